This is an optimization exercise on Yosys and OpenROAD, whose aim is small area and a short achievable clock period, not a production implementation. Where RTL was checked, it was by simulation tests only, not by an equivalence proof against the original. Runs are listed by start time; runs that overlapped did not see each other's results, and the first one shown may already differ from the original design. Not every run is shown, and edits may drop behaviour that the tests do not exercise. No functional check of the RTL was part of runs 2, 3 and 13.

--- design.v ---
module mult_div_ctrl #(
  parameter int MULT_CYCLES = 5,
  parameter int DIV_CYCLES  = 10
) (
  input  logic        clk,
  input  logic        reset,
  input  logic        start,
  input  logic [2:0]  md_op,
  input  logic [31:0] rs_val,
  input  logic [31:0] rt_val,
  input  logic        md_use_D,
  output logic        busy,
  output logic        stall,
  output logic [31:0] HI,
  output logic [31:0] LO
);
  localparam int MAX_CYCLES = (MULT_CYCLES > DIV_CYCLES) ? MULT_CYCLES : DIV_CYCLES;
  localparam int CNT_W      = $clog2(MAX_CYCLES + 1);
  typedef enum logic {
    IDLE = 1'b0,
    RUN  = 1'b1
  } state_e;
  state_e           state_q, state_d;
  logic [CNT_W-1:0] cnt_q, cnt_d;
  logic [31:0]      hi_q, hi_d;
  logic [31:0]      lo_q, lo_d;
  logic [31:0]      shadow_hi_q, shadow_hi_d;
  logic [31:0]      shadow_lo_q, shadow_lo_d;
  logic        accept;
  logic [63:0] mul_a, mul_b, mul_p;
  logic        div_signed, neg_a, neg_b, div_by_zero;
  logic [31:0] mag_a, mag_b, div_b, q_mag, r_mag;
  logic [31:0] div_q, div_r;
  always_comb begin : mul_path
    mul_a = md_op[0] ? {32'd0, rs_val} : {{32{rs_val[31]}}, rs_val};
    mul_b = md_op[0] ? {32'd0, rt_val} : {{32{rt_val[31]}}, rt_val};
    mul_p = mul_a * mul_b;
  end
  always_comb begin : div_path
    div_signed  = ~md_op[0];
    div_by_zero = (rt_val == 32'd0);
    neg_a       = div_signed & rs_val[31];
    neg_b       = div_signed & rt_val[31];
    mag_a       = neg_a ? (~rs_val + 32'd1) : rs_val;
    mag_b       = neg_b ? (~rt_val + 32'd1) : rt_val;
    div_b       = div_by_zero ? 32'd1 : mag_b;
    q_mag       = mag_a / div_b;
    r_mag       = mag_a % div_b;
    if (div_by_zero) begin
      div_q = 32'hFFFF_FFFF;
      div_r = rs_val;
    end else begin
      div_q = (neg_a ^ neg_b) ? (~q_mag + 32'd1) : q_mag;
      div_r = neg_a ? (~r_mag + 32'd1) : r_mag;
    end
  end
  assign busy   = (state_q == RUN);
  assign accept = start && (state_q == IDLE) && (md_op <= 3'd5);
  always_comb begin : next_state
    state_d     = state_q;
    cnt_d       = cnt_q;
    hi_d        = hi_q;
    lo_d        = lo_q;
    shadow_hi_d = shadow_hi_q;
    shadow_lo_d = shadow_lo_q;
    case (state_q)
      IDLE: begin
        if (accept) begin
          case (md_op)
            3'd0, 3'd1: begin
              shadow_hi_d = mul_p[63:32];
              shadow_lo_d = mul_p[31:0];
              cnt_d       = CNT_W'(MULT_CYCLES);
              state_d     = RUN;
            end
            3'd2, 3'd3: begin
              shadow_hi_d = div_r;
              shadow_lo_d = div_q;
              cnt_d       = CNT_W'(DIV_CYCLES);
              state_d     = RUN;
            end
            3'd4:    hi_d = rs_val;
            3'd5:    lo_d = rs_val;
            default: ;
          endcase
        end
      end
      RUN: begin
        if (cnt_q == CNT_W'(1)) begin
          hi_d    = shadow_hi_q;
          lo_d    = shadow_lo_q;
          cnt_d   = '0;
          state_d = IDLE;
        end else begin
          cnt_d = cnt_q - CNT_W'(1);
        end
      end
      default: begin
        cnt_d   = '0;
        state_d = IDLE;
      end
    endcase
  end
  always_ff @(posedge clk or posedge reset) begin
    if (reset) begin
      state_q     <= IDLE;
      cnt_q       <= '0;
      hi_q        <= '0;
      lo_q        <= '0;
      shadow_hi_q <= '0;
      shadow_lo_q <= '0;
    end else begin
      state_q     <= state_d;
      cnt_q       <= cnt_d;
      hi_q        <= hi_d;
      lo_q        <= lo_d;
      shadow_hi_q <= shadow_hi_d;
      shadow_lo_q <= shadow_lo_d;
    end
  end
  assign stall = md_use_D & (busy | (start & (md_op <= 3'd3)));
  assign HI    = hi_q;
  assign LO    = lo_q;
endmodule
--- run.sh ---
#!/bin/bash
# synth_recipe.tcl (not shown) runs the flow's synth.tcl, then flattens the netlist and writes it again
# the make line also repeats each setting of config.mk as NAME=value (left out here)
make -C /OpenROAD-flow-scripts/flow DESIGN_CONFIG=/design/flow/config.mk WORK_HOME=/design/flow/orfs CLKGATE_MAP_FILE= SYNTH_SCRIPT=/design/flow/synth_recipe.tcl finish
--- config.mk ---
export PLATFORM = sky130hd
export DESIGN_NAME = mult_div_ctrl
export DESIGN_NICKNAME = mult_div_ctrl
export VERILOG_FILES = /design/flow/design.v
export SDC_FILE = /design/flow/constraint.sdc
export NUM_CORES = 4
export LEC_CHECK = 0
export CAP_MARGIN = 20
export CORE_MARGIN = 2
export CORE_UTILIZATION = 40
export SLEW_MARGIN = 20
--- constraint.sdc ---
create_clock -name core_clock -period 130.0 [get_ports {clk}]
set_input_delay 26.0000 -clock core_clock [delete_from_list [all_inputs] [get_ports {clk}]]
set_output_delay 26.0000 -clock core_clock [all_outputs]
set_load 0.01 [all_outputs]
==> results of run 1 <==
==> per-layer routing <==
layer	routed length, um	vias to the layer above	GRT usage (%)
met5	124	-	0
met4	33900	18	24.7
met3	40700	1166	8.47
met2	184000	4661	59.0
met1	163000	41400	48.1
li1	-	35200	-
==> synth_stat cells (133+ instances only) <==
master    instances  area [um^2]
and2_1          374         2340
clkbuf_1        348         1310
nor2_1          645         2420
o21ai_0         426         2130
dfrtp_1         133         3330
nor3_1          167          836
fa_1           1442        28900
nand3_1         204         1020
inv_1          1518         5700
a21o_1          173         1300
nand2_1        1496         5620
xor2_1          223         1950
ha_1            830        10400
a21oi_1         635         3180
xnor2_1         391         3420
==> worst paths after layout <==
path | end | slack, ns | cells past startpoint
max | shadow_lo_q[25] | 4.87 | 337
min | lo_q[6] | 0.48 | 2
max reg2reg | hi_q[2] | 127.44 | 4
min reg2reg | lo_q[6] | 0.48 | 2
max in group asynchronous | state_q | 102.35 | 3
min in group asynchronous | hi_q[2] | 25.98 | 2
==> state kept, by name, indices dropped and copies added (netlist names) <==
signal	flops
hi_q	32
lo_q	32
shadow_hi_q	32
shadow_lo_q	32
cnt_q	4
state_q	1
==> kinds of logic (layout without fill, tap and decap cells) <==
family	after synthesis	after routing	share of synthesized area, %
other	0	11	0
adder cells (fa/ha/maj)	2272	2272	45.4
buffers and inverters	2013	1927	8.82
flip-flops	133	133	3.85
AND/OR/NAND/NOR	3444	3444	18.6
XOR/XNOR	614	614	6.22
AO/OA/AOI/OAI	2183	2183	16.3
multiplexers	66	66	0.818
==> area by class of cell <==
class                      instances  area, um^2
tap                             2838        3550
antenna                           11        27.5
clock buffer                      18         439
multi-input combinational       8579       75900
inverter                        1521        5710
sequential                       133        3330
fill                           21700      123000
clock inverter                    14         135
timing repair buffer             374        2850
==> per-stage QoR <==
step                utilization [%]  cell area (um^2)  instances  hold WS (ns)
finish                         42.8             91900      13500         0.483
global route                   42.8             91900      13500         0.501
CTS                            42.8             91800      13500         0.488
detailed placement             42.5             91300      13400         0.470
global placement               42.5             91200      13400         0.460
floorplan                         -             86400      10700         0.446
==> timing repair <==
item                       in CTS  in global routing
hold endpoints to repair        0                  0
setup endpoints to repair       0                 64
setup buffers                   0                  0
hold buffers                    0                  0
gates resized for setup         0                 19
==> worst max-delay path, delay by kind of cell <==
kind / cells / cell delay, ns
buffers and inverters: 34 / 7.78
AOI/OAI and AO/OA: 150 / 46.43
adders and majority gates: 32 / 10.46
and+or+nand+nor: 115 / 32.76
muxes: 4 / 1.30
xor gates and xnor gates: 2 / 0.33
==> impl_metrics.ini, run 1 <==
[placed_design]
port-buffer-count = 136
hpwl_um = 338000
rd_place_congestion = 1.09
dp_slack_ns = 4.72

[cts]
clock_latency_ns = 0.54
cts_buf_count = 17
root_buffer = clkbuf_16
cts_buffer_depth = 2
cts.reportedPaths.clkPinSlew_ns = 0.08
clock_tree.htree_level_count = 4
number_of_clock_sinks = 133
tritoncts = built

[floorplan]
initial_utilization_pct = 40.3
die_height_um = 469
core_area_um2 = 215000
floorplan.die.width_um = 469
die-area_um2 = 220000
fp-row-count = 170
io_pins = 137

[flow_run]
cap_violations = 0

[logic_synthesis]
synthDistinctLibCells = 112
netlist_instances = 10700
synth.avg_cell_area_um2 = 8.06
postSynthRegisterBits = 133
synth-edff-count = 0
yosysWarningCount = 1
synthesis.area_um2 = 86400
ys.flop_type = dfrtp_1
mappedNetlistNets = 13100
async_flop_share_pct = 100
sequential_area_share_after_synthesis_pct = 3.85

[timing]
slew_viol_final = 0
fin_setup_tns_ns = 0
layout_min_cycle_time_ns = 125.13
post-route-period-util_pct = 96.3
skew_ns = 0.0261
worst_slack_ns = 4.87
tightestPinTransition_ns = 1.25
setup_viol = 0
final-hold-violation-count = 0
slew-limit-headroom_pct = 16.7
clock.fmax_ghz = 0.00799

[drt]
vias_per_cell = 6.12
drtIter0Drc = 8653
wl_per_cell_um = 31.3
num_vias = 82500
drt_pre_antenna_iters = 6
postRouteAntennaNets = 0
drc = 0
overall_routed_net_length_um = 422000

[global_route]
globalRoute.totalOverflow = 0
largest_net_degree_at_the_start_of_global_routing = 93
track_usage_pct = 38.2
grt_pass1_vias = 83900
grt_pass1_wl_um = 603000
grt_antenna_before_repair = 29

[critical_path]
worst-endpoint-required_ns = 130.36
timing.rr.start = state_q
critical_path_class = in2reg
launching_instance_or_port_of_the_critical_path = rt_val[0]
critical-path-top-cell-by-count = ha_1
timing.critical_path.to_type = flip-flop
crit_path_max_fanout = 49
crit_path_top_delay_cell = nor2_1
worst_path_largest_cell_delay_ns = 0.81
startpoint_type = input port
crit_arrival_ns = 125.50

[hold_path]
path_type_of_the_worst_min_delay_path = reg2reg
hold_path_startpoint = lo_q[6]

[finish]
final_common_cell = inv_1
final_nets = 13000
final_layout_size_suffix_gt1_share_pct = 5.40
layout_common_cells = inv_1, nand2_1, fa_1
area_delta_synth_final_pct = 6.36

[run_status]
run_status = no timing/DRC/antenna violations
Power of run 1 is not shown: default switching activity piles up to over one toggle a cycle in this logic, so the estimate is an artifact.
==> run 2, diff against run 1 <==
==> design.v (replaced) <==
module mult_div_ctrl #(
  parameter int MULT_CYCLES = 5,
  parameter int DIV_CYCLES  = 10
) (
  input  logic        clk,
  input  logic        reset,
  input  logic        start,
  input  logic [2:0]  md_op,
  input  logic [31:0] rs_val,
  input  logic [31:0] rt_val,
  input  logic        md_use_D,
  output logic        busy,
  output logic        stall,
  output logic [31:0] HI,
  output logic [31:0] LO
);
  localparam int W = 35;
  logic        busy_q;
  logic [3:0]  cnt_q;
  logic        div_q;       
  logic        sg_q;        
  logic        sa_q;        
  logic        sd_q;        
  logic        pb_q;        
  logic [32:0] a_q;         
  logic [31:0] b_q;         
  logic [31:0] m_q;         
  logic [32:0] m_ext;
  logic [31:0] hi_q, lo_q;
  logic accept;
  assign busy   = busy_q;
  assign accept = start & ~busy_q & (md_op <= 3'd5);
  assign m_ext = {sg_q & m_q[31], m_q};
  logic mul_run, div_run, div_fix1, fin;
  assign mul_run  = ~div_q & (cnt_q < 4'd4);
  assign div_run  =  div_q & (cnt_q < 4'd8);
  assign div_fix1 =  div_q & (cnt_q == 4'd8);
  assign fin      = busy_q & (div_q ? (cnt_q == 4'd9) : (cnt_q == 4'd4));
  logic [W-1:0] x [4];
  logic [W-1:0] s [4];
  logic [3:0]   neg, one, two;
  logic [3:0]   t;           
  logic         a_zero;
  assign a_zero = (a_q == 33'd0);
  always_comb begin
    for (int j = 0; j < 4; j++) begin
      logic [2:0]   bb;
      logic [W-1:0] y;
      bb = 3'b000;
      if (j == 0) begin
        if (div_run) x[j] = {a_q[32], a_q, b_q[31]};
        else         x[j] = {{2{a_q[32]}}, a_q};
      end else begin
        if (div_q)   x[j] = {s[j-1][32], s[j-1][32:0], b_q[31-j]};
        else         x[j] = {{2{s[j-1][W-1]}}, s[j-1][W-1:2]};
      end
      if (div_q) begin
        two[j] = 1'b0;
        if (div_run) begin
          neg[j] = ~(x[j][W-1] ^ sd_q);
          one[j] = 1'b1;
        end else if (div_fix1) begin
          neg[j] = sd_q;
          one[j] = a_q[32];
        end else begin
          neg[j] = ~sd_q;
          one[j] = sa_q & ~a_zero;
        end
      end else begin
        if (mul_run) bb = {b_q[2*j+1], b_q[2*j], (j == 0) ? pb_q : b_q[2*j-1]};
        else         bb = {1'b0, 1'b0, ~sg_q & pb_q};
        neg[j] = bb[2] & ~(bb[1] & bb[0]);
        one[j] = bb[1] ^ bb[0];
        two[j] = (bb[2] & ~bb[1] & ~bb[0]) | (~bb[2] & bb[1] & bb[0]);
      end
      y = one[j] ? {{2{m_ext[32]}}, m_ext} :
          two[j] ? {m_ext[32], m_ext, 1'b0} : {W{1'b0}};
      y = y ^ {W{neg[j]}};
      s[j] = x[j] + y + {{(W-1){1'b0}}, neg[j]};
      t[j] = ~(s[j][W-1] ^ sd_q);
    end
  end
  logic [31:0] lo_res;
  logic        lo_inc;
  assign lo_inc = div_q & (sd_q ^ (sa_q & ~a_zero));
  assign lo_res = b_q + {31'd0, lo_inc};
  logic d_zero;
  assign d_zero = (rt_val == 32'd0);
  always_ff @(posedge clk or posedge reset) begin
    if (reset) begin
      busy_q <= 1'b0;
      hi_q   <= '0;
      lo_q   <= '0;
    end else begin
      if (accept & (md_op <= 3'd3)) busy_q <= 1'b1;
      else if (fin)                 busy_q <= 1'b0;
      if (accept & (md_op == 3'd4)) hi_q <= rs_val;
      else if (fin)                 hi_q <= s[0][31:0];
      if (accept & (md_op == 3'd5)) lo_q <= rs_val;
      else if (fin)                 lo_q <= lo_res;
    end
  end
  always_ff @(posedge clk) begin
    if (!busy_q) begin
      cnt_q <= 4'd0;
      div_q <= md_op[1];
      sg_q  <= ~md_op[0];
      sa_q  <= md_op[1] & ~md_op[0] & rs_val[31];
      sd_q  <= ~md_op[0] & (rt_val[31] | (d_zero & rs_val[31]));
      pb_q  <= 1'b0;
      a_q   <= {33{md_op[1] & ~md_op[0] & rs_val[31]}};
      b_q   <= rs_val;
      m_q   <= rt_val;
    end else begin
      cnt_q <= cnt_q + 4'd1;
      if (div_q) begin
        if (div_run) begin
          a_q <= s[3][32:0];
          b_q <= {b_q[27:0], t[0], t[1], t[2], t[3]};
        end else if (div_fix1) begin
          a_q <= s[0][32:0];
        end
      end else begin
        pb_q <= b_q[7];
        a_q  <= s[3][W-1:2];
        b_q  <= {s[3][1:0], s[2][1:0], s[1][1:0], s[0][1:0], b_q[31:8]};
      end
    end
  end
  assign stall = md_use_D & (busy_q | (start & (md_op <= 3'd3)));
  assign HI    = hi_q;
  assign LO    = lo_q;
endmodule
==> run 2 against run 1 <==
  * Clock skew shrank 0.0097 ns
  * Die area shrank 77%
  * Global-route usage shrank 9.3 points
  * Core utilization grew 2.9 points
  * Critical endpoint is now stall
  * Register-to-register slack lost 16 ns
  * Sequential share of layout area grew 18 points
  * Synthesized cell count shrank 76%
  * Wire length shrank 82%
  * Worst hold slack gained 0.010 ns
  * Setup slack gained 72 ns
  * Non-clock buffer count shrank 199
==> impl_metrics.ini, run 2 <==
[critical_path]
worst-endpoint-required_ns = 104.00
worst-r2r-cell-count = 59
crit_path_max_fanout = 2
critical_path_class = in2out
timing.critical_path.to_type = primary output
crit_arrival_ns = 27.30
startpoint_type = input port

[logic_synthesis]
netlist_instances = 2578
sequential_area_share_after_synthesis_pct = 24.0
synth-edff-count = 101
yosysWarningCount = 3
synth_common_cells = nand2_1, a21oi_1, o21ai_0, xnor2_1, nor2_1
postSynthRegisterBits = 171
async_flop_share_pct = 38.0
synthDistinctLibCells = 77
synth.most_common_cell = nand2_1
synth_top_cells_by_area = edfxtp_1, ha_1, dfrtp_1, a21oi_1, xnor2_1
mappedNetlistNets = 2794
yosys.area.top_type_share_pct = 15.3
synth.avg_cell_area_um2 = 7.68
ys.flop_type = edfxtp_1
synthesis.area_um2 = 19800
yosys.area.top_type = edfxtp_1

[hold_path]
path_type_of_the_worst_min_delay_path = reg2reg
hold_depth = 2

[global_route]
track_usage_pct = 28.9
grt_pass1_vias = 19100
grt_pass1_wl_um = 113000
largest_net_degree_at_the_start_of_global_routing = 77
grt_antenna_before_repair = 1
globalRoute.totalOverflow = 0

[finish]
regMostFlops = a_q
multi_input_area_um2 = 14300
layout_common_cells = nand2_1, a21oi_1, o21ai_0
layout.filler_cells = 5076
final_common_cell = nand2_1
final_nets = 2826
design_area_um2 = 22300
antenna_cells_inserted = 0
final_layout_size_suffix_gt1_share_pct = 4.57
number_of_flip_flops_under_the_largest_register_name = 33
area_delta_synth_final_pct = 12.8
ff_latch_area_um2 = 4760

[timing]
post-route-period-util_pct = 41.0
slew-limit-headroom_pct = 23.8
setup_viol = 0
rsz_0062_raised_after_global_routing = no
final-hold-violation-count = 0
layout_min_cycle_time_ns = 53.30
slew_viol_final = 0
tightestPinTransition_ns = 1.14
skew_ns = 0.0164
worst_slack_ns = 76.70
clock.fmax_ghz = 0.0188
fin_setup_tns_ns = 0

[run_status]
run_status = no timing/DRC/antenna violations

[cts]
cts.reportedPaths.clkPinSlew_ns = 0.07
root_buffer = clkbuf_16
clock_latency_ns = 0.50
cts_hold_repair.buffers = 0
cts-resized-gates = 0
tritoncts = built
cts.repair_timing.setup_buffer_count = 0
cts_buffer_depth = 2
cts_buf_count = 17
number_of_clock_sinks = 171
clock_tree.htree_level_count = 4

[drt]
postRouteAntennaNets = 0
drtIter0Drc = 1818
overall_routed_net_length_um = 74200
drt_pre_antenna_iters = 8
wl_per_cell_um = 22.6
drc = 0
vias_per_cell = 5.98
num_vias = 19600

[floorplan]
floorplan.die.width_um = 226
core_area_um2 = 48800
die-area_um2 = 51300
die_height_um = 226
io_pins = 137
fp-row-count = 81
initial_utilization_pct = 40.5

[placed_design]
port-buffer-count = 136
hpwl_um = 57600
dp_slack_ns = 76.72
dpl-instance-area_um2 = 21700
rd_place_congestion = 1.01

[flow_run]
cap_violations = 0
==> run 2: layout make-up <==
cell class              instances  area share [%]
inverters                      51           0.863
clock buffers                  18            2.02
repair buffers                175            7.41
clock inverters                14           0.751
flip-flops and latches        171            21.3
well taps                     664            3.72
multi-input cells            2194            63.9
==> run 2: through the flow <==
step	hold slack (ns)	cells	util, %
6_report	0.493	3287	45.7
5_1_grt	0.518	3287	45.7
4_1_cts	0.492	3287	45.7
3_5_place_dp	0.471	3255	44.5
3_3_place_gp	0.466	3255	44.5
2_1_floorplan	0.445	2578	-
==> run 2: cells by family after synthesis <==
| kind of cell | Yosys count | share of synthesized area [%] |
|---|---|---|
| and+or+nand+nor | 881 | 21.3 |
| AOI/OAI and AO/OA | 811 | 24.9 |
| xor gates and xnor gates | 302 | 13.4 |
| buffers and inverters | 213 | 4.12 |
| DFF | 171 | 24.0 |
| adders and majority gates | 145 | 9.32 |
| muxes | 55 | 2.86 |
==> run 2: critical path: stages <==
cell and delay (ns):
clkdlybuf4s50_1 0.51, inv_1 0.05, a21oi_1 0.18, nor2b_1 0.07, clkdlybuf4s50_1 0.48
==> run 2: worst paths after layout <==
| path | start | slack (ns) | endpoint |
|---|---|---|---|
| max | md_op[2] | 76.70 | stall |
| min | hi_q[2] | 0.49 | hi_q[2] |
| max reg2reg | a_q[25] | 111.53 | b_q[0] |
| min reg2reg | hi_q[2] | 0.49 | hi_q[2] |
| max in group asynchronous | reset | 103.32 | busy_q |
| min in group asynchronous | reset | 26.06 | hi_q[22] |
==> run 2: routing by layer <==
layer	vias up	GRT usage, %	wire (um)
li1	9399	-	-
met1	9378	38.4	33400
met2	753	47.8	33900
met3	116	4.03	4810
met4	0	10.2	2170
met5	-	0	0
Power of run 2 is left out for the same reason.
==> run 3, diff against run 2 <==
--- a/design.v
+++ b/design.v
@@ -40,6 +40,7 @@
   logic [W-1:0] s [4];
   logic [3:0]   neg, one, two;
   logic [3:0]   t;           
+  logic [W-1:0] yv [4];
   logic         a_zero;
   assign a_zero = (a_q == 33'd0);
   always_comb begin
@@ -76,14 +77,27 @@
       y = one[j] ? {{2{m_ext[32]}}, m_ext} :
           two[j] ? {m_ext[32], m_ext, 1'b0} : {W{1'b0}};
       y = y ^ {W{neg[j]}};
-      s[j] = x[j] + y + {{(W-1){1'b0}}, neg[j]};
-      t[j] = ~(s[j][W-1] ^ sd_q);
+      yv[j] = y;
     end
+  end
+  for (genvar j = 0; j < 4; j++) begin : g_add
+    logic [W:0] c;
+    assign c[0] = neg[j];
+    for (genvar k = 0; k < W; k++) begin : g_bit
+      assign s[j][k]   = x[j][k] ^ yv[j][k] ^ c[k];
+      assign c[k+1]    = (x[j][k] & yv[j][k]) | (c[k] & (x[j][k] ^ yv[j][k]));
+    end
+    assign t[j] = ~(s[j][W-1] ^ sd_q);
   end
   logic [31:0] lo_res;
   logic        lo_inc;
   assign lo_inc = div_q & (sd_q ^ (sa_q & ~a_zero));
-  assign lo_res = b_q + {31'd0, lo_inc};
+  logic [32:0] lc;
+  assign lc[0] = lo_inc;
+  for (genvar k = 0; k < 32; k++) begin : g_inc
+    assign lo_res[k] = b_q[k] ^ lc[k];
+    assign lc[k+1]   = b_q[k] & lc[k];
+  end
   logic d_zero;
   assign d_zero = (rt_val == 32'd0);
   always_ff @(posedge clk or posedge reset) begin
==> run 3 against run 2 <==
  * Still clean on timing, DRC and antenna
  * Fmax shrank 20%
  * Sequential share of layout area grew 3.7 points
  * Clock skew grew 0.0012 ns
  * Via count shrank 36%
  * Wire length shrank 32%
  * Flip-flop and latch count is the same
  * Core utilization grew 0.73 points
  * Setup slack lost 13 ns
==> impl_metrics.ini, run 3 <==
[logic_synthesis]
synth_common_cells = mux2i_1, fa_1, and2_1, nand2_1, o21ai_0
synth.avg_cell_area_um2 = 10.1
synth-edff-count = 101
yosys.area.top_type = edfxtp_1
async_flop_share_pct = 38.0
synth_top_cells_by_area = edfxtp_1, mux2i_1, fa_1, dfrtp_1, and2_1
synthesis.area_um2 = 16700
netlist_instances = 1654
synth.most_common_cell = mux2i_1
sequential_area_share_after_synthesis_pct = 28.6
ys.flop_type = edfxtp_1
postSynthRegisterBits = 171
yosysWarningCount = 4
mappedNetlistNets = 1895
synthDistinctLibCells = 54
yosys.area.top_type_share_pct = 18.2

[floorplan]
io_pins = 137
fp-row-count = 74
core_area_um2 = 41000
floorplan.die.width_um = 208
die-area_um2 = 43300
initial_utilization_pct = 40.6
die_height_um = 208

[timing]
post-route-period-util_pct = 51.2
setup_viol = 0
layout_min_cycle_time_ns = 66.62
final-hold-violation-count = 0
rsz_0062_raised_after_global_routing = no
final.hold.worst_slack_ns = 0.473
skew_ns = 0.0176
clock.fmax_ghz = 0.0150
slew_viol_final = 0
tightestPinTransition_ns = 1.05
slew-limit-headroom_pct = 29.9
fin_setup_tns_ns = 0

[finish]
regMostFlops = a_q
layout_common_cells = mux2i_1, clkdlybuf4s50_1, fa_1
area_delta_synth_final_pct = 14.4
fin_util_pct = 46.5
ff_latch_area_um2 = 4760
final_common_cell = mux2i_1
multi_input_area_um2 = 11300
final_nets = 1962
final_cell_count_no_fill = 2266
final_layout_size_suffix_gt1_share_pct = 6.81
antenna_cells_inserted = 0
number_of_flip_flops_under_the_largest_register_name = 33
layout.filler_cells = 3872

[hold_path]
path_type_of_the_worst_min_delay_path = reg2reg

[global_route]
grt_pass1_wl_um = 78300
largest_net_degree_at_the_start_of_global_routing = 83
grt_pass1_vias = 12900
track_usage_pct = 23.6
grt_antenna_before_repair = 0
globalRoute.totalOverflow = 0

[placed_design]
hpwl_um = 38100
rd_place_congestion = 0.914
port-buffer-count = 136
placed_cells_incl_taps = 2234

[flow_run]
cap_violations = 0

[drt]
vias_per_cell = 5.54
drc = 0
overall_routed_net_length_um = 50400
drtIter0Drc = 933
num_vias = 12600
drt_pre_antenna_iters = 5
postRouteAntennaNets = 0
wl_per_cell_um = 22.3

[critical_path]
startpoint_type = flip-flop
timing.critical_path.to_type = flip-flop
critical-path-top-cell-by-count = fa_1
crit_path_top_delay_cell = or3_1
crit_path_max_fanout = 62
worst-endpoint-required_ns = 130.18
crit_arrival_ns = 66.80
worst_path_largest_cell_delay_ns = 0.61
critical_path_class = reg2reg

[cts]
root_buffer = clkbuf_16
cts_buffer_depth = 2
cts.reportedPaths.clkPinSlew_ns = 0.08
cts-resized-gates = 0
tritoncts = built
cts_buf_count = 17
clock_latency_ns = 0.46
cts_hold_repair.buffers = 0
number_of_clock_sinks = 171
cts.repair_timing.setup_buffer_count = 0
clock_tree.htree_level_count = 4

[run_status]
run_status = no timing/DRC/antenna violations
[run 3: worst paths after layout]
path                          start  endpoint  slack [ns]  cells past startpoint
max reg2reg                   div_q    b_q[0]       63.38                    171
min                        cnt_q[0]  cnt_q[0]        0.47                      1
max                           div_q    b_q[0]       63.38                    171
min reg2reg                cnt_q[0]  cnt_q[0]        0.47                      1
min in group asynchronous     reset  hi_q[14]       26.13                      3
max in group asynchronous     reset    busy_q      103.24                      3
[run 3: per-layer routing]
| metal | share of wire (%) | GRT usage, % | routed length (um) |
|---|---|---|---|
| met1 | 45 | 33.2 | 22900 |
| met3 | 5.4 | 2.57 | 2710 |
| met4 | 2.0 | 6.57 | 1030 |
| met2 | 47 | 38.7 | 23800 |
| met5 | 0 | 0 | 0 |
[run 3: through the flow]
step / instance area (um^2) / worst slack [ns]
global placement: 18500 / 63.51
global route: 19100 / 60.67
floorplan: 16700 / 66.01
finish: 19100 / 63.38
CTS: 19100 / 62.97
detailed placement: 18500 / 63.10
[run 3: final cells by class]
cell class              count  area share [%]
repair buffers            165            8.29
clock buffers              19            2.32
flip-flops and latches    171            25.0
well taps                 532            3.49
clock inverters            13           0.768
multi-input cells        1312            59.1
inverters                  54            1.06
[run 3: cell families (layout without fill, tap and decap cells)]
family	after synthesis	in the layout	synth area share (%)
compound gates	243	243	8.37
xor+xnor	148	148	7.78
fa+ha+maj	170	170	18.7
buf+inv	171	251	4.69
flops	171	171	28.6
mux	313	313	19.1
simple gates	438	438	12.8
[run 3: worst max-delay path, delay by kind of cell (launching register included)]
family	cells	cell delay, ns
xor gates and xnor gates	5	1.19
buffers and inverters	13	1.40
muxes	3	0.85
and+or+nand+nor	5	1.44
adders and majority gates	133	58.89
AOI/OAI and AO/OA	12	2.09
DFF	1	0.45
Power of run 3 is left out for the same reason.
==> run 4, diff against run 3 <==
==> design.v (replaced) <==
module mult_div_ctrl #(
  parameter int MULT_CYCLES = 5,
  parameter int DIV_CYCLES  = 10
) (
  input  logic        clk,
  input  logic        reset,
  input  logic        start,
  input  logic [2:0]  md_op,
  input  logic [31:0] rs_val,
  input  logic [31:0] rt_val,
  input  logic        md_use_D,
  output logic        busy,
  output logic        stall,
  output logic [31:0] HI,
  output logic [31:0] LO
);
  localparam int W = 35;
  logic        busy_q;
  logic [2:0]  cnt_q;       
  logic        run_q;       
  logic        fx1_q;       
  logic        fin_q;       
  logic        div_q;       
  logic        sg_q;        
  logic        sa_q;        
  logic        sd_q;        
  logic        pb_q;        
  logic [32:0] a_q;         
  logic [31:0] b_q;         
  logic [31:0] m_q;         
  logic [32:0] m_ext;
  logic [31:0] hi_q, lo_q;
  logic accept, go;
  assign busy   = busy_q;
  assign accept = start & ~busy_q & (md_op <= 3'd5);
  assign go     = start & ~busy_q & (md_op <= 3'd3);
  assign m_ext = {sg_q & m_q[31], m_q};
  logic div_run;
  assign div_run = div_q & run_q;
  logic [3:0][W-1:0] x, yv, s;
  logic [3:0]        neg, one, two;
  logic [3:0]   t;           
  logic         a_zero;
  assign a_zero = (a_q == 33'd0);
  for (genvar j = 0; j < 4; j++) begin : g_stage
    logic [2:0]   bb;
    logic [W-1:0] y;
    logic [W:0]   c;
    if (j == 0) begin : g_x0
      assign x[j] = div_run ? {a_q[32], a_q, b_q[31]} : {{2{a_q[32]}}, a_q};
    end else begin : g_xj
      assign x[j] = div_q ? {s[j-1][32], s[j-1][32:0], b_q[31-j]}
                          : {{2{s[j-1][W-1]}}, s[j-1][W-1:2]};
    end
    if (j == 0) begin : g_bb0
      assign bb = run_q ? {b_q[1], b_q[0], pb_q} : {2'b00, ~sg_q & pb_q};
    end else begin : g_bbj
      assign bb = {b_q[2*j+1], b_q[2*j], b_q[2*j-1]};
    end
    if (j == 3) begin : g_d3
      assign neg[j] = div_q ? (~run_q & (fx1_q ? sd_q : ~sd_q))
                            : bb[2] & ~(bb[1] & bb[0]);
    end else begin : g_dj
      assign neg[j] = div_q ? (run_q ? ~(x[j][W-1] ^ sd_q) : fx1_q ? sd_q : ~sd_q)
                            : bb[2] & ~(bb[1] & bb[0]);
    end
    assign one[j] = div_q ? (run_q | (fx1_q ? a_q[32] : sa_q & ~a_zero))
                          : bb[1] ^ bb[0];
    assign two[j] = ~div_q & ((bb[2] & ~bb[1] & ~bb[0]) | (~bb[2] & bb[1] & bb[0]));
    assign y     = one[j] ? {{2{m_ext[32]}}, m_ext} :
                   two[j] ? {m_ext[32], m_ext, 1'b0} : {W{1'b0}};
    assign yv[j] = y ^ {W{neg[j]}};
    assign c[0] = neg[j];
    for (genvar k = 0; k < W; k++) begin : g_bit
      assign s[j][k] = x[j][k] ^ yv[j][k] ^ c[k];
      assign c[k+1]  = (x[j][k] & yv[j][k]) | (c[k] & (x[j][k] ^ yv[j][k]));
    end
  end
  logic [32:0] xs, ys, ss, r3;
  logic [33:0] cs;
  logic        neg3;
  assign xs    = x[3][32:0];
  assign ys    = ~m_ext;
  assign cs[0] = 1'b1;
  for (genvar k = 0; k < 33; k++) begin : g_sub
    assign ss[k]   = xs[k] ^ ys[k] ^ cs[k];
    assign cs[k+1] = (xs[k] & ys[k]) | (cs[k] & (xs[k] ^ ys[k]));
  end
  assign neg3 = ~(s[2][32] ^ sd_q);
  assign r3   = neg3 ? ss : s[3][32:0];
  for (genvar j = 0; j < 3; j++) begin : g_t
    assign t[j] = ~(s[j][32] ^ sd_q);
  end
  assign t[3] = ~(r3[32] ^ sd_q);
  logic [31:0] lo_res;
  logic        lo_inc;
  assign lo_inc = div_q & (sd_q ^ (sa_q & ~a_zero));
  logic [32:0] lc;
  assign lc[0] = lo_inc;
  for (genvar k = 0; k < 32; k++) begin : g_inc
    assign lo_res[k] = b_q[k] ^ lc[k];
    assign lc[k+1]   = b_q[k] & lc[k];
  end
  logic d_zero;
  assign d_zero = (rt_val == 32'd0);
  always_ff @(posedge clk or posedge reset) begin
    if (reset) begin
      busy_q <= 1'b0;
      hi_q   <= '0;
      lo_q   <= '0;
    end else begin
      if (go)         busy_q <= 1'b1;
      else if (fin_q) busy_q <= 1'b0;
      if (accept & (md_op == 3'd4)) hi_q <= rs_val;
      else if (busy_q & fin_q)      hi_q <= s[0][31:0];
      if (accept & (md_op == 3'd5)) lo_q <= rs_val;
      else if (busy_q & fin_q)      lo_q <= lo_res;
    end
  end
  always_ff @(posedge clk) begin
    if (!busy_q) begin
      cnt_q <= 3'd0;
      run_q <= 1'b1;
      fx1_q <= 1'b0;
      fin_q <= 1'b0;
      div_q <= md_op[1];
      sg_q  <= ~md_op[0];
      sa_q  <= md_op[1] & ~md_op[0] & rs_val[31];
      sd_q  <= ~md_op[0] & (rt_val[31] | (d_zero & rs_val[31]));
      pb_q  <= 1'b0;
      a_q   <= {33{md_op[1] & ~md_op[0] & rs_val[31]}};
      b_q   <= rs_val;
      m_q   <= rt_val;
    end else begin
      cnt_q <= cnt_q + 3'd1;
      if (run_q && cnt_q == (div_q ? 3'd7 : 3'd3)) run_q <= 1'b0;
      fx1_q <= div_q & run_q & (cnt_q == 3'd7);
      fin_q <= div_q ? fx1_q : (run_q & (cnt_q == 3'd3));
      if (div_q) begin
        if (run_q) begin
          a_q <= r3;
          b_q <= {b_q[27:0], t[0], t[1], t[2], t[3]};
        end else begin
          a_q <= s[0][32:0];
        end
      end else begin
        pb_q <= b_q[7];
        a_q  <= s[3][W-1:2];
        b_q  <= {s[3][1:0], s[2][1:0], s[1][1:0], s[0][1:0], b_q[31:8]};
      end
    end
  end
  assign stall = md_use_D & (busy_q | (start & (md_op <= 3'd3)));
  assign HI    = hi_q;
  assign LO    = lo_q;
endmodule
==> run 4 against run 3 <==
  * Cell count is 5.6% lower
  * Die area up 2.6%
  * Sequential share of layout area is 1.7 points lower
  * Count of clock-buffer cells in the layout stayed put
  * Wire length up 2.0%
  * Flip-flop and latch count rose by 2
  * Synthesized cell count down 6.3%
  * First-iteration DRC count up 4.1%
  * Clock skew fell by 0.0064 ns
  * Setup slack gained 13 ns
  * Non-clock buffer count shrank 3
  * Highest routed layer unchanged
==> impl_metrics.ini, run 4 <==
[critical_path]
regToRegEndpoint = b_q[0]
worst_path_largest_cell_delay_ns = 0.56
worst-r2r-cell-count = 136
timing.rr.start = run_q
critical-path-top-cell-by-count = clkdlybuf4s50_1
worst-endpoint-required_ns = 104.00
critical_path.n_buffers_inverters = 2
timing.critical_path.to_type = primary output
crit_path_top_delay_cell = clkdlybuf4s50_1
crit_arrival_ns = 27.32
cp_top_family = buffers and inverters
cp_cell_sequence = clkdlybuf4s50_1, nand2b_1, a21boi_0, clkdlybuf4s50_1
startpoint_type = input port
critical_path_class = in2out
reg2reg_slack_ns = 79.65
crit_path_max_fanout = 2

[global_route]
grt_antenna_before_repair = 0
grt_pass1_wl_um = 79200
globalRoute.totalOverflow = 0
largest_net_degree_at_the_start_of_global_routing = 135
grt_pass1_vias = 12900
track_usage_pct = 23.7

[logic_synthesis]
netlist_instances = 1549
ys.flop_type = edfxtp_1
yosys.area.top_type_share_pct = 19.1
synthDistinctLibCells = 64
yosys.area.top_type = fa_1
sequential_area_share_after_synthesis_pct = 26.1
async_flop_share_pct = 37.6
mappedNetlistNets = 1822
synth_top_cells_by_area = fa_1, edfxtp_1, dfrtp_1, a22oi_2, mux2i_1
yosysWarningCount = 1
synth_common_cells = fa_1, mux2i_1, nor2_1, a22oi_2, nand2_1
postSynthRegisterBits = 173
synth-edff-count = 68
synth.most_common_cell = fa_1
synthesis.area_um2 = 17100
synth.avg_cell_area_um2 = 11.0

[drt]
met3_routed_wl_um = 2500
drc = 0
wl_per_cell_um = 24.1
metal2_wl_um = 25200
drt_pre_antenna_iters = 5
vias_per_cell = 5.77
wl_met1_um = 22400
highest-signal-layer = met4
overall_routed_net_length_um = 51500
drtIter0Drc = 971
num_vias = 12300
postRouteAntennaNets = 0

[timing]
clock.fmax_ghz = 0.0188
final-hold-violation-count = 0
setup_viol = 0
skew_ns = 0.0112
tightestPinTransition_ns = 1.09
slew_viol_final = 0
rsz_0062_raised_after_global_routing = no
layout_min_cycle_time_ns = 53.32
post-route-period-util_pct = 41.0
fin_setup_tns_ns = 0
slew-limit-headroom_pct = 27.3

[placed_design]
dpl-instance-area_um2 = 18700
hpwl_um = 37900
port-buffer-count = 136
rd_place_congestion = 0.885

[floorplan]
core_area_um2 = 42000
fp-row-count = 75
die_height_um = 211
floorplan.die.width_um = 211
die-area_um2 = 44400
initial_utilization_pct = 40.7
io_pins = 137

[cts]
cts.repair_timing.setup_buffer_count = 0
cts-resized-gates = 0
cts_hold_repair.buffers = 0
cts_buffer_depth = 2
number_of_clock_sinks = 173
cts.reportedPaths.clkPinSlew_ns = 0.07
tritoncts = built
root_buffer = clkbuf_16
clock_latency_ns = 0.48
clock_tree.htree_level_count = 4
cts_buf_count = 17

[finish]
area_delta_synth_final_pct = 12.5
antenna_cells_inserted = 0
final_common_cell = fa_1
design_area_um2 = 19200
number_of_flip_flops_under_the_largest_register_name = 33
final_layout_size_suffix_gt1_share_pct = 18.4
layout_common_cells = fa_1, clkdlybuf4s50_1, mux2i_1
regMostFlops = a_q
final_nets = 1860

[hold_path]
min_to = cnt_q[0]
hold_depth = 1
hold_path_startpoint = cnt_q[0]
path_type_of_the_worst_min_delay_path = reg2reg

[flow_run]
cap_violations = 0

[run_status]
run_status = no timing/DRC/antenna violations
run 4: changes by cell type after synthesis, sizes merged, moves of 35 or more:
| cell | change |
|---|---|
| buf | +35 |
| o21ai | -109 |
| and2 | -124 |
| mux2i | -152 |
| mux2 | +60 |
| a22oi | +156 |
| dfxtp | +35 |
run 4: how the worst max path moves through the flow:
stage                     startpoint     to  depth (start not counted)
after global routing        md_op[2]  stall                          4
after detailed placement    md_op[2]  stall                          4
after global placement      md_op[2]  stall                          4
after floorplan             md_op[2]  stall                          2
final                       md_op[2]  stall                          4
after CTS                   md_op[2]  stall                          4
run 4: worst register-to-register path, delay by kind of cell (launching register included):
kind | cells | cell delay (ns)
mux | 3 | 0.69
fa+ha+maj | 99 | 42.69
simple gates | 4 | 0.82
xor+xnor | 4 | 0.78
buf+inv | 16 | 3.15
flops | 1 | 0.32
compound gates | 10 | 1.75
run 4: final cells by class:
type	count	area, um^2
fillers	3906	22800
multi-input cells	1201	11800
repair buffers	162	1570
flip-flops and latches	173	4470
well taps	539	674
clock buffers	19	433
inverters	32	120
clock inverters	13	138
run 4: metal layers:
metal	global-route usage (%)	vias to the layer above
li1	-	5571
met1	31.3	6329
met2	39.9	370
met3	3.30	64
met4	8.14	0
met5	0	-
run 4: cells by family (layout without fill, tap and decap cells):
| group | Yosys count | count (layout) | synth area share [%] |
|---|---|---|---|
| flops | 173 | 173 | 26.1 |
| fa+ha+maj | 202 | 202 | 21.9 |
| buf+inv | 175 | 226 | 5.28 |
| simple gates | 294 | 294 | 8.03 |
| compound gates | 334 | 334 | 17.1 |
| xor+xnor | 150 | 150 | 7.81 |
| mux | 221 | 221 | 13.6 |
run 4: through the flow:
step / setup WS [ns] / hold slack, ns / instances / utilization (%)
finish: 76.68 / 0.414 / 2139 / 45.7
global route: 76.62 / 0.429 / 2139 / 45.7
CTS: 76.67 / 0.417 / 2139 / 45.7
detailed placement: 76.68 / 0.405 / 2107 / 44.4
global placement: 76.68 / 0.401 / 2107 / 44.4
floorplan: 77.56 / 0.390 / 1549 / -
Power of run 4 is left out for the same reason.
==> run 5, diff against run 4 <==
==> flow/run.sh (new file) <==
#!/bin/bash
# The standard layout, with every input and output port buffered by the smallest
# plain buffer (buf_1) instead of the cell buffer_ports picks by default.
set -euo pipefail
bash standard.sh BUFFER_PORTS_ARGS="-buffer_cell sky130_fd_sc_hd__buf_1" finish > standard.log 2>&1
==> standard.sh (new file) <==
#!/bin/bash
# synth_recipe.tcl (not shown) runs the flow's synth.tcl, then flattens the netlist and writes it again
# the make line also repeats each setting of config.mk as NAME=value (left out here)
make -C /OpenROAD-flow-scripts/flow DESIGN_CONFIG=/design/flow/config.mk WORK_HOME=/design/flow/orfs CLKGATE_MAP_FILE= SYNTH_SCRIPT=/design/flow/synth_recipe.tcl "${@:-finish}"
removed: run.sh
==> run 5 against run 4 <==
  * Largest cell class unchanged
  * Setup slack better by 0.74 ns
  * Still clean
  * Synthesized area unchanged
  * Register-to-register slack better by 0.09 ns
  * Clock skew up 0.0038 ns
  * Synthesized cell count unchanged
  * Global-route usage down 0.33 points
==> impl_metrics.ini, run 5 <==
[global_route]
globalRoute.totalOverflow = 0
grt_pass1_wl_um = 78100
largest_net_degree_at_the_start_of_global_routing = 93
grt_pass1_vias = 12900
track_usage_pct = 23.3
grt_antenna_before_repair = 3

[timing]
skew_ns = 0.0151
final-hold-violation-count = 0
slew_viol_final = 0
slew-limit-headroom_pct = 29.4
clock.fmax_ghz = 0.0190
rsz_0062_raised_after_global_routing = no
setup_viol = 0
layout_min_cycle_time_ns = 52.57
tightestPinTransition_ns = 1.06
fin_setup_tns_ns = 0
post-route-period-util_pct = 40.4

[floorplan]
die-area_um2 = 44400
floorplan.die.width_um = 211
die_height_um = 211
core_area_um2 = 42000
initial_utilization_pct = 40.7
fp-row-count = 75
io_pins = 137

[drt]
drtIter0Drc = 941
num_vias = 12400
postRouteAntennaNets = 0
overall_routed_net_length_um = 50600
drc = 0
metal2_wl_um = 24000
wl_per_cell_um = 23.6
wl_met1_um = 21400
highest-signal-layer = met5
drt_pre_antenna_iters = 5
vias_per_cell = 5.77
met3_routed_wl_um = 3390

[placed_design]
port-buffer-count = 136
rd_place_congestion = 0.883
hpwl_um = 37400

[critical_path]
cp_cell_sequence = buf_1, nand2b_1, a21boi_0, buf_1
worst-r2r-cell-count = 136
cp_top_family = buffers and inverters
critical_path.n_buffers_inverters = 2
critical-path-top-cell-by-count = buf_1
reg2reg_slack_ns = 79.74
worst-endpoint-required_ns = 104.00
critical_path_cell_count = 4
regToRegEndpoint = b_q[0]
crit_arrival_ns = 26.57
crit_path_max_fanout = 2
critical_path_class = in2out
launching_instance_or_port_of_the_critical_path = md_op[2]
timing.critical_path.to_type = primary output
timing.rr.start = run_q
worst_path_largest_cell_delay_ns = 0.17
startpoint_type = input port
crit_path_top_delay_cell = buf_1

[logic_synthesis]
yosysWarningCount = 1
yosys.area.top_type = fa_1
synth_common_cells = fa_1, mux2i_1, nor2_1, a22oi_2, nand2_1
yosys.area.top_type_share_pct = 19.1
sequential_area_share_after_synthesis_pct = 26.1
synth_top_cells_by_area = fa_1, edfxtp_1, dfrtp_1, a22oi_2, mux2i_1
postSynthRegisterBits = 173
synth.avg_cell_area_um2 = 11.0
synthesis.area_um2 = 17100
mappedNetlistNets = 1822
synthDistinctLibCells = 64
synth-edff-count = 68
netlist_instances = 1549
async_flop_share_pct = 37.6
synth.most_common_cell = fa_1
ys.flop_type = edfxtp_1

[finish]
layout_common_cells = fa_1, buf_1, mux2i_1
multi_input_area_um2 = 11800
final_common_cell = fa_1
final_layout_size_suffix_gt1_share_pct = 18.5
final_nets = 1861
regMostFlops = a_q
number_of_flip_flops_under_the_largest_register_name = 33
ff_latch_area_um2 = 4470
area_delta_synth_final_pct = 7.35
layout.filler_cells = 3977

[cts]
tritoncts = built
root_buffer = clkbuf_16
number_of_clock_sinks = 173
clock_latency_ns = 0.47
cts.repair_timing.setup_buffer_count = 0
cts.reportedPaths.clkPinSlew_ns = 0.07
cts-resized-gates = 0
cts_buf_count = 17
clock_tree.htree_level_count = 4
cts_buffer_depth = 2
cts_hold_repair.buffers = 0

[hold_path]
hold_path_startpoint = cnt_q[0]
hold_depth = 1
min_to = cnt_q[0]
path_type_of_the_worst_min_delay_path = reg2reg

[flow_run]
cap_violations = 0

[run_status]
run_status = no timing/DRC/antenna violations
==> run 5: per-layer routing <==
metal | vias to the layer above | global-route usage (%)
met5 | - | 0
met4 | 4 | 9.76
met3 | 89 | 5.14
met2 | 460 | 37.9
met1 | 6222 | 30.2
li1 | 5582 | -
==> run 5: worst max path at each step <==
stage	end	slack, ns
after global routing	stall	77.40
after floorplan	stall	77.56
after CTS	stall	77.42
after global placement	stall	77.44
final	stall	77.43
after detailed placement	stall	77.42
==> run 5: layout make-up <==
| class | count | share of cell area, % |
|---|---|---|
| antenna | 1 | 0.0136 |
| tap | 539 | 3.68 |
| multi-input combinational | 1201 | 64.4 |
| inverter | 32 | 0.655 |
| timing repair buffer | 163 | 3.95 |
| clock buffer | 20 | 2.43 |
| clock inverter | 12 | 0.484 |
| sequential | 173 | 24.4 |
==> run 5: per-stage QoR <==
| stage | instance area [um^2] | instances | worst slack (ns) | util (%) | hold slack [ns] |
|---|---|---|---|---|---|
| floorplan | 17100 | 1549 | 77.56 | - | 0.390 |
| finish | 18400 | 2141 | 77.43 | 43.6 | 0.415 |
| global route | 18300 | 2140 | 77.40 | 43.6 | 0.450 |
| global placement | 17800 | 2108 | 77.44 | 42.4 | 0.401 |
| CTS | 18300 | 2140 | 77.42 | 43.6 | 0.421 |
| detailed placement | 17800 | 2108 | 77.42 | 42.4 | 0.411 |
==> run 5: worst reg2reg max path: cells and delay by family, from the launching register on <==
kind,cells,cell delay (ns)
buffers and inverters,16,3.16
xor gates and xnor gates,4,0.66
AOI/OAI and AO/OA,10,1.68
and+or+nand+nor,4,0.76
DFF,1,0.31
adders and majority gates,99,42.65
muxes,3,0.75
==> run 5: kinds of logic (layout without fill, tap and decap cells) <==
group	count (synthesis)	after routing	synth area share, %
other	0	1	0
AND/OR/NAND/NOR	294	294	8.03
AO/OA/AOI/OAI	334	334	17.1
flip-flops	173	173	26.1
XOR/XNOR	150	150	7.81
adder cells (fa/ha/maj)	202	202	21.9
buffers and inverters	175	227	5.28
multiplexers	221	221	13.6
Power of run 5 is left out for the same reason.
==> run 6, diff against run 5 <==
==> flow/run.sh (replaced) <==
#!/bin/bash
# The standard layout with two changes:
#  - every input and output port is buffered by buf_1 instead of the cell buffer_ports picks;
#  - after the standard synthesis, combinational cells are set to their smallest drive strength
#    (flow/downsize.py) before the rest of the standard flow runs and repairs where needed.
set -euo pipefail
R=$PWD/orfs/results/sky130hd/mult_div_ctrl/base
LIB=$FLOW_HOME/platforms/sky130hd/lib/sky130_fd_sc_hd__tt_025C_1v80.lib
BP="BUFFER_PORTS_ARGS=-buffer_cell sky130_fd_sc_hd__buf_1"
bash standard.sh "$BP" $R/1_2_yosys.v > synth.log 2>&1
cp $R/1_2_yosys.v synth_netlist_before_downsize.v.log
python3 flow/downsize.py $R/1_2_yosys.v $LIB > downsize.log 2>&1
bash standard.sh "$BP" finish > standard.log 2>&1
==> flow/downsize.py (new file) <==
# Rewrites a Yosys netlist so that every combinational cell uses the smallest drive strength
# of its family (same function and pins, e.g. a22oi_2 -> a22oi_1). Registers keep their cells.
# The layout flow's repair steps upsize again wherever slew, capacitance or timing need it.
import re, sys, collections
net, lib = sys.argv[1], sys.argv[2]
libtxt = open(lib).read()
area = {}
for m in re.finditer(r'cell\s*\(\s*"sky130_fd_sc_hd__(\w+)"\s*\)', libtxt):
    a = re.search(r'area\s*:\s*([\d.]+)', libtxt[m.end():m.end() + 3000])
    if a:
        area[m.group(1)] = float(a.group(1))
dont = ('probe', 'lpflow', 'df', 'edf', 'sdf', 'dl', 'sdl', 'clk', 'conb', 'tap', 'fill',
        'decap', 'diode', 'mux2i_')
fam = collections.defaultdict(list)
for c in area:
    m = re.match(r'(.+)_(\d+)$', c)
    if m:
        fam[m.group(1)].append(c)
best = {}
for f, cells in fam.items():
    if f.startswith(dont):
        continue
    small = min(cells, key=lambda c: area[c])
    for c in cells:
        if c != small:
            best[c] = small
txt = open(net).read()
count = collections.Counter()
def sub(m):
    c = m.group(1)
    if c in best:
        count[c + '->' + best[c]] += 1
        return 'sky130_fd_sc_hd__' + best[c] + ' '
    return m.group(0)
txt = re.sub(r'sky130_fd_sc_hd__(\w+) ', sub, txt)
open(net, 'w').write(txt)
for k, v in sorted(count.items()):
    print(v, k)
==> run 6 against run 5 <==
  * Register-to-register slack worse by 0.27 ns
  * Cell count is 0.61% lower
  * Worst hold slack better by 0.0055 ns
  * Still clean on timing, DRC and antenna
  * Critical path type unchanged
  * Non-clock buffer count is 1 higher
  * Synthesized area is 5.4% lower
  * Final area is 3.3% lower
  * First-iteration DRC count is 5.0% lower
  * Largest cell class unchanged
  * Clock skew hardly changed
  * Die area is 5.3% lower
==> impl_metrics.ini, run 6 <==
[drt]
postRouteAntennaNets = 0
wl_per_cell_um = 22.8
drtIter0Drc = 894
num_vias = 12300
overall_routed_net_length_um = 48600
drt_pre_antenna_iters = 5
vias_per_cell = 5.77
drc = 0

[timing]
rsz_0062_raised_after_global_routing = no
slew-limit-headroom_pct = 26.4
setup_viol = 0
tightestPinTransition_ns = 1.10
layout_min_cycle_time_ns = 52.56
fin_setup_tns_ns = 0
worst_slack_ns = 77.44
post-route-period-util_pct = 40.4
clock.fmax_ghz = 0.0190
slew_viol_final = 0
final-hold-violation-count = 0
final.hold.worst_slack_ns = 0.420
skew_ns = 0.0152

[cts]
root_buffer = clkbuf_16
number_of_clock_sinks = 173
tritoncts = built
cts_hold_repair.buffers = 0
cts_buf_count = 17
cts-resized-gates = 0
cts.repair_timing.setup_buffer_count = 0
clock_latency_ns = 0.47
clock_tree.htree_level_count = 4
cts_buffer_depth = 2
cts.reportedPaths.clkPinSlew_ns = 0.07

[global_route]
largest_net_degree_at_the_start_of_global_routing = 97
grt_pass1_wl_um = 75200
grt_pass1_vias = 12500
grt_antenna_before_repair = 0
track_usage_pct = 23.7
globalRoute.totalOverflow = 0

[critical_path]
crit_path_max_fanout = 2
critical_path_class = in2out
startpoint_type = input port
cp_cell_sequence = buf_1, nand2b_1, a21boi_0, buf_1
crit_path_top_delay_cell = buf_1
crit_arrival_ns = 26.56
worst-endpoint-required_ns = 104.00
worst-r2r-cell-count = 133
worst_path_largest_cell_delay_ns = 0.17
critical-path-top-cell-by-count = buf_1
timing.rr.start = div_q
launching_instance_or_port_of_the_critical_path = md_op[2]
timing.critical_path.to_type = primary output

[finish]
multi_input_area_um2 = 11200
design_area_um2 = 17700
final_common_cell = fa_1
ff_latch_area_um2 = 4470
layout_common_cells = fa_1, a22oi_1, buf_1
number_of_flip_flops_under_the_largest_register_name = 33
final_layout_size_suffix_gt1_share_pct = 4.99
regMostFlops = a_q
final_nets = 1862
area_delta_synth_final_pct = 9.72
layout.filler_cells = 3843

[logic_synthesis]
mappedNetlistNets = 1822
yosysWarningCount = 1
synth.avg_cell_area_um2 = 10.4
netlist_instances = 1549
synthesis.area_um2 = 16200

[placed_design]
port-buffer-count = 136
dpl-instance-area_um2 = 17100
hpwl_um = 36500
rd_place_congestion = 0.867
dp_slack_ns = 77.43

[hold_path]
hold_path_startpoint = cnt_q[0]
path_type_of_the_worst_min_delay_path = reg2reg
hold_depth = 1

[floorplan]
fp-row-count = 73
initial_utilization_pct = 40.6
core_area_um2 = 39800
die-area_um2 = 42100
io_pins = 137
die_height_um = 205
floorplan.die.width_um = 205

[run_status]
run_status = no timing/DRC/antenna violations

[flow_run]
cap_violations = 0
## run 6: changes by cell type in the layout (fill, tap and decap cells not counted), moves of 5 or more
cell	previous run	this run
and2_0	0	5
a22oi_2	112	0
mux2_2	95	0
a22oi_1	43	157
mux2_1	0	95
## run 6: final cells by class
| class | count | area share [%] |
|---|---|---|
| Antenna cell | 1 | 0.0141 |
| Tap cell | 525 | 3.70 |
| Clock buffer | 20 | 2.52 |
| Timing Repair Buffer | 164 | 4.06 |
| Inverter | 32 | 0.677 |
| Sequential cell | 173 | 25.2 |
| Multi-Input combinational cell | 1201 | 62.9 |
| Clock inverter | 12 | 0.959 |
## run 6: per-layer routing
layer / GRT usage [%] / wire length [um] / vias to the layer above
met5: 0 / 0 / -
met4: 10.3 / 1850 / 0
met3: 3.48 / 3050 / 84
met2: 37.0 / 22100 / 472
met1: 32.8 / 21600 / 6129
li1: - / - / 5583
## run 6: worst max-delay path, delay by kind of cell
family	cells	cell delay [ns]
compound gates	1	0.16
simple gates	1	0.15
buf+inv	2	0.25
## run 6: metrics by stage
stage / cells / utilization (%)
after global routing: 2127 / 44.6
final: 2128 / 44.6
after floorplan: 1549 / -
after global placement: 2095 / 43.0
after detailed placement: 2095 / 43.0
after CTS: 2127 / 44.5
## run 6: final timing paths
check | to | slack (ns)
worst max-delay path | stall | 77.44
worst min-delay path | cnt_q[0] | 0.42
worst max register to register | b_q[0] | 79.47
worst min register to register | cnt_q[0] | 0.42
max in group asynchronous | busy_q | 103.59
min in group asynchronous | lo_q[18] | 25.76
Power of run 6 is left out for the same reason.
==> run 7, diff against run 6 <==
==> flow/run.sh (replaced) <==
#!/bin/bash
# The standard layout, with every input and output port buffered by the smallest
# plain buffer (buf_1) instead of the cell buffer_ports picks by default.
set -euo pipefail
bash standard.sh BUFFER_PORTS_ARGS="-buffer_cell sky130_fd_sc_hd__buf_1" finish > standard.log 2>&1
--- a/config.mk
+++ b/config.mk
@@ -8,4 +8,5 @@
 export CAP_MARGIN = 20
 export CORE_MARGIN = 2
 export CORE_UTILIZATION = 40
+export CTS_BUF_LIST = sky130_fd_sc_hd__clkbuf_8
 export SLEW_MARGIN = 20
removed: flow/downsize.py
==> run 7 against run 6 <==
  * Highest routed layer unchanged
  * Clock skew grew 0.0076 ns
  * Final area is 2.3% higher
  * Die area increased by 5.6%
  * Setup slack lost 0.017 ns
  * Wire length increased by 4.2%
  * Non-clock buffer count fell by 1
  * Worst hold slack worse by 0.0019 ns
  * Global-route usage decreased by 0.38 points
  * Flip-flop and latch count did not move
==> impl_metrics.ini, run 7 <==
[drt]
drt_pre_antenna_iters = 5
vias_per_cell = 5.78
drtIter0Drc = 893
num_vias = 12400
postRouteAntennaNets = 0
wl_per_cell_um = 23.6
overall_routed_net_length_um = 50600
drc = 0

[finish]
area_delta_synth_final_pct = 6.23
ff_latch_area_um2 = 4470
layout.filler_cells = 4005
regMostFlops = a_q
number_of_flip_flops_under_the_largest_register_name = 33
multi_input_area_um2 = 11800
final_nets = 1861
layout_common_cells = fa_1, buf_1, mux2i_1
final_common_cell = fa_1
final_layout_size_suffix_gt1_share_pct = 18.5

[logic_synthesis]
yosysWarningCount = 1
yosys.area.top_type = fa_1
synth.most_common_cell = fa_1
synth_top_cells_by_area = fa_1, edfxtp_1, dfrtp_1, a22oi_2, mux2i_1
mappedNetlistNets = 1822
synth.avg_cell_area_um2 = 11.0
sequential_area_share_after_synthesis_pct = 26.1
postSynthRegisterBits = 173
synthesis.area_um2 = 17100
netlist_instances = 1549
synth-edff-count = 68
async_flop_share_pct = 37.6
ys.flop_type = edfxtp_1
synthDistinctLibCells = 64
synth_common_cells = fa_1, mux2i_1, nor2_1, a22oi_2, nand2_1
yosys.area.top_type_share_pct = 19.1

[placed_design]
port-buffer-count = 136
rd_place_congestion = 0.883
hpwl_um = 37400

[hold_path]
path_type_of_the_worst_min_delay_path = reg2reg

[timing]
slew-limit-headroom_pct = 30.0
post-route-period-util_pct = 40.4
rsz_0062_raised_after_global_routing = no
fin_setup_tns_ns = 0
setup_viol = 0
slew_viol_final = 0
layout_min_cycle_time_ns = 52.58
tightestPinTransition_ns = 1.05
final-hold-violation-count = 0
clock.fmax_ghz = 0.0190
skew_ns = 0.0228

[cts]
root_buffer = clkbuf_8
clock_latency_ns = 0.53
cts.repair_timing.setup_buffer_count = 0
tritoncts = built
number_of_clock_sinks = 173
clock_tree.htree_level_count = 4
cts_buf_count = 17
cts_hold_repair.buffers = 0
cts_buffer_depth = 2
cts.reportedPaths.clkPinSlew_ns = 0.09
cts-resized-gates = 0

[floorplan]
die-area_um2 = 44400
fp-row-count = 75
io_pins = 137
core_area_um2 = 42000
initial_utilization_pct = 40.7
floorplan.die.width_um = 211
die_height_um = 211

[global_route]
grt_pass1_wl_um = 78500
largest_net_degree_at_the_start_of_global_routing = 93
globalRoute.totalOverflow = 0
grt_antenna_before_repair = 1
grt_pass1_vias = 12900
track_usage_pct = 23.4

[critical_path]
worst-endpoint-required_ns = 104.00
critical_path_class = in2out
timing.critical_path.to_type = primary output
crit_path_max_fanout = 2
startpoint_type = input port
crit_arrival_ns = 26.58

[flow_run]
cap_violations = 0

[run_status]
run_status = no timing/DRC/antenna violations
## run 7: per-stage QoR
stage / worst slack [ns] / utilization (%) / hold WS (ns) / std cells / instance area (um^2)
3_5_place_dp: 77.42 / 42.4 / 0.411 / 2108 / 17800
3_3_place_gp: 77.44 / 42.4 / 0.401 / 2108 / 17800
4_1_cts: 77.42 / 43.2 / 0.425 / 2140 / 18200
5_1_grt: 77.40 / 43.2 / 0.455 / 2140 / 18200
6_report: 77.42 / 43.2 / 0.418 / 2141 / 18200
2_1_floorplan: 77.56 / - / 0.390 / 1549 / 17100
## run 7: worst paths after layout
kind	slack, ns	endpoint	cells after the start	start
setup / recovery	77.42	stall	4	md_op[2]
hold / removal	0.42	cnt_q[0]	1	cnt_q[0]
setup reg to reg	79.74	b_q[0]	136	run_q
hold reg to reg	0.42	cnt_q[0]	1	cnt_q[0]
max in group asynchronous	103.69	busy_q	3	reset
min in group asynchronous	25.69	hi_q[18]	3	reset
## run 7: layout make-up
class	count	area share, %
clock inverters	14	0.531
clock buffers	18	1.36
diodes	1	0.0138
well taps	539	3.71
multi-input cells	1201	65.1
flip-flops and latches	173	24.6
inverters	32	0.661
repair buffers	163	4.00
## run 7: cells by family (layout without fill, tap and decap cells)
logic type,Yosys count,in the layout,share of synthesized area (%)
multiplexers,221,221,13.6
AND/OR/NAND/NOR,294,294,8.03
adder cells (fa/ha/maj),202,202,21.9
AO/OA/AOI/OAI,334,334,17.1
flip-flops,173,173,26.1
other,0,1,0
XOR/XNOR,150,150,7.81
buffers and inverters,175,227,5.28
## run 7: worst max-delay path: stages
cell      delay, ns
buf_1          0.08
nand2b_1       0.16
a21boi_0       0.16
buf_1          0.17
## run 7: routing by layer
metal | up-vias | global-route usage, % | part of all wire [%]
li1 | 5565 | - | -
met1 | 6283 | 31.0 | 43
met2 | 458 | 38.5 | 48
met3 | 75 | 4.30 | 6.5
met4 | 0 | 7.92 | 2.8
met5 | - | 0 | 0
Power of run 7 is left out for the same reason.
==> run 8, diff against run 7 <==
==> design.v (replaced) <==
module mult_div_ctrl #(
  parameter int MULT_CYCLES = 5,
  parameter int DIV_CYCLES  = 10
) (
  input  logic        clk,
  input  logic        reset,
  input  logic        start,
  input  logic [2:0]  md_op,
  input  logic [31:0] rs_val,
  input  logic [31:0] rt_val,
  input  logic        md_use_D,
  output logic        busy,
  output logic        stall,
  output logic [31:0] HI,
  output logic [31:0] LO
);
  localparam int W = 35;
  logic        busy_q;
  logic [3:0]  cnt_q;       
  logic        run_q;       
  logic        fin_q;       
  logic        div_q;       
  logic        sg_q;        
  logic        sa_q;        
  logic        sd_q;        
  logic        pb_q;        
  logic [32:0] a_q;         
  logic [31:0] b_q;         
  logic [31:0] m_q;         
  logic [3:0]  e_q;         
  logic [32:0] m_ext;
  logic [31:0] hi_q, lo_q;
  logic accept, go;
  assign busy   = busy_q;
  assign accept = start & ~busy_q & (md_op <= 3'd5);
  assign go     = start & ~busy_q & (md_op <= 3'd3);
  assign m_ext = {sg_q & m_q[31], m_q};
  logic div_run;
  assign div_run = div_q & run_q;
  logic [3:0][W-1:0] x, s;
  logic [3:0]        neg, one, two;
  logic [3:0]   t;           
  logic         a_zero;
  assign a_zero = (a_q == 33'd0);
  for (genvar j = 0; j < 4; j++) begin : g_stage
    logic [2:0]   bb;
    if (j == 0) begin : g_x0
      assign x[j] = div_run ? {a_q[32], a_q, e_q[3]} : {{2{a_q[32]}}, a_q};
    end else begin : g_xj
      assign x[j] = div_q ? {s[j-1][32], s[j-1][32:0], e_q[3-j]}
                          : {{2{s[j-1][W-1]}}, s[j-1][W-1:2]};
    end
    if (j == 0) begin : g_bb0
      assign bb = run_q ? {b_q[1], b_q[0], pb_q} : {2'b00, ~sg_q & pb_q};
    end else begin : g_bbj
      assign bb = {b_q[2*j+1], b_q[2*j], b_q[2*j-1]};
    end
    if (j == 3) begin : g_d3
      assign neg[j] = div_q ? 1'b0 : bb[2] & ~(bb[1] & bb[0]);
    end else begin : g_dj
      assign neg[j] = div_q ? ((run_q | sa_q) ? ~(x[j][W-1] ^ sd_q) : sd_q)
                            : bb[2] & ~(bb[1] & bb[0]);
    end
    assign one[j] = div_q ? (run_q | sa_q | a_q[32]) : bb[1] ^ bb[0];
    assign two[j] = ~div_q & ((bb[2] & ~bb[1] & ~bb[0]) | (~bb[2] & bb[1] & bb[0]));
    mdu_stage #(.W(W)) u_stage (
      .x(x[j]), .m(m_ext), .one(one[j]), .two(two[j]), .neg(neg[j]), .s(s[j])
    );
  end
  logic [32:0] xs, ys, ss, r3;
  logic [33:0] cs;
  logic        neg3;
  assign xs    = x[3][32:0];
  assign ys    = ~m_ext;
  assign cs[0] = 1'b1;
  for (genvar k = 0; k < 33; k++) begin : g_sub
    assign ss[k]   = xs[k] ^ ys[k] ^ cs[k];
    assign cs[k+1] = (xs[k] & ys[k]) | (cs[k] & (xs[k] ^ ys[k]));
  end
  assign neg3 = ~(s[2][32] ^ sd_q);
  assign r3   = neg3 ? ss : s[3][32:0];
  for (genvar j = 0; j < 3; j++) begin : g_t
    assign t[j] = ~(s[j][32] ^ sd_q);
  end
  assign t[3] = ~(r3[32] ^ sd_q);
  logic [31:0] lo_res;
  logic        lo_inc;
  logic s0_zero, r_zero, hi_keep;
  assign s0_zero = (s[0][32:0] == 33'd0);
  assign r_zero  = a_zero | (a_q[32] & s0_zero);             
  assign hi_keep = div_q & sa_q & (a_zero | (a_q[32] & ~s0_zero));
  assign lo_inc  = div_q & (sd_q ^ (sa_q & ~r_zero));
  logic [32:0] lc;
  assign lc[0] = lo_inc;
  for (genvar k = 0; k < 32; k++) begin : g_inc
    assign lo_res[k] = b_q[k] ^ lc[k];
    assign lc[k+1]   = b_q[k] & lc[k];
  end
  logic d_zero;
  assign d_zero = (rt_val == 32'd0);
  always_ff @(posedge clk or posedge reset) begin
    if (reset) begin
      busy_q <= 1'b0;
      hi_q   <= '0;
      lo_q   <= '0;
    end else begin
      if (go)         busy_q <= 1'b1;
      else if (fin_q) busy_q <= 1'b0;
      if (accept & (md_op == 3'd4)) hi_q <= rs_val;
      else if (busy_q & fin_q)      hi_q <= hi_keep ? a_q[31:0] : s[0][31:0];
      if (accept & (md_op == 3'd5)) lo_q <= rs_val;
      else if (busy_q & fin_q)      lo_q <= lo_res;
    end
  end
  always_ff @(posedge clk) begin
    if (!busy_q) begin
      cnt_q <= 4'd0;
      run_q <= 1'b1;
      fin_q <= 1'b0;
      div_q <= md_op[1];
      sg_q  <= ~md_op[0];
      sa_q  <= md_op[1] & ~md_op[0] & rs_val[31];
      sd_q  <= ~md_op[0] & (rt_val[31] | (d_zero & rs_val[31]));
      pb_q  <= 1'b0;
      a_q   <= {33{md_op[1] & ~md_op[0] & rs_val[31]}};
      b_q   <= rs_val;
      e_q   <= {4{md_op[1] & ~md_op[0] & rs_val[31]}};
      m_q   <= rt_val;
    end else begin
      cnt_q <= cnt_q + 4'd1;
      if (run_q && cnt_q == (div_q ? 4'd8 : 4'd3)) run_q <= 1'b0;
      fin_q <= run_q & (cnt_q == (div_q ? 4'd8 : 4'd3));
      e_q   <= b_q[31:28];
      if (div_q) begin
        a_q <= r3;
        b_q <= {b_q[27:0], t[0], t[1], t[2], t[3]};
      end else begin
        pb_q <= b_q[7];
        a_q  <= s[3][W-1:2];
        b_q  <= {s[3][1:0], s[2][1:0], s[1][1:0], s[0][1:0], b_q[31:8]};
      end
    end
  end
  assign stall = md_use_D & (busy_q | (start & (md_op <= 3'd3)));
  assign HI    = hi_q;
  assign LO    = lo_q;
endmodule
module mdu_stage #(
  parameter int W = 35
) (
  input  logic [W-1:0] x,
  input  logic [32:0]  m,
  input  logic         one,
  input  logic         two,
  input  logic         neg,
  output logic [W-1:0] s
);
  logic [W-1:0] y;
  logic [W:0]   c;
  assign y    = ((one ? {{(W-33){m[32]}}, m} : {W{1'b0}}) |
                 (two ? {{(W-34){m[32]}}, m, 1'b0} : {W{1'b0}})) ^ {W{neg}};
  assign c[0] = neg;
  for (genvar k = 0; k < W; k++) begin : g_bit
    assign s[k]   = x[k] ^ y[k] ^ c[k];
    assign c[k+1] = (x[k] & y[k]) | (c[k] & (x[k] ^ y[k]));
  end
endmodule
==> flow/run.sh (replaced) <==
#!/bin/bash
# The standard layout with two changes:
#  - every input and output port is buffered by buf_1 instead of the cell buffer_ports picks;
#  - after the standard synthesis, flow/netopt.py sets combinational cells to their smallest
#    drive strength and moves full-adder carries to the CIN pin, before the rest of the
#    standard flow runs (and repairs slew, capacitance and timing where needed).
set -euo pipefail
R=$PWD/orfs/results/sky130hd/mult_div_ctrl/base
LIB=$FLOW_HOME/platforms/sky130hd/lib/sky130_fd_sc_hd__tt_025C_1v80.lib
BP="BUFFER_PORTS_ARGS=-buffer_cell sky130_fd_sc_hd__buf_1"
bash standard.sh "$BP" $R/1_2_yosys.v > synth.log 2>&1
cp $R/1_2_yosys.v synth_netlist.v.log
python3 flow/netopt.py $R/1_2_yosys.v $LIB > netopt.log 2>&1
bash standard.sh "$BP" finish > standard.log 2>&1
==> flow/netopt.py (new file) <==
# Post-synthesis netlist clean-up, run between the standard synthesis and the rest of the
# standard flow. It changes no register and no logic function:
#  1. every combinational cell takes the smallest drive strength of its family (same function
#     and pins, e.g. a22oi_2 -> a22oi_1); the flow's repair steps upsize where needed;
#  2. full-adder carry chains are reconnected to the CIN pin, the fastest of the three
#     interchangeable inputs of sky130_fd_sc_hd__fa_1.
import re, sys, collections
net, lib = sys.argv[1], sys.argv[2]
libtxt = open(lib).read()
area = {}
for m in re.finditer(r'cell\s*\(\s*"sky130_fd_sc_hd__(\w+)"\s*\)', libtxt):
    a = re.search(r'area\s*:\s*([\d.]+)', libtxt[m.end():m.end() + 3000])
    if a:
        area[m.group(1)] = float(a.group(1))
keep = ('probe', 'lpflow', 'df', 'edf', 'sdf', 'dl', 'sdl', 'clk', 'conb', 'tap', 'fill',
        'decap', 'diode', 'mux2i_')
fam = collections.defaultdict(list)
for c in area:
    m = re.match(r'(.+)_(\d+)$', c)
    if m:
        fam[m.group(1)].append(c)
best = {}
for f, cs in fam.items():
    if f.startswith(keep):
        continue
    small = min(cs, key=lambda c: (area[c], c))
    for c in cs:
        if c != small:
            best[c] = small

txt = open(net).read()
inst_re = re.compile(r'(sky130_fd_sc_hd__(\w+))(\s+\S+\s*\()(.*?)(\);)', re.S)
cells = []
for m in inst_re.finditer(txt):
    pins = [(p, n) for p, n in re.findall(r'\.(\w+)\(([^()]*)\)', m.group(4))]
    cells.append((m, m.group(2), pins))
cout = set()
for m, typ, pins in cells:
    d = dict(pins)
    if typ.startswith('fa_') and 'COUT' in d:
        cout.add(d['COUT'].strip())
for m, typ, pins in cells:
    d = dict(pins)
    if typ.startswith(('inv_', 'clkinv_')) and d.get('A', '').strip() in cout:
        cout.add(d['Y'].strip())
out, last = [], 0
count = collections.Counter()
for m, typ, pins in cells:
    d = dict(pins)
    newtyp = best.get(typ, typ)
    if newtyp != typ:
        count[typ + '->' + newtyp] += 1
    if typ.startswith('fa_') and d['CIN'].strip() not in cout:
        for p in ('A', 'B'):
            if d[p].strip() in cout:
                d[p], d['CIN'] = d['CIN'], d[p]
                count['fa carry moved to CIN'] += 1
                break
    body = ',\n    '.join('.%s(%s)' % (p, d[p]) for p, _ in pins)
    out.append(txt[last:m.start()])
    out.append('sky130_fd_sc_hd__' + newtyp + m.group(3) + body + m.group(5))
    last = m.end()
out.append(txt[last:])
open(net, 'w').write(''.join(out))
for k, v in sorted(count.items()):
    print(v, k)
==> run 8 against run 7 <==
  * Global-route usage is 0.63 points higher
  * Final area decreased by 3.9%
  * Critical endpoint unchanged
  * Flip-flop and latch count rose by 4
  * First-iteration DRC count up 27%
  * Register-to-register slack improved by 3.9 ns
==> impl_metrics.ini, run 8 <==
[cts]
cts_hold_repair.buffers = 0
cts.repair_timing.setup_buffer_count = 0
cts-resized-gates = 0
cts_buf_count = 17
tritoncts = built
root_buffer = clkbuf_8
clock_tree.htree_level_count = 4
cts_buffer_depth = 2
number_of_clock_sinks = 177
cts.reportedPaths.clkPinSlew_ns = 0.10
clock_latency_ns = 0.51

[timing]
clock.fmax_ghz = 0.0190
slew_viol_final = 0
slew-limit-headroom_pct = 43.0
tightestPinTransition_ns = 0.844
setup_viol = 0
skew_ns = 0.0188
layout_min_cycle_time_ns = 52.55
final-hold-violation-count = 0
fin_setup_tns_ns = 0
worst_slack_ns = 77.45
rsz_0062_raised_after_global_routing = no
post-route-period-util_pct = 40.4
final.hold.worst_slack_ns = 0.466

[finish]
layout.filler_cells = 3871
area_delta_synth_final_pct = 7.64
antenna_cells_inserted = 0
ff_latch_area_um2 = 4230
final_layout_size_suffix_gt1_share_pct = 4.91
final_common_cell = nand2_1
number_of_flip_flops_under_the_largest_register_name = 33
regMostFlops = a_q
multi_input_area_um2 = 11300
design_area_um2 = 17500
layout_common_cells = nand2_1, fa_1, a22oi_1
final_nets = 1949

[logic_synthesis]
synthDistinctLibCells = 64
synth.avg_cell_area_um2 = 9.76
yosys.area.top_type = fa_1
mappedNetlistNets = 1933
synth-edff-count = 36
synth_common_cells = nand2_1, fa_1, a22oi_1, xor2_1, clkbuf_1
synthesis.area_um2 = 16200
postSynthRegisterBits = 177
sequential_area_share_after_synthesis_pct = 26.0
yosys.area.top_type_share_pct = 20.0
yosys_area_um2 = 16300
netlist_instances = 1662
synth_top_cells_by_area = fa_1, dfrtp_1, dfxtp_1, a22oi_1, xor2_1
yosysWarningCount = 1
async_flop_share_pct = 36.7
ys.flop_type = dfxtp_1
synth.most_common_cell = nand2_1

[critical_path]
timing.critical_path.to_type = primary output
reg2reg_slack_ns = 83.68
crit_arrival_ns = 26.55
critical_path_class = in2out
crit_path_max_fanout = 2
worst-endpoint-required_ns = 104.00
startpoint_type = input port

[placed_design]
hpwl_um = 37100
dp_slack_ns = 77.45
rd_place_congestion = 0.924
dpl-instance-area_um2 = 17100
port-buffer-count = 136

[floorplan]
initial_utilization_pct = 40.6
io_pins = 137
core_area_um2 = 39900
fp-row-count = 73
die_height_um = 205
floorplan.die.width_um = 205
die-area_um2 = 42200

[drt]
drt_pre_antenna_iters = 5
drtIter0Drc = 1137
wl_per_cell_um = 22.0
drc = 0
num_vias = 12900
overall_routed_net_length_um = 48900
vias_per_cell = 5.83
postRouteAntennaNets = 0

[global_route]
grt.busiest_layer = met2
met3_track_utilization_from_global_routing_pct = 3.07
grtUsageMet1_pct = 33.9
grt_pass1_wl_um = 77700
grt_pass1_vias = 13200
grt_antenna_before_repair = 0
largest_net_degree_at_the_start_of_global_routing = 115
globalRoute.totalOverflow = 0
globalRouteMet2Util_pct = 38.4
track_usage_pct = 24.0

[flow_run]
cap_violations = 0

[run_status]
run_status = no timing/DRC/antenna violations

[hold_path]
path_type_of_the_worst_min_delay_path = reg2reg
## run 8: final timing paths
kind,start,endpoint,cells after the start
max in group asynchronous,reset,busy_q,3
min reg2reg,cnt_q[0],cnt_q[0],1
min,cnt_q[0],cnt_q[0],1
max reg2reg,div_q,b_q[0],130
min in group asynchronous,reset,busy_q,3
max,start,stall,4
## run 8: layout make-up
class	count	area share, %
inverter	24	0.516
clock buffer	19	1.50
timing repair buffer	166	4.29
clock inverter	13	0.745
multi-input combinational	1292	64.9
sequential	177	24.2
tap	525	3.76
## run 8: metrics by stage
step | utilization (%) | instances
finish | 43.7 | 2216
global route | 43.7 | 2216
CTS | 43.7 | 2216
detailed placement | 42.7 | 2184
global placement | 42.7 | 2184
floorplan | - | 1662
## run 8: kinds of logic (layout without fill, tap and decap cells)
logic type	count (synthesis)	count (layout)	share of synthesized area (%)
buffers and inverters	193	222	4.97
AO/OA/AOI/OAI	386	386	16.2
multiplexers	144	144	9.52
AND/OR/NAND/NOR	414	414	12.5
flip-flops	177	177	26.0
adder cells (fa/ha/maj)	200	200	22.9
XOR/XNOR	148	148	7.96
## run 8: per-layer routing
| layer | vias to the layer above | share of wire [%] |
|---|---|---|
| met5 | - | 0 |
| met4 | 0 | 2.6 |
| met3 | 68 | 5.8 |
| met2 | 478 | 46 |
| met1 | 6439 | 45 |
| li1 | 5945 | - |
## run 8: worst max-delay path: stages
cell and delay, ns:
buf_1 0.08, nor2b_1 0.19, o21a_1 0.13, buf_1 0.15
Power of run 8 is left out for the same reason.
==> run 9, diff against run 8 <==
==> flow/run.sh (replaced) <==
#!/bin/bash
# The standard layout with three changes:
#  - every input and output port is buffered by buf_1 instead of the cell buffer_ports picks;
#  - after the standard synthesis, flow/netopt.py sets combinational cells to their smallest
#    drive strength and moves full-adder carries to the CIN pin, before the rest of the
#    standard flow runs (and repairs slew, capacitance and timing where needed);
#  - clock tree synthesis adds no dummy load cells.
set -euo pipefail
R=$PWD/orfs/results/sky130hd/mult_div_ctrl/base
LIB=$FLOW_HOME/platforms/sky130hd/lib/sky130_fd_sc_hd__tt_025C_1v80.lib
BP="BUFFER_PORTS_ARGS=-buffer_cell sky130_fd_sc_hd__buf_1"
CTS="CTS_ARGS=-sink_clustering_enable -repair_clock_nets -buf_list sky130_fd_sc_hd__clkbuf_8 -dont_use_dummy_load"
bash standard.sh "$BP" "$CTS" $R/1_2_yosys.v > synth.log 2>&1
cp $R/1_2_yosys.v synth_netlist.v.log
python3 flow/netopt.py $R/1_2_yosys.v $LIB > netopt.log 2>&1
bash standard.sh "$BP" "$CTS" finish > standard.log 2>&1
--- a/config.mk
+++ b/config.mk
@@ -8,5 +8,5 @@
 export CAP_MARGIN = 20
 export CORE_MARGIN = 2
 export CORE_UTILIZATION = 40
-export CTS_BUF_LIST = sky130_fd_sc_hd__clkbuf_8
+export GPL_TIMING_DRIVEN = 0
 export SLEW_MARGIN = 20
==> run 9 against run 8 <==
  * Still clean on timing, DRC and antenna
  * Setup slack got worse by 0.063 ns
  * Non-clock buffer count up 141
  * Worst hold slack improved by 0.0084 ns
  * Fmax decreased by 0.12%
==> impl_metrics.ini, run 9 <==
[timing]
final-hold-violation-count = 0
skew_ns = 0.0535
tightestPinTransition_ns = 1.13
slew-limit-headroom_pct = 24.5
fin_setup_tns_ns = 0
clock.fmax_ghz = 0.0190
post-route-period-util_pct = 40.5
rsz_0062_raised_after_global_routing = no
layout_min_cycle_time_ns = 52.61
setup_viol = 0
slew_viol_final = 0

[finish]
antenna_cells_inserted = 0
area_delta_synth_final_pct = 9.00
final_common_cell = nand2_1
final_layout_size_suffix_gt1_share_pct = 2.86
layout_common_cells = nand2_1, buf_1, fa_1
number_of_flip_flops_under_the_largest_register_name = 33
regMostFlops = a_q
final_nets = 2090

[critical_path]
critical-path-top-cell-by-count = buf_1
startpoint_type = input port
cp_cell_sequence = buf_1, nor2b_1, o21a_1, buf_1
worst-r2r-cell-count = 133
critical_path_class = in2out
reg2reg_slack_ns = 81.50
crit_arrival_ns = 26.61
worst_path_largest_cell_delay_ns = 0.23
timing.critical_path.to_type = primary output
crit_path_top_delay_cell = nor2b_1
crit_path_max_fanout = 2
regToRegEndpoint = b_q[0]
worst-endpoint-required_ns = 104.00
timing.rr.start = div_q

[drt]
num_vias = 13800
drtIter0Drc = 1276
drc = 0
postRouteAntennaNets = 0
overall_routed_net_length_um = 59000
vias_per_cell = 5.90
drt_pre_antenna_iters = 7
wl_per_cell_um = 25.2

[floorplan]
fp-row-count = 73
core_area_um2 = 39900
io_pins = 137
floorplan.die.width_um = 205
die_height_um = 205
die-area_um2 = 42200
initial_utilization_pct = 40.6

[logic_synthesis]
synth.most_common_cell = nand2_1
yosys_area_um2 = 16300
synth-edff-count = 36
synthesis.area_um2 = 16200
ys.flop_type = dfxtp_1
netlist_instances = 1662
yosys.area.top_type_share_pct = 20.0
synth_top_cells_by_area = fa_1, dfrtp_1, dfxtp_1, a22oi_1, xor2_1
synthDistinctLibCells = 64
postSynthRegisterBits = 177
yosys.area.top_type = fa_1
yosysWarningCount = 1
synth_common_cells = nand2_1, fa_1, a22oi_1, xor2_1, clkbuf_1
sequential_area_share_after_synthesis_pct = 26.0
async_flop_share_pct = 36.7
synth.avg_cell_area_um2 = 9.76
mappedNetlistNets = 1933

[cts]
clock_latency_ns = 0.52
tritoncts = built
clock_tree.htree_level_count = 4
cts_hold_repair.buffers = 0
root_buffer = clkbuf_8
cts_buffer_depth = 2
cts.repair_timing.setup_buffer_count = 0
number_of_clock_sinks = 177
cts_buf_count = 17
cts.reportedPaths.clkPinSlew_ns = 0.09
cts-resized-gates = 0

[flow_run]
cap_violations = 0

[global_route]
globalRoute.totalOverflow = 0
grt_pass1_wl_um = 88800
grt_antenna_before_repair = 0
grt_pass1_vias = 14200
track_usage_pct = 28.6
largest_net_degree_at_the_start_of_global_routing = 44

[placed_design]
hpwl_um = 47500
port-buffer-count = 136
rd_place_congestion = 0.972

[run_status]
run_status = no timing/DRC/antenna violations

[hold_path]
path_type_of_the_worst_min_delay_path = reg2reg
hold_path_startpoint = cnt_q[0]
hold_depth = 1
min_to = cnt_q[0]
==> run 9: changes by cell type in the layout (fill, tap and decap cells not counted), sizes merged <==
cell,previous run,this run
inv,30,24
clkinvlp,1,0
clkbuf,19,146
clkinv,5,0
bufinv,1,0
buf,166,178
==> run 9: worst max-delay path by stage <==
stage / from / endpoint / slack, ns
final: start / stall / 77.39
after global routing: start / stall / 77.32
after CTS: start / stall / 77.35
after detailed placement: start / stall / 77.37
after global placement: start / stall / 77.35
after floorplan: start / stall / 77.69
==> run 9: layout make-up <==
cell class	instances	area (um^2)
clock buffers	17	234
flip-flops and latches	177	4230
inverters	24	92.6
multi-input cells	1292	11200
fillers	3981	22200
repair buffers	138	558
plain buffers	169	674
well taps	525	657
==> run 9: worst max-delay path, delay by kind of cell <==
family | cells | cell delay [ns]
simple gates | 1 | 0.23
compound gates | 1 | 0.14
buf+inv | 2 | 0.24
==> run 9: cell families after synthesis <==
logic type / after synthesis / share of synthesized area [%]
xor+xnor: 148 / 7.96
simple gates: 414 / 12.5
compound gates: 386 / 16.2
fa+ha+maj: 200 / 22.9
mux: 144 / 9.52
buf+inv: 193 / 4.97
flops: 177 / 26.0
==> run 9: layer usage <==
layer	part of all wire [%]	GRT usage [%]	wire length (um)	vias to the layer above
li1	-	-	-	6218
met1	42	38.3	24900	6868
met2	47	46.2	27500	608
met3	7.3	4.86	4310	120
met4	3.9	11.0	2300	0
met5	0	0	0	-
==> run 9: stage by stage <==
stage	utilization, %	cell area, um^2	hold slack (ns)	std cells	setup slack, ns
2_1_floorplan	-	16200	0.424	1662	77.69
3_3_place_gp	43.6	17400	0.444	2323	77.35
3_5_place_dp	43.7	17400	0.461	2325	77.37
4_1_cts	44.3	17700	0.483	2342	77.35
5_1_grt	44.3	17700	0.501	2342	77.32
6_report	44.3	17700	0.475	2342	77.39
Power of run 9 is left out for the same reason.
==> run 10, diff against run 9 <==
--- a/config.mk
+++ b/config.mk
@@ -5,8 +5,7 @@
 export SDC_FILE = /design/flow/constraint.sdc
 export NUM_CORES = 4
 export LEC_CHECK = 0
-export CAP_MARGIN = 20
+export CAP_MARGIN = 0
 export CORE_MARGIN = 2
 export CORE_UTILIZATION = 40
-export GPL_TIMING_DRIVEN = 0
-export SLEW_MARGIN = 20
+export SLEW_MARGIN = 0
==> run 10 against run 9 <==
  * First-iteration DRC count fell by 10%
  * Flip-flop and latch count did not move
  * Sequential share of layout area is 0.55 points higher
  * Cell count decreased by 6.0%
  * Setup slack improved by 0.065 ns
  * Worst hold slack got worse by 0.010 ns
  * Count of clock-buffer cells in the layout unchanged
  * Register-to-register slack gained 2.2 ns
  * Non-clock buffer count down 141
  * Fmax up 0.12%
  * Synthesized area unchanged
  * Critical path type unchanged
  * Critical endpoint unchanged
  * Highest routed layer unchanged
==> impl_metrics.ini, run 10 <==
[cts]
cts_hold_repair.buffers = 0
clock_latency_ns = 0.51
number_of_clock_sinks = 177
cts_buffer_depth = 2
root_buffer = clkbuf_8
cts_buf_count = 17
cts.reportedPaths.clkPinSlew_ns = 0.10
clock_tree.htree_level_count = 4
tritoncts = built
cts-resized-gates = 0
cts.repair_timing.setup_buffer_count = 0

[logic_synthesis]
sequential_area_share_after_synthesis_pct = 26.0
yosysWarningCount = 1
yosys.area.top_type_share_pct = 20.0
synth-edff-count = 36
async_flop_share_pct = 36.7
synthDistinctLibCells = 64
yosys.area.top_type = fa_1
netlist_instances = 1662
synth.most_common_cell = nand2_1
yosys_area_um2 = 16300
synth_common_cells = nand2_1, fa_1, a22oi_1, xor2_1, clkbuf_1
synthesis.area_um2 = 16200
synth_top_cells_by_area = fa_1, dfrtp_1, dfxtp_1, a22oi_1, xor2_1
postSynthRegisterBits = 177
synth.avg_cell_area_um2 = 9.76
mappedNetlistNets = 1933
ys.flop_type = dfxtp_1

[finish]
final_common_cell = nand2_1
final_layout_size_suffix_gt1_share_pct = 4.06
design_area_um2 = 17300
regMostFlops = a_q
final_nets = 1949
area_delta_synth_final_pct = 6.63
antenna_cells_inserted = 0
number_of_flip_flops_under_the_largest_register_name = 33
layout_common_cells = nand2_1, fa_1, a22oi_1

[timing]
slew-limit-headroom_pct = 22.0
setup_viol = 0
fin_setup_tns_ns = 0
rsz_0062_raised_after_global_routing = no
layout_min_cycle_time_ns = 52.55
post-route-period-util_pct = 40.4
slew_viol_final = 0
clock.fmax_ghz = 0.0190
final-hold-violation-count = 0
tightestPinTransition_ns = 1.17
skew_ns = 0.0281

[global_route]
grt_pass1_vias = 13100
largest_net_degree_at_the_start_of_global_routing = 115
grt_antenna_before_repair = 0
grt_pass1_wl_um = 77400
track_usage_pct = 23.9
globalRoute.totalOverflow = 0

[critical_path]
crit_arrival_ns = 26.55
reg2reg_slack_ns = 83.67
critical_path.n_buffers_inverters = 2
worst-r2r-cell-count = 130
startpoint_type = input port
timing.rr.start = div_q
worst_path_largest_cell_delay_ns = 0.19
cp_top_family = buffers and inverters
critical_path_class = in2out
worst_setup_path_endpoint = stall
crit_path_top_delay_cell = nor2b_1
critical_path_cell_count = 4
regToRegEndpoint = b_q[0]
timing.critical_path.to_type = primary output
launching_instance_or_port_of_the_critical_path = start
critical-path-top-cell-by-count = buf_1
crit_path_max_fanout = 2
worst-endpoint-required_ns = 104.00
cp_cell_sequence = buf_1, nor2b_1, o21a_1, buf_1

[drt]
num_vias = 12900
drt_pre_antenna_iters = 5
metal2_wl_um = 22600
postRouteAntennaNets = 0
wl_met1_um = 22100
highest-signal-layer = met4
drtIter0Drc = 1143
drc = 0
overall_routed_net_length_um = 48800
vias_per_cell = 5.88
wl_per_cell_um = 22.2
met3_routed_wl_um = 2910

[floorplan]
core_area_um2 = 39900
initial_utilization_pct = 40.6
die_height_um = 205
die-area_um2 = 42200
fp-row-count = 73
floorplan.die.width_um = 205
io_pins = 137

[placed_design]
port-buffer-count = 136
rd_place_congestion = 0.924
hpwl_um = 37100
dpl-instance-area_um2 = 17100

[run_status]
run_status = no timing/DRC/antenna violations

[hold_path]
path_type_of_the_worst_min_delay_path = reg2reg

[flow_run]
cap_violations = 0
[run 10: cell count changes in the layout (fill, tap and decap cells not counted), sizes merged]
cell    change
clkbuf    -129
buf        -12
[run 10: worst register-to-register path: cells and delay by family (launching register included)]
family	cells	cell delay [ns]
AOI/OAI and AO/OA	10	2.74
xor gates and xnor gates	3	0.47
adders and majority gates	98	38.18
buffers and inverters	14	2.56
DFF	1	0.70
muxes	2	0.44
and+or+nand+nor	3	1.05
[run 10: layer usage]
layer  GRT usage, %  vias to the layer above
met3           3.10                       65
met2           38.5                      473
met4           7.09                        0
met1           33.7                     6479
met5              0                        -
li1               -                     5923
[run 10: how the worst min path moves through the flow]
stage,end,cells past startpoint,slack [ns],start
2_1_floorplan,busy_q,1,0.42,fin_q
3_3_place_gp,cnt_q[0],1,0.44,cnt_q[0]
3_5_place_dp,cnt_q[0],1,0.45,cnt_q[0]
4_1_cts,cnt_q[0],1,0.47,cnt_q[0]
5_1_grt,cnt_q[0],1,0.49,cnt_q[0]
6_report,cnt_q[0],1,0.46,cnt_q[0]
[run 10: cell type report]
| class | instances | area (um^2) |
|---|---|---|
| well taps | 525 | 657 |
| repair buffers | 166 | 748 |
| fillers | 3894 | 22600 |
| inverters | 24 | 90.1 |
| flip-flops and latches | 177 | 4230 |
| clock buffers | 17 | 234 |
| multi-input cells | 1292 | 11300 |
[run 10: kinds of logic (layout without fill, tap and decap cells)]
kind of cell	Yosys count	count (layout)	synth area share, %
fa+ha+maj	200	200	22.9
simple gates	414	414	12.5
compound gates	386	386	16.2
buf+inv	193	207	4.97
flops	177	177	26.0
mux	144	144	9.52
xor+xnor	148	148	7.96
[run 10: stage by stage]
step	util (%)	hold slack [ns]	setup WS (ns)	std cells
6_report	43.3	0.465	77.45	2201
5_1_grt	43.3	0.491	77.38	2201
4_1_cts	43.3	0.472	77.44	2201
3_5_place_dp	42.7	0.446	77.45	2184
3_3_place_gp	42.7	0.440	77.47	2184
2_1_floorplan	-	0.424	77.69	1662
Power of run 10 is left out for the same reason.
==> run 11, diff against run 10 <==
--- a/config.mk
+++ b/config.mk
@@ -5,7 +5,7 @@
 export SDC_FILE = /design/flow/constraint.sdc
 export NUM_CORES = 4
 export LEC_CHECK = 0
-export CAP_MARGIN = 0
+export CAP_MARGIN = 20
 export CORE_MARGIN = 2
-export CORE_UTILIZATION = 40
-export SLEW_MARGIN = 0
+export CORE_UTILIZATION = 65
+export SLEW_MARGIN = 20
==> run 11 against run 10 <==
  * Core utilization is 27 points higher
  * Wire length is 5.1% lower
  * Critical path depth stayed put
  * Global-route usage is 13 points higher
  * Count of clock-buffer cells in the layout stayed put
  * Synthesized cell count stayed put
  * Critical path type unchanged
==> impl_metrics.ini, run 11 <==
[timing]
rsz_0062_raised_after_global_routing = no
post-route-period-util_pct = 40.4
skew_ns = 0.0424
setup_viol = 0
fin_setup_tns_ns = 0
tightestPinTransition_ns = 1.02
final.hold.worst_slack_ns = 0.476
slew_viol_final = 0
final-hold-violation-count = 0
clock.fmax_ghz = 0.0190
layout_min_cycle_time_ns = 52.52
slew-limit-headroom_pct = 31.0

[logic_synthesis]
synthDistinctLibCells = 64
synth.avg_cell_area_um2 = 9.76
synth_top_cells_by_area = fa_1, dfrtp_1, dfxtp_1, a22oi_1, xor2_1
postSynthRegisterBits = 177
synthesis.area_um2 = 16200
yosys_area_um2 = 16300
sequential_area_share_after_synthesis_pct = 26.0
yosysWarningCount = 1
synth.most_common_cell = nand2_1
async_flop_share_pct = 36.7
yosys.area.top_type_share_pct = 20.0
netlist_instances = 1662
synth-edff-count = 36
synth_common_cells = nand2_1, fa_1, a22oi_1, xor2_1, clkbuf_1
mappedNetlistNets = 1933
ys.flop_type = dfxtp_1
yosys.area.top_type = fa_1

[global_route]
met3_track_utilization_from_global_routing_pct = 5.69
grt_pass1_vias = 13500
track_usage_pct = 36.7
largest_net_degree_at_the_start_of_global_routing = 134
globalRouteMet2Util_pct = 59.5
grt_antenna_before_repair = 0
globalRoute.totalOverflow = 0
grt_pass1_wl_um = 74700
grtUsageMet1_pct = 50.6
grt.busiest_layer = met2

[critical_path]
critical_path_class = in2out
cp_top_family = buffers and inverters
crit_arrival_ns = 26.52
startpoint_type = input port
timing.rr.start = div_q
critical_path.n_buffers_inverters = 2
worst-r2r-cell-count = 129
cp_cell_sequence = buf_1, nor2b_1, o21a_1, buf_1
launching_instance_or_port_of_the_critical_path = start
critical-path-top-cell-by-count = buf_1
worst-endpoint-required_ns = 104.00
regToRegEndpoint = b_q[0]
crit_path_top_delay_cell = nor2b_1
worst_setup_path_endpoint = stall
timing.critical_path.to_type = primary output
reg2reg_slack_ns = 83.79
worst_path_largest_cell_delay_ns = 0.17
critical_path_cell_count = 4
crit_path_max_fanout = 2

[cts]
number_of_clock_sinks = 177
clock_latency_ns = 0.48
cts.repair_timing.setup_buffer_count = 0
cts_buffer_depth = 2
clock_tree.htree_level_count = 4
cts_buf_count = 17
tritoncts = built
cts-resized-gates = 0
root_buffer = clkbuf_8
cts.reportedPaths.clkPinSlew_ns = 0.09
cts_hold_repair.buffers = 0

[placed_design]
rd_place_congestion = 0.963
port-buffer-count = 136
hpwl_um = 33800

[finish]
layout.filler_cells = 1999
final_nets = 1948
regMostFlops = a_q
final_layout_size_suffix_gt1_share_pct = 4.00
antenna_cells_inserted = 0
layout_common_cells = nand2_1, fa_1, a22oi_1
area_delta_synth_final_pct = 5.18
final_common_cell = nand2_1
number_of_flip_flops_under_the_largest_register_name = 33

[drt]
drtIter0Drc = 1448
drt_pre_antenna_iters = 7
postRouteAntennaNets = 0
wl_per_cell_um = 23.2
overall_routed_net_length_um = 46300
num_vias = 13200
drc = 0
vias_per_cell = 6.61

[floorplan]
initial_utilization_pct = 66.5
die_height_um = 162
floorplan.die.width_um = 162
die-area_um2 = 26200
core_area_um2 = 24400
fp-row-count = 57
io_pins = 137

[hold_path]
path_type_of_the_worst_min_delay_path = reg2reg

[run_status]
run_status = no timing/DRC/antenna violations

[flow_run]
cap_violations = 0
-- run 11: logic make-up after synthesis --
kind of cell               after synthesis  share of synthesized area [%]
xor gates and xnor gates               148                           7.96
adders and majority gates              200                           22.9
DFF                                    177                           26.0
muxes                                  144                           9.52
buffers and inverters                  193                           4.97
and+or+nand+nor                        414                           12.5
AOI/OAI and AO/OA                      386                           16.2
-- run 11: final cells by class --
cell class                 count  area (um^2)  area share, %
clock buffer                  17          234           1.37
inverter                      24         90.1          0.528
timing repair buffer         165          761           4.46
tap                          324          405           2.38
multi-input combinational   1292        11300           66.4
sequential                   177         4230           24.8
-- run 11: stage by stage --
step                      instance area [um^2]  cells  setup WS [ns]  util (%)
after CTS                                17000   1998          77.48      69.8
after global placement                   16800   1981          77.50      68.8
after detailed placement                 16800   1981          77.48      68.8
after global routing                     17100   1999          77.42      69.9
final                                    17100   1999          77.48      69.9
after floorplan                          16200   1662          77.69         -
-- run 11: how the worst min path moves through the flow --
stage                     slack [ns]  cells past startpoint        to  startpoint
after floorplan                 0.42                      1    busy_q       fin_q
after global placement          0.44                      1  cnt_q[0]    cnt_q[0]
after detailed placement        0.46                      2   lo_q[7]     lo_q[7]
after CTS                       0.48                      1    busy_q       fin_q
after global routing            0.50                      1    busy_q       fin_q
final                           0.48                      1    busy_q       fin_q
-- run 11: layer usage --
metal	part of all wire (%)	wire [um]
met4	3.2	1500
met1	41	19000
met5	0	0
met3	8.7	4040
met2	47	21700
Power of run 11 is left out for the same reason.
==> run 12, diff against run 11 <==
--- a/config.mk
+++ b/config.mk
@@ -7,5 +7,6 @@
 export LEC_CHECK = 0
 export CAP_MARGIN = 20
 export CORE_MARGIN = 2
-export CORE_UTILIZATION = 65
+export CORE_UTILIZATION = 40
+export CTS_BUF_LIST = sky130_fd_sc_hd__clkbuf_8
 export SLEW_MARGIN = 20
==> run 12 against run 11 <==
  * Fmax about the same
  * Synthesized area unchanged
  * Setup slack got worse by 0.026 ns
  * First-iteration DRC count fell by 25%
  * Synthesized cell count stayed put
  * Worst hold slack worse by 0.011 ns
  * Core utilization down 27 points
  * Highest routed layer unchanged
  * Cell count grew 10%
  * Critical endpoint unchanged
  * Still clean
  * Flip-flop and latch count unchanged
==> impl_metrics.ini, run 12 <==
[critical_path]
worst-endpoint-required_ns = 104.00
crit_path_max_fanout = 2
cp_cell_sequence = buf_1, nor2b_1, o21a_1, buf_1
cp_top_family = buffers and inverters
critical_path.n_buffers_inverters = 2
startpoint_type = input port
timing.rr.start = div_q
worst_path_largest_cell_delay_ns = 0.19
reg2reg_slack_ns = 83.68
crit_arrival_ns = 26.55
timing.critical_path.to_type = primary output
critical-path-top-cell-by-count = buf_1
crit_path_top_delay_cell = nor2b_1
launching_instance_or_port_of_the_critical_path = start
critical_path_class = in2out
worst-r2r-cell-count = 130
critical_path_cell_count = 4
regToRegEndpoint = b_q[0]

[cts]
cts.reportedPaths.clkPinSlew_ns = 0.10
number_of_clock_sinks = 177
tritoncts = built
clock_tree.htree_level_count = 4
cts.repair_timing.setup_buffer_count = 0
clock_latency_ns = 0.51
cts_hold_repair.buffers = 0
cts-resized-gates = 0
cts_buf_count = 17
cts_buffer_depth = 2
root_buffer = clkbuf_8

[global_route]
globalRoute.totalOverflow = 0
grt_antenna_before_repair = 0
grt_pass1_wl_um = 77400
largest_net_degree_at_the_start_of_global_routing = 115
track_usage_pct = 23.9
grt_pass1_vias = 13100

[drt]
drc = 0
drt_pre_antenna_iters = 5
overall_routed_net_length_um = 48800
num_vias = 12900
vias_per_cell = 5.86
wl_per_cell_um = 22.2
drtIter0Drc = 1083
postRouteAntennaNets = 0

[logic_synthesis]
synthDistinctLibCells = 64
synth.most_common_cell = nand2_1
async_flop_share_pct = 36.7
synth_common_cells = nand2_1, fa_1, a22oi_1, xor2_1, clkbuf_1
ys.flop_type = dfxtp_1
synth.avg_cell_area_um2 = 9.76
postSynthRegisterBits = 177
yosys_area_um2 = 16300
synth-edff-count = 36
yosysWarningCount = 1
yosys.area.top_type_share_pct = 20.0
mappedNetlistNets = 1933
sequential_area_share_after_synthesis_pct = 26.0
netlist_instances = 1662
synth_top_cells_by_area = fa_1, dfrtp_1, dfxtp_1, a22oi_1, xor2_1
yosys.area.top_type = fa_1
synthesis.area_um2 = 16200

[timing]
rsz_0062_raised_after_global_routing = no
fin_setup_tns_ns = 0
worst_slack_ns = 77.45
layout_min_cycle_time_ns = 52.55
slew-limit-headroom_pct = 41.9
slew_viol_final = 0
setup_viol = 0
skew_ns = 0.0286
tightestPinTransition_ns = 0.859
clock.fmax_ghz = 0.0190
final-hold-violation-count = 0
post-route-period-util_pct = 40.4

[placed_design]
port-buffer-count = 136
hpwl_um = 37100
dp_slack_ns = 77.45
rd_place_congestion = 0.924

[flow_run]
cap_violations = 0

[finish]
layout.filler_cells = 3894
number_of_flip_flops_under_the_largest_register_name = 33
final_layout_size_suffix_gt1_share_pct = 4.12
layout_common_cells = nand2_1, fa_1, a22oi_1
regMostFlops = a_q
area_delta_synth_final_pct = 6.67
final_nets = 1949
ff_latch_area_um2 = 4230
antenna_cells_inserted = 0
final_common_cell = nand2_1
multi_input_area_um2 = 11300

[hold_path]
path_type_of_the_worst_min_delay_path = reg2reg
min_to = cnt_q[0]
hold_path_startpoint = cnt_q[0]
hold_depth = 1

[floorplan]
floorplan.die.width_um = 205
initial_utilization_pct = 40.6
core_area_um2 = 39900
die-area_um2 = 42200
io_pins = 137
fp-row-count = 73
die_height_um = 205

[run_status]
run_status = no timing/DRC/antenna violations
-- run 12: cell counts after synthesis --
No cell type changed its count.
-- run 12: worst max-delay path by stage --
stage	to
finish	stall
global route	stall
CTS	stall
detailed placement	stall
global placement	stall
floorplan	stall
-- run 12: through the flow --
stage                     std cells  util [%]  area [um^2]  hold WS [ns]
after floorplan                1662         -        16200         0.424
after detailed placement       2184      42.7        17100         0.446
after global routing           2201      43.3        17300         0.491
final                          2201      43.3        17300         0.465
after global placement         2184      42.7        17100         0.440
after CTS                      2201      43.3        17300         0.472
-- run 12: cell type report --
cell class                 instances  share of cell area (%)
sequential                       177                    24.5
multi-input combinational       1292                    65.5
tap                              525                    3.80
clock buffer                      17                    1.35
inverter                          24                   0.521
timing repair buffer             166                    4.33
-- run 12: metal layers --
metal / vias up / GRT usage (%) / wire length, um
li1: 5925 / - / -
met1: 6419 / 33.7 / 22100
met2: 495 / 38.5 / 22600
met3: 66 / 3.10 / 2880
met4: 0 / 7.09 / 1210
met5: - / 0 / 0
-- run 12: logic make-up after synthesis --
family                     count (synthesis)  synth area share, %
and+or+nand+nor                          414                 12.5
buffers and inverters                    193                 4.97
AOI/OAI and AO/OA                        386                 16.2
DFF                                      177                 26.0
xor gates and xnor gates                 148                 7.96
muxes                                    144                 9.52
adders and majority gates                200                 22.9
-- run 12: worst reg2reg max path, delay by kind of cell (launching register included) --
family,cells,cell delay [ns]
buffers and inverters,14,2.55
flip-flops,1,0.69
XOR/XNOR,3,0.46
AND/OR/NAND/NOR,3,1.06
adder cells (fa/ha/maj),98,38.20
multiplexers,2,0.44
AO/OA/AOI/OAI,10,2.74
Power of run 12 is left out for the same reason.
==> run 13, diff against run 12 <==
--- a/design.v
+++ b/design.v
@@ -55,14 +55,20 @@
     end else begin : g_bbj
       assign bb = {b_q[2*j+1], b_q[2*j], b_q[2*j-1]};
     end
-    if (j == 3) begin : g_d3
+    if (j == 0) begin : g_d0
+      assign neg[j] = div_q ? (run_q ? ~(x[j][W-1] ^ sd_q) : sa_q ^ sd_q)
+                            : bb[2] & ~(bb[1] & bb[0]);
+      assign one[j] = div_q ? (run_q | (sa_q ? ~a_q[32] & ~a_zero : a_q[32])) : bb[1] ^ bb[0];
+    end else if (j == 3) begin : g_d3
       assign neg[j] = div_q ? 1'b0 : bb[2] & ~(bb[1] & bb[0]);
+      assign one[j] = div_q ? 1'b1 : bb[1] ^ bb[0];
     end else begin : g_dj
-      assign neg[j] = div_q ? ((run_q | sa_q) ? ~(x[j][W-1] ^ sd_q) : sd_q)
+      assign neg[j] = div_q ? (run_q ? ~(x[j][W-1] ^ sd_q) : sd_q)
                             : bb[2] & ~(bb[1] & bb[0]);
+      assign one[j] = div_q ? run_q : bb[1] ^ bb[0];
     end
-    assign one[j] = div_q ? (run_q | sa_q | a_q[32]) : bb[1] ^ bb[0];
-    assign two[j] = ~div_q & ((bb[2] & ~bb[1] & ~bb[0]) | (~bb[2] & bb[1] & bb[0]));
+    assign two[j] = div_q ? (j == 1) & ~run_q
+                          : (bb[2] & ~bb[1] & ~bb[0]) | (~bb[2] & bb[1] & bb[0]);
     mdu_stage #(.W(W)) u_stage (
       .x(x[j]), .m(m_ext), .one(one[j]), .two(two[j]), .neg(neg[j]), .s(s[j])
     );
@@ -85,10 +91,10 @@
   assign t[3] = ~(r3[32] ^ sd_q);
   logic [31:0] lo_res;
   logic        lo_inc;
-  logic s0_zero, r_zero, hi_keep;
-  assign s0_zero = (s[0][32:0] == 33'd0);
-  assign r_zero  = a_zero | (a_q[32] & s0_zero);             
-  assign hi_keep = div_q & sa_q & (a_zero | (a_q[32] & ~s0_zero));
+  logic s1_zero, r_zero, hi_kill;
+  assign s1_zero = (s[1][W-1:1] == {(W-1){1'b0}});
+  assign r_zero  = a_zero | (a_q[32] & s1_zero);             
+  assign hi_kill = div_q & sa_q & a_q[32] & s1_zero;
   assign lo_inc  = div_q & (sd_q ^ (sa_q & ~r_zero));
   logic [32:0] lc;
   assign lc[0] = lo_inc;
@@ -107,7 +113,7 @@
       if (go)         busy_q <= 1'b1;
       else if (fin_q) busy_q <= 1'b0;
       if (accept & (md_op == 3'd4)) hi_q <= rs_val;
-      else if (busy_q & fin_q)      hi_q <= hi_keep ? a_q[31:0] : s[0][31:0];
+      else if (busy_q & fin_q)      hi_q <= s[0][31:0] & ~{32{hi_kill}};
       if (accept & (md_op == 3'd5)) lo_q <= rs_val;
       else if (busy_q & fin_q)      lo_q <= lo_res;
     end
==> run 13 against run 12 <==
  * Count of clock-buffer cells in the layout stayed put
  * Setup slack got worse by 0.039 ns
  * Non-clock buffer count fell by 1
  * Critical path type unchanged
  * Largest cell class unchanged
  * Highest routed layer unchanged
==> impl_metrics.ini, run 13 <==
[critical_path]
critical-path-top-cell-by-count = buf_1
worst-endpoint-required_ns = 104.00
crit_path_top_delay_cell = a21boi_0
cp_top_family = buffers and inverters
crit_path_max_fanout = 2
regToRegEndpoint = b_q[0]
startpoint_type = input port
timing.rr.start = div_q
reg2reg_slack_ns = 84.37
worst_path_largest_cell_delay_ns = 0.18
critical_path_class = in2out
cp_cell_sequence = buf_1, nand2b_1, a21boi_0, buf_1
crit_arrival_ns = 26.59
timing.critical_path.to_type = primary output
worst-r2r-cell-count = 129
critical_path.n_buffers_inverters = 2

[floorplan]
io_pins = 137
floorplan.die.width_um = 204
die_height_um = 204
fp-row-count = 73
die-area_um2 = 41700
initial_utilization_pct = 40.5
core_area_um2 = 39600

[placed_design]
port-buffer-count = 136
hpwl_um = 36700
rd_place_congestion = 0.876

[hold_path]
path_type_of_the_worst_min_delay_path = reg2reg
hold_depth = 1
min_to = cnt_q[0]
hold_path_startpoint = cnt_q[0]

[finish]
final_common_cell = nand2_1
final_nets = 1949
layout_common_cells = nand2_1, fa_1, buf_1
multi_input_area_um2 = 11200
area_delta_synth_final_pct = 7.27
number_of_flip_flops_under_the_largest_register_name = 33
layout.filler_cells = 3947
antenna_cells_inserted = 0
final_layout_size_suffix_gt1_share_pct = 4.06
ff_latch_area_um2 = 4230
regMostFlops = a_q

[logic_synthesis]
async_flop_share_pct = 36.7
netlist_instances = 1648
yosys.area.top_type = fa_1
synth-edff-count = 36
postSynthRegisterBits = 177
synthesis.area_um2 = 16000
synthDistinctLibCells = 61
synth_top_cells_by_area = fa_1, dfrtp_1, dfxtp_1, edfxtp_1, mux2_2
synth_common_cells = nand2_1, fa_1, clkbuf_1, a22oi_1, xor2_1
synth.most_common_cell = nand2_1
sequential_area_share_after_synthesis_pct = 26.3
yosysWarningCount = 1
mappedNetlistNets = 1919
synth.avg_cell_area_um2 = 9.73
yosys_area_um2 = 16100
yosys.area.top_type_share_pct = 20.3
ys.flop_type = dfxtp_1

[cts]
clock_tree.htree_level_count = 4
cts-resized-gates = 0
tritoncts = built
cts.repair_timing.setup_buffer_count = 0
cts_hold_repair.buffers = 0
root_buffer = clkbuf_8
cts_buffer_depth = 2
number_of_clock_sinks = 177
cts_buf_count = 17
clock_latency_ns = 0.52
cts.reportedPaths.clkPinSlew_ns = 0.08

[global_route]
grt_pass1_vias = 13100
globalRoute.totalOverflow = 0
grt_antenna_before_repair = 0
largest_net_degree_at_the_start_of_global_routing = 158
track_usage_pct = 24.7
grt_pass1_wl_um = 78500

[drt]
wl_per_cell_um = 22.6
drt_pre_antenna_iters = 7
num_vias = 12900
drtIter0Drc = 1252
vias_per_cell = 5.87
overall_routed_net_length_um = 49700
postRouteAntennaNets = 0
drc = 0

[timing]
final-hold-violation-count = 0
final.hold.worst_slack_ns = 0.476
clock.fmax_ghz = 0.0190
layout_min_cycle_time_ns = 52.59
rsz_0062_raised_after_global_routing = no
post-route-period-util_pct = 40.5
fin_setup_tns_ns = 0
slew_viol_final = 0
skew_ns = 0.0410
tightestPinTransition_ns = 1.19
slew-limit-headroom_pct = 20.4
setup_viol = 0

[run_status]
run_status = no timing/DRC/antenna violations

[flow_run]
cap_violations = 0
[run 13: cells by family after synthesis]
logic type / synth area share (%)
AND/OR/NAND/NOR: 11.0
buffers and inverters: 4.50
AO/OA/AOI/OAI: 16.8
flip-flops: 26.3
XOR/XNOR: 8.00
multiplexers: 10.3
adder cells (fa/ha/maj): 23.1
[run 13: layout make-up]
cell class,count,share of cell area [%]
multi-input combinational,1290,65.3
clock buffer,17,1.36
timing repair buffer,165,4.30
inverter,27,0.589
tap,525,3.82
sequential,177,24.6
[run 13: routing by layer]
layer	vias up	routed length, um	global-route usage (%)
li1	5874	-	-
met1	6461	21700	34.0
met2	521	23300	39.8
met3	69	3300	3.48
met4	0	1410	8.46
met5	-	0	0
[run 13: how the worst max path moves through the flow]
stage / from / depth (start not counted) / to / slack [ns]
detailed placement: md_op[2] / 4 / stall / 77.40
floorplan: md_op[2] / 2 / stall / 77.56
global placement: md_op[2] / 4 / stall / 77.41
global route: md_op[2] / 4 / stall / 77.35
finish: md_op[2] / 4 / stall / 77.41
CTS: md_op[2] / 4 / stall / 77.41
[run 13: metrics by stage]
step / instance area (um^2) / worst slack, ns / utilization [%] / cells
after floorplan: 16000 / 77.56 / - / 1648
after CTS: 17200 / 77.41 / 43.4 / 2201
final: 17200 / 77.41 / 43.4 / 2201
after global placement: 17000 / 77.41 / 42.8 / 2184
after global routing: 17200 / 77.35 / 43.4 / 2201
after detailed placement: 17000 / 77.40 / 42.8 / 2184
Power of run 13 is left out for the same reason.
==> run 14, diff against run 13 <==
--- a/design.v
+++ b/design.v
@@ -40,8 +40,6 @@
   logic [3:0][W-1:0] x, s;
   logic [3:0]        neg, one, two;
   logic [3:0]   t;           
-  logic         a_zero;
-  assign a_zero = (a_q == 33'd0);
   for (genvar j = 0; j < 4; j++) begin : g_stage
     logic [2:0]   bb;
     if (j == 0) begin : g_x0
@@ -58,7 +56,7 @@
     if (j == 0) begin : g_d0
       assign neg[j] = div_q ? (run_q ? ~(x[j][W-1] ^ sd_q) : sa_q ^ sd_q)
                             : bb[2] & ~(bb[1] & bb[0]);
-      assign one[j] = div_q ? (run_q | (sa_q ? ~a_q[32] & ~a_zero : a_q[32])) : bb[1] ^ bb[0];
+      assign one[j] = div_q ? (run_q | (sa_q ^ a_q[32])) : bb[1] ^ bb[0];
     end else if (j == 3) begin : g_d3
       assign neg[j] = div_q ? 1'b0 : bb[2] & ~(bb[1] & bb[0]);
       assign one[j] = div_q ? 1'b1 : bb[1] ^ bb[0];
@@ -91,11 +89,10 @@
   assign t[3] = ~(r3[32] ^ sd_q);
   logic [31:0] lo_res;
   logic        lo_inc;
-  logic s1_zero, r_zero, hi_kill;
+  logic s1_zero, hi_kill;
   assign s1_zero = (s[1][W-1:1] == {(W-1){1'b0}});
-  assign r_zero  = a_zero | (a_q[32] & s1_zero);             
-  assign hi_kill = div_q & sa_q & a_q[32] & s1_zero;
-  assign lo_inc  = div_q & (sd_q ^ (sa_q & ~r_zero));
+  assign hi_kill = div_q & sa_q & s1_zero;
+  assign lo_inc  = div_q & (sd_q ^ (sa_q & ~s1_zero));
   logic [32:0] lc;
   assign lc[0] = lo_inc;
   for (genvar k = 0; k < 32; k++) begin : g_inc
==> run 14 against run 13 <==
  * Sequential share of layout area rose by 0.86 points
  * Synthesized cell count decreased by 7.8%
  * Wire length decreased by 7.2%
  * Die area decreased by 3.0%
  * Non-clock buffer count fell by 1
  * Global-route usage decreased by 1.4 points
==> impl_metrics.ini, run 14 <==
[finish]
number_of_flip_flops_under_the_largest_register_name = 33
final_common_cell = fa_1
area_delta_synth_final_pct = 6.85
regMostFlops = a_q
layout_common_cells = fa_1, a22oi_1, nand2_1
final_nets = 1823
fin_util_pct = 43.1
final_layout_size_suffix_gt1_share_pct = 4.13
antenna_cells_inserted = 0

[logic_synthesis]
synthesis.area_um2 = 15600
netlist_instances = 1519
yosysWarningCount = 1
mappedNetlistNets = 1790
synth.avg_cell_area_um2 = 10.2

[cts]
cts.reportedPaths.clkPinSlew_ns = 0.06
cts_hold_repair.buffers = 0
clock_tree.htree_level_count = 4
cts-resized-gates = 0
number_of_clock_sinks = 177
cts_buf_count = 17
clock_latency_ns = 0.51
cts.repair_timing.setup_buffer_count = 0
cts_buffer_depth = 2
tritoncts = built
root_buffer = clkbuf_8

[critical_path]
timing.critical_path.to_type = primary output
timing.rr.start = div_q
critical_path_class = in2out
worst_setup_path_endpoint = stall
worst_path_largest_cell_delay_ns = 0.16
crit_path_top_delay_cell = nor2b_1
crit_arrival_ns = 26.50
startpoint_type = input port
launching_instance_or_port_of_the_critical_path = start
regToRegEndpoint = b_q[0]
crit_path_max_fanout = 2
cp_cell_sequence = buf_1, nor2b_1, o21a_1, buf_1
worst-r2r-cell-count = 123
worst-endpoint-required_ns = 104.00
critical-path-top-cell-by-count = buf_1
reg2reg_slack_ns = 84.17

[drt]
overall_routed_net_length_um = 46100
postRouteAntennaNets = 0
num_vias = 12000
vias_per_cell = 5.80
drc = 0
wl_per_cell_um = 22.3
drtIter0Drc = 848
drt_pre_antenna_iters = 5

[global_route]
met3_track_utilization_from_global_routing_pct = 3.22
grt.busiest_layer = met2
globalRouteMet2Util_pct = 37.1
grt_pass1_wl_um = 73300
grt_antenna_before_repair = 0
grtUsageMet1_pct = 32.3
largest_net_degree_at_the_start_of_global_routing = 102
grt_pass1_vias = 12300
track_usage_pct = 23.2
globalRoute.totalOverflow = 0

[floorplan]
io_pins = 137
initial_utilization_pct = 40.4
core_area_um2 = 38600
die-area_um2 = 40500
fp-row-count = 72
floorplan.die.width_um = 201
die_height_um = 201

[placed_design]
dp_slack_ns = 77.48
rd_place_congestion = 0.846
hpwl_um = 33700
port-buffer-count = 136

[flow_run]
cap_violations = 0

[timing]
tightestPinTransition_ns = 1.04
final.hold.worst_slack_ns = 0.472
slew_viol_final = 0
setup_viol = 0
fin_setup_tns_ns = 0
rsz_0062_raised_after_global_routing = no
skew_ns = 0.0318
clock.fmax_ghz = 0.0190
worst_slack_ns = 77.50
final-hold-violation-count = 0
slew-limit-headroom_pct = 30.4
post-route-period-util_pct = 40.4
layout_min_cycle_time_ns = 52.50

[hold_path]
hold_depth = 2
path_type_of_the_worst_min_delay_path = reg2reg

[run_status]
run_status = no timing/DRC/antenna violations
## run 14: stage by stage
step / cells / instance area [um^2]
6_report: 2068 / 16600
4_1_cts: 2068 / 16600
2_1_floorplan: 1519 / 15600
3_3_place_gp: 2051 / 16400
5_1_grt: 2068 / 16600
3_5_place_dp: 2051 / 16400
## run 14: worst max-delay path: cells and delay by family
family	cells	cell delay, ns
compound gates	1	0.12
buf+inv	2	0.22
simple gates	1	0.16
## run 14: worst min path at each step
stage,from,slack (ns),to
2_1_floorplan,fin_q,0.42,busy_q
3_3_place_gp,fin_q,0.44,busy_q
3_5_place_dp,lo_q[26],0.46,lo_q[26]
4_1_cts,lo_q[26],0.48,lo_q[26]
5_1_grt,lo_q[23],0.50,lo_q[23]
6_report,lo_q[26],0.47,lo_q[26]
## run 14: final cells by class
cell class,count,area (um^2)
tap,518,648
sequential,177,4230
inverter,28,105
multi-input combinational,1164,10700
fill,3744,21900
timing repair buffer,164,724
clock buffer,17,234
## run 14: per-layer routing
metal / share of wire, % / vias to the layer above / wire length, um
met5: 0 / - / 0
met4: 3.2 / 0 / 1460
met3: 5.3 / 63 / 2440
met2: 46 / 399 / 21400
met1: 45 / 6108 / 20800
li1: - / 5431 / -
Power of run 14 is left out for the same reason.
==> run 15, diff against run 14 <==
--- a/flow/run.sh
+++ b/flow/run.sh
@@ -9,7 +9,7 @@
 R=$PWD/orfs/results/sky130hd/mult_div_ctrl/base
 LIB=$FLOW_HOME/platforms/sky130hd/lib/sky130_fd_sc_hd__tt_025C_1v80.lib
 BP="BUFFER_PORTS_ARGS=-buffer_cell sky130_fd_sc_hd__buf_1"
-CTS="CTS_ARGS=-sink_clustering_enable -repair_clock_nets -buf_list sky130_fd_sc_hd__clkbuf_8 -dont_use_dummy_load"
+CTS="CTS_ARGS=-sink_clustering_enable -repair_clock_nets -buf_list {sky130_fd_sc_hd__clkbuf_4 sky130_fd_sc_hd__clkbuf_8} -sink_clustering_size 10 -dont_use_dummy_load"
 bash standard.sh "$BP" "$CTS" $R/1_2_yosys.v > synth.log 2>&1
 cp $R/1_2_yosys.v synth_netlist.v.log
 python3 flow/netopt.py $R/1_2_yosys.v $LIB > netopt.log 2>&1
--- a/config.mk
+++ b/config.mk
@@ -8,5 +8,4 @@
 export CAP_MARGIN = 20
 export CORE_MARGIN = 2
 export CORE_UTILIZATION = 40
-export CTS_BUF_LIST = sky130_fd_sc_hd__clkbuf_8
 export SLEW_MARGIN = 20
==> run 15 against run 14 <==
  * Core utilization unchanged
  * Register-to-register slack about the same
  * Count of clock-buffer cells in the layout did not move
  * Critical path type unchanged
  * Worst hold slack did not move
  * Largest cell class unchanged
  * Non-clock buffer count did not move
  * Final area unchanged
  * Fmax did not move
==> impl_metrics.ini, run 15 <==
[floorplan]
floorplan.die.width_um = 201
initial_utilization_pct = 40.4
fp-row-count = 72
die_height_um = 201
core_area_um2 = 38600
io_pins = 137
die-area_um2 = 40500

[timing]
slew_viol_final = 0
rsz_0062_raised_after_global_routing = no
tightestPinTransition_ns = 1.04
clock.fmax_ghz = 0.0190
skew_ns = 0.0318
slew-limit-headroom_pct = 30.4
setup_viol = 0
post-route-period-util_pct = 40.4
final-hold-violation-count = 0
fin_setup_tns_ns = 0
layout_min_cycle_time_ns = 52.50

[global_route]
grt_pass1_vias = 12300
globalRoute.totalOverflow = 0
grt_antenna_before_repair = 0
grt_pass1_wl_um = 73300
track_usage_pct = 23.2
largest_net_degree_at_the_start_of_global_routing = 102

[critical_path]
timing.critical_path.to_type = primary output
crit_arrival_ns = 26.50
worst-r2r-cell-count = 123
critical_path_cell_count = 4
critical_path_class = in2out
worst-endpoint-required_ns = 104.00
startpoint_type = input port
crit_path_max_fanout = 2
cp_top_family = buffers and inverters
critical-path-top-cell-by-count = buf_1
cp_cell_sequence = buf_1, nor2b_1, o21a_1, buf_1
crit_path_top_delay_cell = nor2b_1
worst_path_largest_cell_delay_ns = 0.16
critical_path.n_buffers_inverters = 2

[finish]
final_layout_size_suffix_gt1_share_pct = 4.13
layout.filler_cells = 3744
layout_common_cells = fa_1, a22oi_1, nand2_1
final_nets = 1823
regMostFlops = a_q
multi_input_area_um2 = 10700
area_delta_synth_final_pct = 6.85
final_cell_count_no_fill = 2068
final_common_cell = fa_1
ff_latch_area_um2 = 4230
number_of_flip_flops_under_the_largest_register_name = 33
antenna_cells_inserted = 0

[hold_path]
path_type_of_the_worst_min_delay_path = reg2reg
hold_depth = 2

[cts]
cts-resized-gates = 0
cts_hold_repair.buffers = 0
cts.reportedPaths.clkPinSlew_ns = 0.06
tritoncts = built
cts.repair_timing.setup_buffer_count = 0
clock_tree.htree_level_count = 4
root_buffer = clkbuf_8
number_of_clock_sinks = 177
cts_buffer_depth = 2
cts_buf_count = 17
clock_latency_ns = 0.51

[drt]
wl_per_cell_um = 22.3
drc = 0
num_vias = 12000
postRouteAntennaNets = 0
overall_routed_net_length_um = 46100
drtIter0Drc = 848
vias_per_cell = 5.80
drt_pre_antenna_iters = 5

[flow_run]
cap_violations = 0

[placed_design]
placed_cells_incl_taps = 2051
port-buffer-count = 136
hpwl_um = 33700
rd_place_congestion = 0.846

[logic_synthesis]
netlist_instances = 1519
synthesis.area_um2 = 15600
yosysWarningCount = 1
mappedNetlistNets = 1790
synth.avg_cell_area_um2 = 10.2

[run_status]
run_status = no timing/DRC/antenna violations
[run 15: worst paths after layout]
kind / from / to / slack [ns]
setup reg to reg: div_q / b_q[0] / 84.17
max in group asynchronous: reset / busy_q / 103.65
min in group asynchronous: reset / lo_q[0] / 25.72
hold reg to reg: lo_q[26] / lo_q[26] / 0.47
hold / removal: lo_q[26] / lo_q[26] / 0.47
setup / recovery: start / stall / 77.50
[run 15: per-layer routing]
metal | track usage [%] | share of wire [%]
met5 | 0 | 0
met4 | 8.53 | 3.2
met3 | 3.22 | 5.3
met2 | 37.1 | 46
met1 | 32.3 | 45
[run 15: cell type report]
class / instances / area share, %
Sequential cell: 177 / 25.5
Tap cell: 518 / 3.90
Clock buffer: 17 / 1.41
Inverter: 28 / 0.632
Timing Repair Buffer: 164 / 4.36
Multi-Input combinational cell: 1164 / 64.2
[run 15: through the flow]
stage               hold WS, ns  area (um^2)  utilization [%]  setup WS (ns)
floorplan                 0.424        15600                -          77.69
global placement          0.440        16400             42.5          77.47
detailed placement        0.461        16400             42.5          77.48
CTS                       0.477        16600             43.1          77.48
global route              0.504        16600             43.1          77.42
finish                    0.472        16600             43.1          77.50
[run 15: worst register-to-register path, delay by kind of cell (launching register included)]
kind                     cells  cell delay [ns]
adder cells (fa/ha/maj)     99            39.11
AND/OR/NAND/NOR              4             0.68
multiplexers                 3             0.80
buffers and inverters        9             2.12
flip-flops                   1             0.93
XOR/XNOR                     4             0.65
AO/OA/AOI/OAI                4             1.46
Power of run 15 is left out for the same reason.

## re-timing with driven ports
How much do the figures lean on ideal ports? The routed layouts below were timed once more, with nothing changed but the port constraints.
Step 1 assumes that a clkbuf_16 drives the clock port and a buf_2 every other input.
Step 2 moves the port delays by t, midway between the first and last clock arrival at a register: inputs arrive t later, outputs are due t later. That takes back most of the time a late clock gives input paths.
Slacks: no drivers / after step 1 / after step 2; pairs: no drivers / after step 1.
run	t, ns	setup WS [ns]	latest minus earliest clock arrival (ns)	slew at the worst register clock pin (ns)	worst data-port slew with drivers (ns)
run 1	0.596	4.867 / 4.913 / 4.317	0.027 / 0.026	0.09 / 0.09	0.23
run 2	0.555	76.703 / 76.680 / 76.680	0.017 / 0.016	0.08 / 0.08	0.04
run 3	0.504	63.382 / 63.382 / 63.382	0.020 / 0.021	0.08 / 0.08	0.04
run 4	0.528	76.682 / 76.657 / 76.657	0.011 / 0.012	0.07 / 0.07	0.06
run 5	0.520	77.426 / 77.405 / 77.405	0.015 / 0.015	0.07 / 0.07	0.05
run 6	0.516	77.442 / 77.421 / 77.421	0.016 / 0.015	0.08 / 0.08	0.04
run 7	0.572	77.425 / 77.404 / 77.404	0.023 / 0.022	0.10 / 0.10	0.05
run 8	0.552	77.449 / 77.422 / 77.422	0.019 / 0.019	0.11 / 0.11	0.04
run 9	0.546	77.386 / 77.352 / 77.352	0.054 / 0.054	0.11 / 0.11	0.04
run 10	0.545	77.451 / 77.424 / 77.424	0.029 / 0.028	0.10 / 0.10	0.04
run 11	0.508	77.477 / 77.450 / 77.450	0.042 / 0.042	0.12 / 0.12	0.04
run 12	0.546	77.451 / 77.424 / 77.424	0.029 / 0.029	0.10 / 0.10	0.04
run 13	0.555	77.413 / 77.393 / 77.393	0.041 / 0.041	0.11 / 0.11	0.07
run 14	0.542	77.498 / 77.475 / 77.475	0.033 / 0.032	0.10 / 0.10	0.04
run 15	0.542	77.498 / 77.475 / 77.475	0.033 / 0.032	0.10 / 0.10	0.04
After both steps setup and hold are still met in every run listed. For run 1, which loses most, drivers alone change the setup slack by +0.046 ns; drivers and shift together by -0.550 ns.
